This is an optimization exercise on Yosys and OpenROAD, whose aim is small area, a short achievable clock period and few clock cycles per item, not a production implementation.
At most, simulation tests tie the RTL to the original design; equivalence was not proved.
Runs are listed by start time; runs that overlapped did not see each other's results, and the first one shown may already differ from the original design.
The series may have gaps, and a smaller design here may also do less where the tests do not look.
Function not checked in run 2: the RTL went through the layout flow alone.
Power figures rest on the tool's default switching activity, not on a simulated workload.

### design/flow/design.v
module hilo_mdu #(
  parameter int WIDTH   = 32,
  parameter int MUL_LAT = 2
) (
  input  logic             clk,
  input  logic             rst,
  input  logic             op_valid,
  input  logic [2:0]       op,
  input  logic [WIDTH-1:0] src_a,
  input  logic [WIDTH-1:0] src_b,
  input  logic             cancel,
  output logic             busy,
  output logic             done,
  output logic [WIDTH-1:0] hi_out,
  output logic [WIDTH-1:0] lo_out
);
  localparam int CW = $clog2(WIDTH) + 1;
  typedef enum logic [1:0] {
    S_IDLE = 2'd0,
    S_MUL  = 2'd1,
    S_DIV  = 2'd2,
    S_FIX  = 2'd3
  } state_e;
  state_e           state_q, state_d;
  logic [CW-1:0]    cnt_q, cnt_d;
  logic [WIDTH-1:0] hi_q, hi_d;
  logic [WIDTH-1:0] lo_q, lo_d;
  logic             done_q, done_d;
  logic [WIDTH-1:0] opa_q, opa_d;
  logic [WIDTH-1:0] opb_q, opb_d;
  logic [WIDTH-1:0] rem_q, rem_d;
  logic             msgn_q, msgn_d;    
  logic             qneg_q, qneg_d;    
  logic             rneg_q, rneg_d;    
  logic [2*WIDTH-1:0] mul_a_ext, mul_b_ext, prod;
  assign mul_a_ext = msgn_q ? {{WIDTH{opa_q[WIDTH-1]}}, opa_q} : {{WIDTH{1'b0}}, opa_q};
  assign mul_b_ext = msgn_q ? {{WIDTH{opb_q[WIDTH-1]}}, opb_q} : {{WIDTH{1'b0}}, opb_q};
  assign prod      = mul_a_ext * mul_b_ext;
  logic [WIDTH:0] rem_sh, rem_sub;
  assign rem_sh  = {rem_q, opa_q[WIDTH-1]};
  assign rem_sub = rem_sh - {1'b0, opb_q};
  logic             div_sgn;
  logic             a_neg, b_neg;
  logic [WIDTH-1:0] a_abs, b_abs;
  assign div_sgn = ~op[0];
  assign a_neg   = div_sgn & src_a[WIDTH-1];
  assign b_neg   = div_sgn & src_b[WIDTH-1];
  assign a_abs   = a_neg ? (~src_a + 1'b1) : src_a;
  assign b_abs   = b_neg ? (~src_b + 1'b1) : src_b;
  always_comb begin
    state_d = state_q;
    cnt_d   = cnt_q;
    hi_d    = hi_q;
    lo_d    = lo_q;
    done_d  = 1'b0;
    opa_d   = opa_q;
    opb_d   = opb_q;
    rem_d   = rem_q;
    msgn_d  = msgn_q;
    qneg_d  = qneg_q;
    rneg_d  = rneg_q;
    case (state_q)
      S_IDLE: begin
        if (op_valid && !cancel) begin
          case (op)
            3'b000, 3'b001: begin
              state_d = S_MUL;
              cnt_d   = '0;
              opa_d   = src_a;
              opb_d   = src_b;
              msgn_d  = ~op[0];
            end
            3'b010, 3'b011: begin
              state_d = S_DIV;
              cnt_d   = '0;
              opa_d   = a_abs;
              opb_d   = b_abs;
              rem_d   = '0;
              qneg_d  = a_neg ^ b_neg;
              rneg_d  = a_neg;
            end
            3'b100:  hi_d = src_a;
            3'b101:  lo_d = src_a;
            default: ;
          endcase
        end
      end
      S_MUL: begin
        if (cancel) begin
          state_d = S_IDLE;
        end else if (cnt_q == CW'(MUL_LAT - 1)) begin
          state_d = S_IDLE;
          hi_d    = prod[2*WIDTH-1:WIDTH];
          lo_d    = prod[WIDTH-1:0];
          done_d  = 1'b1;
        end else begin
          cnt_d = cnt_q + CW'(1);
        end
      end
      S_DIV: begin
        if (cancel) begin
          state_d = S_IDLE;
        end else begin
          if (!rem_sub[WIDTH]) begin
            rem_d = rem_sub[WIDTH-1:0];
            opa_d = {opa_q[WIDTH-2:0], 1'b1};
          end else begin
            rem_d = rem_sh[WIDTH-1:0];
            opa_d = {opa_q[WIDTH-2:0], 1'b0};
          end
          if (cnt_q == CW'(WIDTH - 1)) begin
            state_d = S_FIX;
          end else begin
            cnt_d = cnt_q + CW'(1);
          end
        end
      end
      S_FIX: begin
        state_d = S_IDLE;
        if (!cancel) begin
          done_d = 1'b1;
          if (opb_q != '0) begin
            lo_d = qneg_q ? (~opa_q + 1'b1) : opa_q;
            hi_d = rneg_q ? (~rem_q + 1'b1) : rem_q;
          end
        end
      end
      default: state_d = S_IDLE;
    endcase
  end
  always_ff @(posedge clk or posedge rst) begin
    if (rst) begin
      state_q <= S_IDLE;
      cnt_q   <= '0;
      hi_q    <= '0;
      lo_q    <= '0;
      done_q  <= 1'b0;
      opa_q   <= '0;
      opb_q   <= '0;
      rem_q   <= '0;
      msgn_q  <= 1'b0;
      qneg_q  <= 1'b0;
      rneg_q  <= 1'b0;
    end else begin
      state_q <= state_d;
      cnt_q   <= cnt_d;
      hi_q    <= hi_d;
      lo_q    <= lo_d;
      done_q  <= done_d;
      opa_q   <= opa_d;
      opb_q   <= opb_d;
      rem_q   <= rem_d;
      msgn_q  <= msgn_d;
      qneg_q  <= qneg_d;
      rneg_q  <= rneg_d;
    end
  end
  assign busy   = (state_q != S_IDLE);
  assign done   = done_q;
  assign hi_out = hi_q;
  assign lo_out = lo_q;
endmodule
### design/flow/run.sh
#!/bin/bash
# synth_recipe.tcl (not shown) runs the flow's synth.tcl, then flattens the netlist and writes it again
# the make line also repeats each setting of config.mk as NAME=value (left out here)
make -C /OpenROAD-flow-scripts/flow DESIGN_CONFIG=/design/flow/config.mk WORK_HOME=/design/flow/orfs CLKGATE_MAP_FILE= SYNTH_SCRIPT=/design/flow/synth_recipe.tcl finish
### design/flow/config.mk
export PLATFORM = sky130hd
export DESIGN_NAME = hilo_mdu
export DESIGN_NICKNAME = hilo_mdu
export VERILOG_FILES = /design/flow/design.v
export SDC_FILE = /design/flow/constraint.sdc
export NUM_CORES = 4
export LEC_CHECK = 0
export CAP_MARGIN = 20
export CORE_MARGIN = 2
export CORE_UTILIZATION = 40
export SLEW_MARGIN = 20
### design/flow/constraint.sdc
create_clock -name core_clock -period 10.5 [get_ports {clk}]
set_input_delay 2.1000 -clock core_clock [delete_from_list [all_inputs] [get_ports {clk}]]
set_output_delay 2.1000 -clock core_clock [all_outputs]
set_load 0.01 [all_outputs]
==> summary.txt, run 1 <==
Status
  • Status: timing/DRC/antenna clean

Finish
  • Fraction of layout cells with a size suffix above 1: 0.0381
  • Nets: 8420
  • Area Growth Syn to Fin: 7.34%

Global routing
  • Congestion Overflow GR: 0
  • Tot GR Track Use: 0.267
  • Largest net degree at the start of global routing: 66
  • Initial antenna violation count: 10
  • First-pass GRT wire length: slightly above 300000 um
  • Vias in the first global route: 48100

Synth
  • Post-synthesis cell area: between 50000 and 60000 sq um
  • Number of synthesized register bits: between 150 and 200
  • Count leader, synth: inv_1
  • Yosys cell types: just over 80
  • Synth top area cells: fa_1 47%, inv_1 9.9%, ha_1 7.3%
  • Synthesized Nets: 8456
  • Post-synth top area cell: fa_1
  • Post-synth top area share: 0.474
  • Post-synthesis sequential area ratio: 0.0718
  • Yosys warning count: 1
  • Number of flops mapped to enable cells by yosys: 0
  • Post-synthesis cell count: 6614
  • Asr flop ratio synth: 1.00
  • Most common library cells after synthesis: 1584 x inv_1, 1420 x fa_1, 763 x nand2_1
  • Avg Inst Size Synth: a little over 9 sq um
  • Main synth FF type: dfrtp_1

Clock network
  • Post-cts resize count: 0
  • Worst skew pair latency: 0.53 ns
  • Clock Root Buffer: clkbuf_16
  • CTS tree: built
  • Worst-case clock buffer depth: 2
  • Worst-path clk slew: 0.09 ns
  • Post-CTS Setup Bufs: 0
  • # hold bufs at CTS: 0
  • CTS H-tree depth: 4
  • CTS sink cnt: 172
  • Cts bufs inserted: 17

Critical path
  • CP delay by family, top: adder cells
  • Worst path depth: 30
  • Worst Path Max Fanout: 19
  • CP arrival: around 10 ns
  • Worst EP required: 10.93 ns
  • Critical path origin: opa_q[18]
  • FF-to-FF Start: opa_q[18]
  • CP most frequent cell: fa_1
  • CP Launch Type: flip-flop
  • Worst Reg-to-Reg Cells: 30
  • Worst path bufs/invs: 9
  • Worst Setup End Kind: flip-flop
  • CP max stage cell: dfrtp_1
  • Kind of critical path: reg -> reg
  • Biggest cell delay along the critical path: 0.93 ns
  • R2R Setup Slk: 0.55 ns

Detailed routing
  • Total iterations of the first detailed-routing run: 6
  • # DRC: 0
  • Initial DRC count: 3441
  • Post-DR wirelength/cell: ~23 um
  • WL final: 197000 um
  • DR vias/cell: around 5.3
  • Post-route ant nets: 0
  • DR vias: about 45000

Timing
  • Final Hold Fails: 0
  • Tcrit/Tclk final: 0.947
  • Fin crit period: roughly 9.9 ns
  • Total negative slack: 0 ns
  • Worst clock skew: ~0.024 ns
  • Maximum clock frequency: approximately 100 MHz
  • Unrepaired setup endpoints after global routing: no
  • Measured slew at the worst slew-check pin: 1.18 ns
  • Final number of setup-violating endpoints: 0
  • Pins over their slew limit: 0
  • Slew HR: 0.210

Worst hold path
  • Worst hold path stage count: 2
  • Hold path start: lo_q[29]
  • Min-Delay Path Class: reg -> reg

Die
  • I/O pin count: 137
  • Die Ht: 391 um
  • Die ar.: around 150000 sq um
  • Core area: 149000 sq um
  • Initial Util: 0.401
  • Die width: 391 um
  • Rows: 142

Placement
  • Hpwl dp: 166000 um
  • Gpl congestion: 0.979
  • IO buf count: 136

Run
  • Max-capacitance violation count: 0
## cell usage in the layout, fill, tap and decap left out, drive strengths merged, types with 14 or more instances in the layout
cell / netlist / layout
a221oi: 36 / 36
mux2i: 39 / 39
nor4: 22 / 22
clkbuf: 315 / 17
a21oi: 182 / 182
xnor2: 186 / 186
xor2: 75 / 75
o31ai: 47 / 47
dfrtp: 172 / 172
clkdlybuf4s50: 0 / 136
and3: 28 / 28
nor2b: 14 / 14
nand3: 33 / 33
o21bai: 17 / 17
o41ai: 16 / 16
o21ai: 237 / 237
fa: 1420 / 1420
nand2: 763 / 763
nor2: 212 / 212
inv: 1585 / 1594
nand4: 20 / 20
ha: 351 / 351
nand2b: 25 / 25
or3: 15 / 15
a31oi: 19 / 19
o22ai: 14 / 14
a21o: 42 / 42
nor3: 29 / 29
and2: 519 / 519
buf: 33 / 157
## logic make-up (layout without fill, tap and decap cells)
group | count (synthesis) | count (layout) | share of synthesized area
AO/OA/AOI/OAI | 710 | 710 | 0.0744
XOR/XNOR | 261 | 261 | 0.0381
adder cells (fa/ha/maj) | 1774 | 1774 | 0.548
buffers and inverters | 1934 | 1910 | 0.122
flip-flops | 172 | 172 | 0.0718
multiplexers | 40 | 40 | 0.00670
other | 0 | 5 | 0
AND/OR/NAND/NOR | 1723 | 1723 | 0.140
## through the flow
step / util / hold WS, ns / cell area (sq um) / setup slack (ns) / std cells
2_1_floorplan: - / 0.469 / 60000 / 1.44 / 6614
4_1_cts: 0.431 / 0.491 / 64400 / 0.666 / 8606
5_1_grt: 0.431 / 0.499 / 64400 / 0.148 / 8606
3_3_place_gp: 0.427 / 0.464 / 63800 / 0.734 / 8575
3_5_place_dp: 0.427 / 0.470 / 63800 / 0.714 / 8575
6_report: 0.431 / 0.485 / 64400 / 0.552 / 8611
## path summary, 6_finish.rpt
| path | end |
|---|---|
| setup / recovery | hi_q[25] |
| hold / removal | lo_q[29] |
| setup reg to reg | hi_q[25] |
| hold reg to reg | lo_q[29] |
| max in group asynchronous | opb_q[24] |
| min in group asynchronous | cnt_q[4] |
## final cells by class
class	instances	area, sq um
sequential	172	4320
tap	2016	2520
timing repair buffer	293	2560
antenna	5	12.5
inverter	1586	5960
multi-input combinational	4508	48400
fill	14800	85000
clock inverter	14	143
clock buffer	17	425
## worst reg2reg max path: cells and delay by family (launching register included)
| family | cells | cell delay, ns |
|---|---|---|
| AOI/OAI and AO/OA | 6 | 2.07 |
| buffers and inverters | 9 | 1.19 |
| DFF | 1 | 0.93 |
| adders and majority gates | 11 | 5.18 |
| and+or+nand+nor | 4 | 0.52 |
## registers in the layout (all words and copies together), names as in the netlist
| signal | flops |
|---|---|
| msgn_q | 1 |
| rneg_q | 1 |
| done_q | 1 |
| hi_q | 32 |
| opb_q | 32 |
| cnt_q | 6 |
| qneg_q | 1 |
| lo_q | 32 |
| state_q | 2 |
| rem_q | 32 |
| opa_q | 32 |
## routing by layer
metal,GRT usage,wire length (um),up-vias
met1,0.356,80100,23700
met3,0.0380,13300,361
met4,0.117,9950,4
met2,0.435,93800,1669
li1,-,-,19600
met5,0,26,-
Testbench counts, summed over its fixed seeds: cycles 32,866, items 2,400.
Power of run 1 is not shown: default switching activity piles up to over one toggle a cycle in this logic, so the estimate is an artifact.
==> run 2, diff against run 1 <==
==> design/flow/design.v (replaced) <==
module hilo_mdu (
  input  logic        clk,
  input  logic        rst,
  input  logic        op_valid,
  input  logic [2:0]  op,
  input  logic [31:0] src_a,
  input  logic [31:0] src_b,
  input  logic        cancel,
  output logic        busy,
  output logic        done,
  output logic [31:0] hi_out,
  output logic [31:0] lo_out
);
  logic s_mstep, s_mshft, s_mcorr, s_dnega, s_dskip, s_dstep, s_dnegq, s_dnegr;
  logic busy_q, done_q;
  logic [4:0]  cnt_q;      
  logic [31:0] hi_q, lo_q;
  logic        hx_q;       
  logic [31:0] bh_q, bl_q;   
  logic [31:0] z_q;          
  logic        prev_q;       
  logic        sgn_q;        
  logic        corr_q;       
  logic        bneg_q;       
  logic        qneg_q, rneg_q;
  logic        rz_q;         
  logic [34:0] add_a, add_b, add_bx, sum;
  logic        add_inv;
  logic [34:0] zext;
  assign zext = {{3{sgn_q & z_q[31]}}, z_q};
  logic bo_one, bo_two, bo_neg;
  assign bo_neg = lo_q[1];
  assign bo_one = lo_q[0] ^ prev_q;
  assign bo_two = (lo_q[1] & ~lo_q[0] & ~prev_q) | (~lo_q[1] & lo_q[0] & prev_q);
  logic m_shift;    
  assign m_shift = s_mshft | (s_mstep & rz_q & (cnt_q[1:0] == 2'd0));
  always_comb begin
    add_a = '0;
    if (s_mstep | s_mcorr) add_a = {{2{hx_q}}, hx_q, hi_q};
    if (s_dstep)           add_a = {2'b00, hi_q, lo_q[31]};
    if (s_dskip)           add_a = {10'd0, hi_q[24:0], lo_q[31:24]};
    if (s_mshft)           add_a = {{10{hx_q}}, hx_q, hi_q[31:8]};
  end
  always_comb begin
    add_b   = '0;
    add_inv = 1'b0;
    if (s_mstep) begin
      add_b   = ({35{bo_two}} & {zext[33:0], 1'b0}) | ({35{bo_one}} & zext);
      add_inv = bo_neg;
    end
    if (s_mcorr) add_b = zext;
    if (s_dskip | s_dstep) begin
      add_b   = zext;
      add_inv = ~bneg_q;
    end
    if (s_dnega | s_dnegq) begin     
      add_b   = {3'b000, lo_q};
      add_inv = 1'b1;
    end
    if (s_dnegr) begin               
      add_b   = {3'b000, hi_q};
      add_inv = 1'b1;
    end
  end
  assign add_bx = add_b ^ {35{add_inv}};
  logic [34:0] pg_g [0:6];
  logic [34:0] pg_p [0:6];
  assign pg_g[0] = {add_a[34:1] & add_bx[34:1], (add_a[0] & add_bx[0]) | ((add_a[0] ^ add_bx[0]) & add_inv)};
  assign pg_p[0] = add_a ^ add_bx;
  for (genvar l = 0; l < 6; l++) begin : g_lvl
    for (genvar i = 0; i < 35; i++) begin : g_bit
      if (((i >> l) & 1) == 1) begin : g_op
        localparam int J = ((i >> l) << l) - 1;
        assign pg_g[l+1][i] = pg_g[l][i] | (pg_p[l][i] & pg_g[l][J]);
        assign pg_p[l+1][i] = pg_p[l][i] & pg_p[l][J];
      end else begin : g_pass
        assign pg_g[l+1][i] = pg_g[l][i];
        assign pg_p[l+1][i] = pg_p[l][i];
      end
    end
  end
  assign sum = pg_p[0] ^ {pg_g[6][33:0], add_inv};
  logic q_bit;
  assign q_bit = ~sum[34];
  logic accept, go_mul, go_div, div_zero;
  assign accept   = ~busy_q & op_valid & ~cancel;
  assign go_mul   = accept & (op[2:1] == 2'b00);
  assign go_div   = accept & (op[2:1] == 2'b01);
  assign div_zero = (src_b == 32'd0);
  logic fin;
  logic n_mstep, n_mshft, n_mcorr, n_dnega, n_dskip, n_dstep, n_dnegq, n_dnegr;
  logic [4:0] cnt_d;
  logic [32:0] hi_d;
  logic [31:0] lo_d;
  logic last_m, last_g, last_d;
  assign last_m = (cnt_q[3:0] == 4'd15);
  assign last_g = (cnt_q[3:2] == 2'd3);
  assign last_d = (cnt_q == 5'd31);
  logic last_b;
  assign last_b = (cnt_q[4:3] == 2'd3);
  always_comb begin
    fin = 1'b0;
    {n_mstep, n_mshft, n_mcorr, n_dnega, n_dskip, n_dstep, n_dnegq, n_dnegr} = '0;
    cnt_d = cnt_q;
    hi_d  = {hx_q, hi_q};
    lo_d  = lo_q;
    if (m_shift) begin
      hi_d  = {{8{hx_q}}, hx_q, hi_q[31:8]};
      lo_d  = {hi_q[7:0], lo_q[31:8]};
      cnt_d = cnt_q + 5'd4;
      fin   = last_g & ~corr_q;
      n_mshft = ~last_g;
      n_mcorr = last_g & corr_q;
    end else if (s_mstep) begin
      hi_d  = sum[34:2];
      lo_d  = {sum[1:0], lo_q[31:2]};
      cnt_d = cnt_q + 5'd1;
      fin   = last_m & ~corr_q;
      n_mstep = ~last_m;
      n_mcorr = last_m & corr_q;
    end
    if (s_mcorr) begin
      hi_d = sum[32:0];
      fin  = 1'b1;
    end
    if (s_dnega) begin
      lo_d    = sum[31:0];
      n_dskip = 1'b1;
    end
    if (s_dskip) begin
      if (sum[34]) begin
        hi_d  = {1'b0, hi_q[23:0], lo_q[31:24]};
        lo_d  = {lo_q[23:0], 8'd0};
        cnt_d = cnt_q + 5'd8;
        fin     = last_b & ~(qneg_q | rneg_q);
        n_dskip = ~last_b;
        n_dnegq = last_b & qneg_q;
        n_dnegr = last_b & ~qneg_q & rneg_q;
      end else begin
        n_dstep = 1'b1;
      end
    end
    if (s_dstep) begin
      hi_d  = {1'b0, q_bit ? sum[31:0] : {hi_q[30:0], lo_q[31]}};
      lo_d  = {lo_q[30:0], q_bit};
      cnt_d = cnt_q + 5'd1;
      fin     = last_d & ~(qneg_q | rneg_q);
      n_dstep = ~last_d;
      n_dnegq = last_d & qneg_q;
      n_dnegr = last_d & ~qneg_q & rneg_q;
    end
    if (s_dnegq) begin
      lo_d    = sum[31:0];
      fin     = ~rneg_q;
      n_dnegr = rneg_q;
    end
    if (s_dnegr) begin
      hi_d = {1'b0, sum[31:0]};
      fin  = 1'b1;
    end
    if (busy_q & cancel) begin
      hi_d = {1'b0, bh_q};
      lo_d = bl_q;
      {n_mstep, n_mshft, n_mcorr, n_dnega, n_dskip, n_dstep, n_dnegq, n_dnegr} = '0;
    end
    if (!busy_q) begin
      cnt_d = '0;
      if (go_mul | (go_div & ~div_zero)) begin
        hi_d = '0;
        lo_d = src_a;
      end
      if (accept && op == 3'b100) hi_d = {1'b0, src_a};
      if (accept && op == 3'b101) lo_d = src_a;
      n_mstep = go_mul;
      n_dnega = go_div & ~div_zero & ~op[0] & src_a[31];
      n_dskip = go_div & ~div_zero & ~(~op[0] & src_a[31]);
    end
  end
  always_ff @(posedge clk or posedge rst) begin
    if (rst) begin
      busy_q  <= 1'b0;
      done_q  <= 1'b0;
      {s_mstep, s_mshft, s_mcorr, s_dnega, s_dskip, s_dstep, s_dnegq, s_dnegr} <= '0;
      hi_q    <= '0;
      lo_q    <= '0;
    end else begin
      {s_mstep, s_mshft, s_mcorr, s_dnega, s_dskip, s_dstep, s_dnegq, s_dnegr} <=
        {n_mstep, n_mshft, n_mcorr, n_dnega, n_dskip, n_dstep, n_dnegq, n_dnegr};
      if (busy_q) begin
        busy_q <= ~(cancel | fin);
        done_q <= ~cancel & fin;
      end else begin
        busy_q <= go_mul | (go_div & ~div_zero);
        done_q <= go_div & div_zero;
      end
      hi_q <= hi_d[31:0];
      lo_q <= lo_d;
    end
  end
  always_ff @(posedge clk) begin
    hx_q  <= hi_d[32];
    cnt_q <= cnt_d;
    if (!busy_q) begin
      bh_q   <= hi_q;
      bl_q   <= lo_q;
      z_q    <= src_b;
      prev_q <= 1'b0;
      rz_q   <= 1'b0;
      sgn_q  <= ~op[0];
      corr_q <= op[0] & src_a[31];
      bneg_q <= ~op[0] & src_b[31];
      qneg_q <= ~op[0] & (src_a[31] ^ src_b[31]);
      rneg_q <= ~op[0] & src_a[31];
    end else if (s_mstep) begin
      prev_q <= lo_q[1];
      case (cnt_q[3:2])
        2'd0:    rz_q <= (lo_q[25:1] == {25{lo_q[1]}});
        2'd1:    rz_q <= (lo_q[17:1] == {17{lo_q[1]}});
        default: rz_q <= (lo_q[9:1]  == {9{lo_q[1]}});
      endcase
    end
  end
  assign busy   = busy_q;
  assign done   = done_q;
  assign hi_out = hi_q;
  assign lo_out = lo_q;
endmodule
==> summary.txt, run 2 <==
Timing
  • Final number of setup-violating endpoints: 0
  • Measured slew at the worst slew-check pin: 1.20 ns
  • Final Hold Fails: 0
  • Unrepaired setup endpoints after global routing: no
  • Slew HR: 0.200
  • Tcrit/Tclk final: 0.622
  • Worst clock skew: between 0.02 and 0.025 ns
  • Pins over their slew limit: 0
  • Post-route setup slack: roughly 4.0 ns
  • Total negative slack: 0 ns
  • Maximum clock frequency: between 150 and 200 MHz
  • Fin crit period: 6.54 ns

Critical path
  • CP Launch Type: flip-flop
  • Worst Path Max Fanout: 60
  • Worst path cell trace: or3b_2 > a2111oi_4 > buf_4 > a221oi_1 > nor3_1 > a21oi_1 > xnor2_1 > ha_1 > o21ai_0 > o21ai_0 > o21ai_1 > o21a_1 > o21ai_1 > a211o_2 > buf_4 > nand2_2 > o21ai_2 > a221oi_1 > nor2_1
  • CP arrival: 6.95 ns
  • CP max stage cell: dfrtp_1
  • Worst path bufs/invs: 2
  • Biggest cell delay along the critical path: 0.76 ns
  • Worst EP required: 10.91 ns
  • CP delay by family, top: compound AO/OA/AOI/OAI gates
  • Worst Setup End Kind: flip-flop
  • Kind of critical path: reg -> reg

Synth
  • Count leader, synth: nor2_1
  • Number of synthesized register bits: 183
  • Main synth FF type: edfxtp_1
  • Yosys warning count: 3
  • Post-synthesis cell area: about 14000 sq um
  • Synthesized Nets: between 1500 and 2000
  • Number of flops mapped to enable cells by yosys: 101
  • Asr flop ratio synth: 0.404
  • Post-synthesis cell count: 1674
  • Most common library cells after synthesis: 167 x nor2_1, 145 x a21oi_1, 134 x nand2_1
  • Synth top area cells: edfxtp_1 21%, dfrtp_1 13%, a21oi_1 5.1%
  • Avg Inst Size Synth: 8.52 sq um
  • Post-synthesis sequential area ratio: 0.354
  • Yosys cell types: a little over 90
  • Post-synth top area share: 0.213
  • Post-synth top area cell: edfxtp_1

Detailed routing
  • DR vias: ~16000
  • Routed wl met2: 28700 um
  • Initial DRC count: 2515
  • DR vias/cell: 7.13
  • Total iterations of the first detailed-routing run: 8
  • Post-DR wirelength/cell: between 30 and 40 um
  • # DRC: 0
  • Top layer in use: met5
  • Post-route ant nets: 0
  • Routed wl met3: 9550 um
  • WL final: 69800 um
  • Post-Route M1 WL: 26800 um

Global routing
  • Vias in the first global route: 14600
  • First-pass GRT wire length: 100000 um
  • Initial antenna violation count: 3
  • Tot GR Track Use: 0.376
  • Largest net degree at the start of global routing: slightly below 80
  • Congestion Overflow GR: 0

Finish
  • Fraction of layout cells with a size suffix above 1: 0.0794
  • Fillers: 3485
  • Reg area: 5050 sq um
  • Most frequent cells in the layout: 165 x nor2_1, 145 x a21oi_1, 136 x clkdlybuf4s50_1
  • Most common cell after layout, fill and taps aside: nor2_1
  • Nets: 1841
  • Finished Core Util: 0.471
  • Area Growth Syn to Fin: 16.7%
  • Multi-input logic area: 8370 sq um
  • Design area: 16600 sq um

Die
  • Die width: 193 um
  • I/O pin count: ~140
  • Rows: 69
  • Die ar.: 37200 sq um
  • Die Ht: slightly below 200 um
  • Initial Util: 0.404
  • Core area: ~35000 sq um

Clock network
  • Worst-case clock buffer depth: 2
  • Clock Root Buffer: clkbuf_16
  • Worst-path clk slew: 0.08 ns
  • Post-CTS Setup Bufs: 0
  • CTS H-tree depth: 4
  • Post-cts resize count: 0
  • Worst skew pair latency: approximately 0.49 ns
  • Cts bufs inserted: 17
  • CTS tree: built
  • CTS sink cnt: 183
  • # hold bufs at CTS: 0

Run
  • Max-capacitance violation count: 0

Power and ir drop
  • Pwr/cell area: just over 300 nW/um^2
  • Total Power: between 5 and 6 mW
  • Static leakage: 6.09 nW
  • Peak VDD IR: 201 uV

Placement
  • Hpwl dp: 46600 um
  • IO buf count: 136
  • Pre-CTS setup slack: a little over 4 ns
  • Post-placement cell area: roughly 16000 sq um
  • Gpl congestion: 0.986

Worst hold path
  • Min-Delay Path Class: reg -> reg

Status
  • Status: timing/DRC/antenna clean
## run 2: changes by cell type in the layout (fill, tap and decap cells not counted), sizes merged, moves of 44 or more
| cell | delta |
|---|---|
| nor2 | -44 |
| a211oi | +71 |
| o21ai | -101 |
| buf | -95 |
| ha | -312 |
| xnor2 | -138 |
| fa | -1414 |
| dfrtp | -98 |
| nor3 | +44 |
| and2 | -513 |
| edfxtp | +101 |
| nand2 | -628 |
| xor2 | -58 |
| inv | -1541 |
## run 2: per-layer routing
metal | global-route usage | vias up
met5 | 0 | -
li1 | - | 6511
met4 | 0.232 | 4
met3 | 0.127 | 326
met2 | 0.527 | 1250
met1 | 0.494 | 7601
## run 2: area by class of cell
cell class | instances | share of cell area
Multi-Input combinational cell | 1277 | 0.503
Sequential cell | 183 | 0.304
Timing Repair Buffer | 198 | 0.110
Tap cell | 461 | 0.0347
Clock buffer | 18 | 0.0264
Inverter | 48 | 0.0111
Clock inverter | 14 | 0.0108
Antenna cell | 1 | 0.000150
## run 2: kinds of logic after synthesis
logic type,share of synthesized area
buf+inv,0.0618
compound gates,0.313
fa+ha+maj,0.0427
simple gates,0.144
xor+xnor,0.0405
mux,0.0439
flops,0.354
## run 2: stage by stage
step	std cells	hold WS, ns
after floorplan	1674	0.448
final	2200	0.487
after CTS	2199	0.490
after global placement	2167	0.473
after global routing	2199	0.516
after detailed placement	2167	0.473
## run 2: final timing paths
path                       startpoint        to  slack (ns)  cells after the start
max                           lo_q[1]  lo_q[31]        3.96                     19
min                          bh_q[15]  hi_q[15]        0.49                      2
max reg2reg                   lo_q[1]  lo_q[31]        3.96                     19
min reg2reg                  bh_q[15]  hi_q[15]        0.49                      2
max in group asynchronous         rst  hi_q[22]        7.31                      3
min in group asynchronous         rst   lo_q[2]        1.98                      2
## run 2: where the power goes
| part | switching [mW] | leakage (nW) | internal, mW | total (mW) |
|---|---|---|---|---|
| Sequential | 0.540 | 2.02 | 1.05 | 1.59 |
| Clock | 0.336 | 0.300 | 0.369 | 0.704 |
| Combinational | 1.82 | 3.76 | 1.05 | 2.87 |
## run 2: worst register-to-register path: stages (launching register included)
cell	delay, ns
dfrtp_1	0.76
or3b_2	0.54
a2111oi_4	0.35
buf_4	0.34
a221oi_1	0.16
nor3_1	0.30
a21oi_1	0.11
xnor2_1	0.18
ha_1	0.37
o21ai_0	0.13
o21ai_0	0.16
o21ai_1	0.12
o21a_1	0.21
o21ai_1	0.49
a211o_2	0.19
buf_4	0.58
nand2_2	0.57
o21ai_2	0.53
a221oi_1	0.22
nor2_1	0.16
==> run 3, diff against run 2 <==
==> design/flow/design.v (replaced) <==
module hilo_mdu (
  input  logic        clk,
  input  logic        rst,
  input  logic        op_valid,
  input  logic [2:0]  op,
  input  logic [31:0] src_a,
  input  logic [31:0] src_b,
  input  logic        cancel,
  output logic        busy,
  output logic        done,
  output logic [31:0] hi_out,
  output logic [31:0] lo_out
);
  logic s_mstep, s_mshft, s_mcorr, s_dnega, s_div, s_dnegq, s_dnegr;
  logic busy_q, done_q;
  logic [4:0]  cnt_q;      
  logic [31:0] hi_q, lo_q;
  logic        hx_q;       
  logic [31:0] bh_q, bl_q;   
  logic [31:0] z_q;          
    logic        sgn_q;        
  logic        corr_q;       
  logic        bneg_q;       
  logic        qneg_q, rneg_q;
  logic        rz_q;         
  logic [34:0] add_a, add_b, add_bx, sum;
  logic        add_inv;
  logic [34:0] zext;
  assign zext = {{3{sgn_q & z_q[31]}}, z_q};
  logic m_shift;    
  assign m_shift = s_mshft | (s_mstep & rz_q & (cnt_q[1:0] == 2'd0));
  logic a_mul_q, a_div_q, b_two_q, b_one_q, b_z_q, b_lo_q, b_hi_q, inv_q;
  assign add_a = ({35{a_mul_q}} & {{2{hx_q}}, hx_q, hi_q})
               | ({35{a_div_q}} & {2'b00, hi_q, lo_q[31]});
  assign add_b = ({35{b_two_q}} & {zext[33:0], 1'b0})
               | ({35{b_one_q | b_z_q}} & zext)
               | ({35{b_lo_q}} & {3'b000, lo_q})
               | ({35{b_hi_q}} & {3'b000, hi_q});
  assign add_inv = inv_q;
  assign add_bx = add_b ^ {35{add_inv}};
  logic [34:0] pg_g [0:6];
  logic [34:0] pg_p [0:6];
  assign pg_g[0] = {add_a[34:1] & add_bx[34:1], (add_a[0] & add_bx[0]) | ((add_a[0] ^ add_bx[0]) & add_inv)};
  assign pg_p[0] = add_a ^ add_bx;
  for (genvar l = 0; l < 6; l++) begin : g_lvl
    for (genvar i = 0; i < 35; i++) begin : g_bit
      if (((i >> l) & 1) == 1) begin : g_op
        localparam int J = ((i >> l) << l) - 1;
        assign pg_g[l+1][i] = pg_g[l][i] | (pg_p[l][i] & pg_g[l][J]);
        assign pg_p[l+1][i] = pg_p[l][i] & pg_p[l][J];
      end else begin : g_pass
        assign pg_g[l+1][i] = pg_g[l][i];
        assign pg_p[l+1][i] = pg_p[l][i];
      end
    end
  end
  assign sum = pg_p[0] ^ {pg_g[6][33:0], add_inv};
  logic q_bit;
  assign q_bit = ~sum[34];
  logic [31:0] zmag, zabove;
  logic [32:0] win;
  logic        d_skip;
  assign zmag = z_q ^ {32{bneg_q}};
  always_comb begin
    zabove[31] = 1'b0;
    for (int i = 30; i >= 0; i--) zabove[i] = zabove[i+1] | zmag[i+1];
  end
  assign win    = {hi_q[24:0], lo_q[31:24]};
  assign d_skip = ((win[31:0] & ~zabove) == 32'd0) & ~win[32] & ~(cnt_q[4] & cnt_q[3] & (cnt_q[2:0] != 3'd0));
  logic accept, go_mul, go_div, div_zero;
  assign accept   = ~busy_q & op_valid & ~cancel;
  assign go_mul   = accept & (op[2:1] == 2'b00);
  assign go_div   = accept & (op[2:1] == 2'b01);
  assign div_zero = (src_b == 32'd0);
  logic [2:0] fit_a, fit_b;    
  logic       swap;
  logic [31:0] mplier, mcand;
  assign fit_a = {src_a[31:7] == {25{src_a[31]}}, src_a[31:15] == {17{src_a[31]}}, src_a[31:23] == {9{src_a[31]}}};
  assign fit_b = {src_b[31:7] == {25{src_b[31]}}, src_b[31:15] == {17{src_b[31]}}, src_b[31:23] == {9{src_b[31]}}};
  always_comb begin
    swap = (fit_b[2] & ~fit_a[2]) | (fit_b[1] & ~fit_a[1]) | (fit_b[0] & ~fit_a[0]);
    if (fit_a == fit_b) swap = op[0] & src_a[31] & ~src_b[31];
    swap = swap & ~op[2] & ~op[1];
  end
  assign mplier = swap ? src_b : src_a;
  assign mcand  = swap ? src_a : src_b;
  logic fin;
  logic n_mstep, n_mshft, n_mcorr, n_dnega, n_div, n_dnegq, n_dnegr;
  logic [4:0]  cnt_d;
  logic [32:0] hi_d;
  logic [31:0] lo_d;
  logic last_m, last_g, last_s, last_d;
  assign last_m = (cnt_q[3:0] == 4'd15);
  assign last_g = (cnt_q[3:2] == 2'd3);
  assign last_s = (cnt_q == 5'd24);
  assign last_d = (cnt_q == 5'd31);
  always_comb begin
    fin = 1'b0;
    {n_mstep, n_mshft, n_mcorr, n_dnega, n_div, n_dnegq, n_dnegr} = '0;
    cnt_d = cnt_q;
    hi_d  = {hx_q, hi_q};
    lo_d  = lo_q;
    if (m_shift) begin
      hi_d  = {{8{hx_q}}, hx_q, hi_q[31:8]};
      lo_d  = {hi_q[7:0], lo_q[31:8]};
      cnt_d = cnt_q + 5'd4;
      fin   = last_g & ~corr_q;
      n_mshft = ~last_g;
      n_mcorr = last_g & corr_q;
    end else if (s_mstep) begin
      hi_d  = sum[34:2];
      lo_d  = {sum[1:0], lo_q[31:2]};
      cnt_d = cnt_q + 5'd1;
      fin   = last_m & ~corr_q;
      n_mstep = ~last_m;
      n_mcorr = last_m & corr_q;
    end
    if (s_mcorr) begin
      hi_d = sum[32:0];
      fin  = 1'b1;
    end
    if (s_dnega) begin
      lo_d  = sum[31:0];
      n_div = 1'b1;
    end
    if (s_div) begin
      if (d_skip) begin
        hi_d  = {1'b0, win[31:0]};
        lo_d  = {lo_q[23:0], 8'd0};
        cnt_d = cnt_q + 5'd8;
        fin     = last_s & ~(qneg_q | rneg_q);
        n_div   = ~last_s;
        n_dnegq = last_s & qneg_q;
        n_dnegr = last_s & ~qneg_q & rneg_q;
      end else begin
        hi_d  = {1'b0, q_bit ? sum[31:0] : {hi_q[30:0], lo_q[31]}};
        lo_d  = {lo_q[30:0], q_bit};
        cnt_d = cnt_q + 5'd1;
        fin     = last_d & ~(qneg_q | rneg_q);
        n_div   = ~last_d;
        n_dnegq = last_d & qneg_q;
        n_dnegr = last_d & ~qneg_q & rneg_q;
      end
    end
    if (s_dnegq) begin
      lo_d    = sum[31:0];
      fin     = ~rneg_q;
      n_dnegr = rneg_q;
    end
    if (s_dnegr) begin
      hi_d = {1'b0, sum[31:0]};
      fin  = 1'b1;
    end
    if (busy_q & cancel) begin
      hi_d = {1'b0, bh_q};
      lo_d = bl_q;
      {n_mstep, n_mshft, n_mcorr, n_dnega, n_div, n_dnegq, n_dnegr} = '0;
    end
    if (!busy_q) begin
      cnt_d = '0;
      if (go_mul | (go_div & ~div_zero)) begin
        hi_d = '0;
        lo_d = mplier;
      end
      if (accept && op == 3'b100) hi_d = {1'b0, src_a};
      if (accept && op == 3'b101) lo_d = src_a;
      n_mstep = go_mul;
      n_dnega = go_div & ~div_zero & ~op[0] & src_a[31];
      n_div   = go_div & ~div_zero & ~(~op[0] & src_a[31]);
    end
  end
  always_ff @(posedge clk or posedge rst) begin
    if (rst) begin
      busy_q  <= 1'b0;
      done_q  <= 1'b0;
      {s_mstep, s_mshft, s_mcorr, s_dnega, s_div, s_dnegq, s_dnegr} <= '0;
      hi_q    <= '0;
      lo_q    <= '0;
    end else begin
      {s_mstep, s_mshft, s_mcorr, s_dnega, s_div, s_dnegq, s_dnegr} <=
        {n_mstep, n_mshft, n_mcorr, n_dnega, n_div, n_dnegq, n_dnegr};
      if (busy_q) begin
        busy_q <= ~(cancel | fin);
        done_q <= ~cancel & fin;
      end else begin
        busy_q <= go_mul | (go_div & ~div_zero);
        done_q <= go_div & div_zero;
      end
      hi_q <= hi_d[31:0];
      lo_q <= lo_d;
    end
  end
  logic nb_one, nb_two, nb_neg, n_bneg;
  always_comb begin
    if (!busy_q) begin
      nb_one = mplier[0];
      nb_two = mplier[1] & ~mplier[0];
      nb_neg = mplier[1];
      n_bneg = ~op[0] & src_b[31];
    end else begin
      nb_one = lo_q[2] ^ lo_q[1];
      nb_two = (lo_q[3] & ~lo_q[2] & ~lo_q[1]) | (~lo_q[3] & lo_q[2] & lo_q[1]);
      nb_neg = lo_q[3];
      n_bneg = bneg_q;
    end
  end
  always_ff @(posedge clk or posedge rst) begin
    if (rst) begin
      {a_mul_q, a_div_q, b_two_q, b_one_q, b_z_q, b_lo_q, b_hi_q, inv_q} <= '0;
    end else begin
      a_mul_q <= n_mstep | n_mcorr;
      a_div_q <= n_div;
      b_two_q <= n_mstep & nb_two;
      b_one_q <= n_mstep & nb_one;
      b_z_q   <= n_mcorr | n_div;
      b_lo_q  <= n_dnega | n_dnegq;
      b_hi_q  <= n_dnegr;
      inv_q   <= (n_mstep & nb_neg) | (n_div & ~n_bneg) | n_dnega | n_dnegq | n_dnegr;
    end
  end
  always_ff @(posedge clk) begin
    hx_q  <= hi_d[32];
    cnt_q <= cnt_d;
    if (!busy_q) begin
      bh_q     <= hi_q;
      bl_q     <= lo_q;
      z_q      <= mcand;
      rz_q     <= 1'b0;
      sgn_q    <= ~op[0];
      corr_q   <= op[0] & mplier[31];
      bneg_q   <= ~op[0] & src_b[31];
      qneg_q   <= ~op[0] & (src_a[31] ^ src_b[31]);
      rneg_q   <= ~op[0] & src_a[31];
    end else if (s_mstep) begin
      case (cnt_q[3:2])
        2'd0:    rz_q <= (lo_q[25:1] == {25{lo_q[1]}});
        2'd1:    rz_q <= (lo_q[17:1] == {17{lo_q[1]}});
        default: rz_q <= (lo_q[9:1]  == {9{lo_q[1]}});
      endcase
    end
  end
  assign busy   = busy_q;
  assign done   = done_q;
  assign hi_out = hi_q;
  assign lo_out = lo_q;
endmodule
--- a/design/flow/config.mk
+++ b/design/flow/config.mk
@@ -8,4 +8,5 @@
 export CAP_MARGIN = 20
 export CORE_MARGIN = 2
 export CORE_UTILIZATION = 40
+export SETUP_SLACK_MARGIN = 5
 export SLEW_MARGIN = 20
==> summary.txt, run 3 <==
Detailed routing
  • DR vias: around 17000
  • Post-route ant nets: 0
  • DR vias/cell: between 7 and 8
  • WL final: 76300 um
  • Total iterations of the first detailed-routing run: 10
  • # DRC: 0
  • Post-DR wirelength/cell: ~32 um
  • Initial DRC count: 3070

Synth
  • Synth top area cells: edfxtp_1 20%, dfrtp_1 13%, nand2_1 5.2%
  • Most common library cells after synthesis: 208 x nand2_1, 132 x o21ai_0, 124 x nor2_1
  • Post-synthesis cell area: 15100 sq um
  • Number of flops mapped to enable cells by yosys: 100
  • Count leader, synth: nand2_1
  • Main synth FF type: edfxtp_1
  • Post-synth top area share: 0.198
  • Post-synthesis cell count: 1783
  • Synthesized Nets: ~1900
  • Yosys cell types: 74
  • Yosys warning count: 3
  • Avg Inst Size Synth: 8.49 sq um
  • Post-synthesis sequential area ratio: 0.339
  • Post-synth top area cell: edfxtp_1
  • Asr flop ratio synth: 0.422
  • Number of synthesized register bits: 187

Global routing
  • Vias in the first global route: 15800
  • Congestion Overflow GR: 0
  • Initial antenna violation count: 2
  • First-pass GRT wire length: 109000 um
  • Tot GR Track Use: 0.383
  • Largest net degree at the start of global routing: 70

Critical path
  • Worst Path Max Fanout: 12
  • CP most frequent cell: a21oi_1
  • CP arrival: 5.81 ns
  • Worst Setup End Kind: flip-flop
  • R2R Setup Slk: between 5 and 6 ns
  • CP Launch Type: input pin
  • Biggest cell delay along the critical path: 0.57 ns
  • Worst path bufs/invs: 3
  • CP delay by family, top: simple AND/OR/NAND/NOR gates
  • Kind of critical path: in -> reg
  • Worst EP required: 10.89 ns
  • Worst path cell trace: clkdlybuf4s50_1 > clkinv_2 > ha_1 > nor4b_1 > nand4_1 > or4_1 > nand2b_1 > nor2b_1 > buf_4 > nand3_1 > a21oi_1 > o31ai_1 > a21oi_1 > a221o_1
  • CP max stage cell: or4_1

Clock network
  • Worst-path clk slew: around 0.070 ns
  • Worst-case clock buffer depth: 2
  • Worst skew pair latency: 0.46 ns
  • CTS sink cnt: 187
  • CTS tree: built
  • Cts bufs inserted: 17
  • CTS H-tree depth: 4
  • # hold bufs at CTS: 0
  • Clock Root Buffer: clkbuf_16

Timing
  • Pins over their slew limit: 0
  • Tcrit/Tclk final: 0.517
  • Unrepaired setup endpoints after global routing: no
  • Final Hold Fails: 0
  • Total negative slack: 0 ns
  • Fin crit period: approximately 5.4 ns
  • Worst clock skew: around 0.018 ns
  • Slew HR: 0.253
  • Maximum clock frequency: 184 MHz
  • Measured slew at the worst slew-check pin: ~1.1 ns
  • Final number of setup-violating endpoints: 0
  • Post-route setup slack: roughly 5.1 ns
  • WHS: ~0.49 ns

Die
  • Rows: a little over 70
  • I/O pin count: 137
  • Core area: 37500 sq um
  • Die Ht: 199 um
  • Die ar.: ~40000 sq um
  • Initial Util: 0.404
  • Die width: 199 um

Worst hold path
  • Min-Delay Path Class: reg -> reg

Placement
  • Gpl congestion: 1.03
  • Hpwl dp: 53300 um
  • Dpl cells: 2320
  • Pre-CTS setup slack: between 3 and 4 ns
  • IO buf count: 136

Finish
  • Area Growth Syn to Fin: 17.2%
  • Most frequent cells in the layout: 205 x nand2_1, 133 x clkdlybuf4s50_1, 131 x o21ai_0
  • Fraction of layout cells with a size suffix above 1: 0.0968
  • Nets: ~2000
  • Most common cell after layout, fill and taps aside: nand2_1
  • Final Non-Filler Cells: about 2400

Power and ir drop
  • Pwr/cell area: ~230 nW/um^2
  • Peak VDD IR: around 120 uV
  • Static leakage: 6.99 nW

Status
  • Status: timing/DRC/antenna clean

Run
  • Max-capacitance violation count: 0
==> run 3: stage by stage <==
| step | power (mW) | utilization | cell area, sq um |
|---|---|---|---|
| after floorplan | 2.28 | - | 15100 |
| after global placement | 3.19 | 0.451 | 16900 |
| after detailed placement | 3.20 | 0.451 | 16900 |
| after CTS | 3.92 | 0.469 | 17600 |
| after global routing | 4.14 | 0.473 | 17700 |
| final | 4.03 | 0.473 | 17700 |
==> run 3: path summary, 6_finish.rpt <==
| check | start | to | cells past startpoint |
|---|---|---|---|
| worst max-delay path | src_b[31] | hi_q[7] | 14 |
| worst min-delay path | bh_q[7] | hi_q[7] | 1 |
| worst max register to register | s_dnegr | hi_q[30] | 19 |
| worst min register to register | bh_q[7] | hi_q[7] | 1 |
| max in group asynchronous | rst | hi_q[7] | 3 |
| min in group asynchronous | rst | b_two_q | 2 |
==> run 3: per-layer routing <==
metal / wire length (um) / GRT usage / up-vias
met2: 31100 / 0.552 / 1468
met3: 11500 / 0.129 / 312
met1: 29100 / 0.512 / 8095
li1: - / - / 6937
met4: 4650 / 0.192 / 2
met5: 12 / 0 / -
==> run 3: logic make-up after synthesis <==
| group | synth area share |
|---|---|
| multiplexers | 0.0738 |
| XOR/XNOR | 0.0393 |
| adder cells (fa/ha/maj) | 0.0443 |
| AO/OA/AOI/OAI | 0.286 |
| AND/OR/NAND/NOR | 0.165 |
| buffers and inverters | 0.0527 |
| flip-flops | 0.339 |
==> run 3: worst register-to-register path, delay by kind of cell, from the launching register on <==
kind,cells,cell delay (ns)
AO/OA/AOI/OAI,12,2.69
adder cells (fa/ha/maj),2,0.83
flip-flops,1,0.66
AND/OR/NAND/NOR,3,0.42
buffers and inverters,1,0.33
XOR/XNOR,1,0.18
==> run 3: power breakdown <==
group / switching (mW) / internal [mW]
Clock: 0.327 / 0.407
Combinational: 0.953 / 0.719
Sequential: 0.556 / 1.07
==> run 3: timing repair <==
action | 4_1_cts | 5_1_grt
pin swaps | 1 | 3
gates resized for setup | 8 | 25
setup endpoints to repair | 73 | 40
gates cloned | 2 | 0
hold endpoints to repair | 0 | 0
setup buffers | 0 | 6
==> run 3: layout make-up <==
| class | instances | area, sq um |
|---|---|---|
| Fill cell | 3678 | 19700 |
| Multi-Input combinational cell | 1396 | 9360 |
| Sequential cell | 187 | 5150 |
| Timing Repair Buffer | 191 | 1790 |
| Tap cell | 511 | 639 |
| Clock buffer | 19 | 433 |
| Clock inverter | 13 | 204 |
| Inverter | 43 | 166 |
| Antenna cell | 2 | 5.00 |
Testbench counts for the RTL of run 3, summed over its fixed seeds: cycles 24,177, items 2,400.
==> run 4, diff against run 3 <==
==> design/flow/flow/run.sh (new file) <==
#!/bin/bash
# The standard layout (standard.sh, standard synthesis unchanged), with two
# changes to how it is made:
#  * the ports are buffered by the smallest buffer instead of clkdlybuf4s50_1 (the
#    repair steps upsize any port buffer that needs it);
#  * setup repair aims for 6 ns of slack at the design's 10.5 ns clock.
# The constraints (constraint.sdc) and the clock are the standard flow's, unchanged.
set -euo pipefail
cd "$(dirname "$0")/.."
cat >> config.mk <<'EOC'
export BUFFER_PORTS_ARGS = -buffer_cell sky130_fd_sc_hd__buf_1
export SETUP_SLACK_MARGIN = 6
EOC
bash standard.sh > flow_standard.log 2>&1
==> design/flow/standard.sh (new file) <==
#!/bin/bash
# synth_recipe.tcl (not shown) runs the flow's synth.tcl, then flattens the netlist and writes it again
# the make line also repeats each setting of config.mk as NAME=value (left out here)
make -C /OpenROAD-flow-scripts/flow DESIGN_CONFIG=/design/flow/config.mk WORK_HOME=/design/flow/orfs CLKGATE_MAP_FILE= SYNTH_SCRIPT=/design/flow/synth_recipe.tcl "${@:-finish}"
--- a/design/flow/config.mk
+++ b/design/flow/config.mk
@@ -8,5 +8,6 @@
 export CAP_MARGIN = 20
 export CORE_MARGIN = 2
 export CORE_UTILIZATION = 40
-export SETUP_SLACK_MARGIN = 5
 export SLEW_MARGIN = 20
+export BUFFER_PORTS_ARGS = -buffer_cell sky130_fd_sc_hd__buf_1
+export SETUP_SLACK_MARGIN = 6
removed: design/flow/run.sh
==> summary.txt, run 4 <==
Critical path
  • Biggest cell delay along the critical path: 0.37 ns
  • Worst EP required: between 10 and 15 ns
  • CP most frequent cell: buf_12
  • CP max stage cell: nor4_1
  • CP Launch Type: input pin
  • Kind of critical path: in -> reg
  • Worst Path Max Fanout: 7
  • FF-to-FF Start: s_dnegr
  • Worst path bufs/invs: 4
  • Worst path cell trace: buf_2 > nor4_1 > a31oi_2 > or2_4 > ha_4 > nand3_4 > o21ai_2 > nand2_2 > buf_12 > a21oi_4 > buf_12 > buf_12 > o22ai_4 > a211oi_2 > nand2_1 > o211ai_1
  • Critical path origin: src_a[10]
  • R2R Setup Slk: 5.96 ns
  • CP delay by family, top: compound AO/OA/AOI/OAI gates
  • Worst Setup End Kind: flip-flop
  • CP arrival: 4.93 ns

Placement
  • Dpl cells: 2319
  • Hpwl dp: 53000 um
  • Gpl congestion: 1.01
  • IO buf count: around 140

Timing
  • WHS: approximately 0.5 ns
  • Worst clock skew: 0.0175 ns
  • Maximum clock frequency: 219 MHz
  • Pins over their slew limit: 0
  • Tcrit/Tclk final: 0.435
  • Final Hold Fails: 0
  • Measured slew at the worst slew-check pin: 1.33 ns
  • Final number of setup-violating endpoints: 0
  • Fin crit period: 4.57 ns
  • Unrepaired setup endpoints after global routing: yes
  • Slew HR: 0.115
  • Total negative slack: 0 ns

Synth
  • Count leader, synth: nand2_1
  • Post-synthesis cell count: 1783
  • Post-synth top area share: 0.198
  • Post-synthesis sequential area ratio: 0.339
  • Main synth FF type: edfxtp_1
  • Synth top area cells: edfxtp_1 20%, dfrtp_1 13%, nand2_1 5.2%
  • Most common library cells after synthesis: 208 x nand2_1, 132 x o21ai_0, 124 x nor2_1
  • Number of synthesized register bits: around 190
  • Number of flops mapped to enable cells by yosys: 100
  • Post-synth top area cell: edfxtp_1
  • Post-synthesis cell area: approximately 15000 sq um
  • Avg Inst Size Synth: 8.49 sq um
  • Asr flop ratio synth: 0.422
  • Synthesized Nets: 1904
  • Yosys cell types: 74
  • Yosys warning count: 3

Detailed routing
  • WL final: slightly below 80000 um
  • Post-Route M1 WL: 28700 um
  • Routed wl met3: 12100 um
  • Initial DRC count: 3231
  • DR vias: between 15000 and 20000
  • Routed wl met2: 32700 um
  • Post-DR wirelength/cell: 32.4 um
  • # DRC: 0
  • DR vias/cell: 7.12
  • Post-route ant nets: 0
  • Top layer in use: met4
  • Total iterations of the first detailed-routing run: 13

Global routing
  • Congestion Overflow GR: 0
  • Largest net degree at the start of global routing: 68
  • Vias in the first global route: 15600
  • First-pass GRT wire length: about 110000 um
  • Tot GR Track Use: 0.387
  • Initial antenna violation count: 2

Finish
  • Most common cell after layout, fill and taps aside: nand2_1
  • Final Non-Filler Cells: about 2400
  • Nets: 2004
  • Finished Core Util: 0.481
  • Area Growth Syn to Fin: 19.0%
  • Fraction of layout cells with a size suffix above 1: 0.172
  • Most frequent cells in the layout: 202 x nand2_1, 121 x o21ai_0, 116 x nor2_1
  • Fillers: 3614

Die
  • Die ar.: 39400 sq um
  • I/O pin count: 137
  • Rows: 71
  • Die Ht: 199 um
  • Die width: between 150 and 200 um
  • Core area: 37500 sq um
  • Initial Util: 0.404

Power and ir drop
  • Pwr/cell area: ~220 nW/um^2
  • Static leakage: 7.14 nW
  • Comb power frac: 0.399
  • Clk pwr share: 0.180
  • Total Power: around 4 mW
  • Peak VDD IR: 111 uV
  • Internal power: 2.02 mW
  • NetSw: 1.88 mW
  • Sw Ratio: 0.483
  • Sequential Power Share: 0.422

Clock network
  • CTS H-tree depth: 4
  • Cts bufs inserted: 17
  • Clock Root Buffer: clkbuf_16
  • Worst skew pair latency: 0.47 ns
  • CTS sink cnt: roughly 190
  • Worst-case clock buffer depth: 2
  • CTS tree: built
  • # hold bufs at CTS: 0
  • Worst-path clk slew: 0.08 ns

Run
  • Max-capacitance violation count: 0

Status
  • Status: timing/DRC/antenna clean

Worst hold path
  • Hold path start: bh_q[3]
  • Min-Delay Path Class: reg -> reg
[run 4: repair_timing]
action,CTS,global route
setup buffers,36,15
cloned,3,2
endpoints found under the setup margin,101,92
gates resized for setup,103,87
pin swaps,26,60
endpoints found under the hold margin,0,0
[run 4: routing by layer]
metal	vias up	GRT usage
met3	348	0.124
met1	8180	0.513
li1	7022	-
met5	-	0
met2	1618	0.564
met4	0	0.198
[run 4: kinds of logic (layout without fill, tap and decap cells)]
logic type / Yosys count / count (layout) / share of synthesized area
buffers and inverters: 202 / 315 / 0.0527
DFF: 187 / 187 / 0.339
other: 0 / 3 / 0
and+or+nand+nor: 545 / 545 / 0.165
muxes: 106 / 106 / 0.0738
AOI/OAI and AO/OA: 625 / 625 / 0.286
adders and majority gates: 50 / 50 / 0.0443
xor gates and xnor gates: 68 / 68 / 0.0393
[run 4: final cells by class]
cell class                 count  area [sq um]  area share
multi-input combinational   1394          9840       0.546
sequential                   187          5150       0.286
timing repair buffer         240          1610      0.0893
tap                          511           639      0.0355
clock buffer                  17           425      0.0236
clock inverter                15           181      0.0101
inverter                      43           170     0.00944
antenna                        3          7.51    0.000416
[run 4: stage by stage]
stage	worst slack, ns	cell area, sq um
global route	5.80	18000
floorplan	6.00	15200
detailed placement	4.44	16100
finish	5.93	18000
CTS	5.97	17500
global placement	4.54	16100
[run 4: path summary, 6_finish.rpt]
check / end / cells after the start
worst max-delay path: lo_q[11] / 16
worst min-delay path: hi_q[3] / 2
worst max register to register: hi_q[30] / 20
worst min register to register: hi_q[3] / 2
max in group asynchronous: a_div_q / 3
min in group asynchronous: busy_q / 2
[run 4: power by group through the flow]
| stage | clock [mW] | sequential (mW) | combinational [mW] |
|---|---|---|---|
| final | 0.701 | 1.65 | 1.56 |
| after global routing | 0.721 | 1.64 | 1.64 |
| after CTS | 0.696 | 1.59 | 1.45 |
| after detailed placement | 0 | 1.61 | 1.41 |
| after global placement | 0 | 1.61 | 1.40 |
| after floorplan | 0 | 1.32 | 0.961 |
[run 4: tightest hold or removal path, stage by stage (launching register included)]
cell	delay, ns
edfxtp_1	0.32
a22oi_1	0.07
o21ai_1	0.07
==> run 5, diff against run 4 <==
--- a/design/flow/design.v
+++ b/design/flow/design.v
@@ -23,7 +23,7 @@
   logic        bneg_q;       
   logic        qneg_q, rneg_q;
   logic        rz_q;         
-  logic [34:0] add_a, add_b, add_bx, sum;
+  logic [34:0] add_a, add_bx, pp, gg, cc;
   logic        add_inv;
   logic [34:0] zext;
   assign zext = {{3{sgn_q & z_q[31]}}, z_q};
@@ -32,31 +32,16 @@
   logic a_mul_q, a_div_q, b_two_q, b_one_q, b_z_q, b_lo_q, b_hi_q, inv_q;
   assign add_a = ({35{a_mul_q}} & {{2{hx_q}}, hx_q, hi_q})
                | ({35{a_div_q}} & {2'b00, hi_q, lo_q[31]});
-  assign add_b = ({35{b_two_q}} & {zext[33:0], 1'b0})
-               | ({35{b_one_q | b_z_q}} & zext)
-               | ({35{b_lo_q}} & {3'b000, lo_q})
-               | ({35{b_hi_q}} & {3'b000, hi_q});
+  logic [34:0] zinv;
+  assign zinv    = zext ^ {35{inv_q}};
   assign add_inv = inv_q;
-  assign add_bx = add_b ^ {35{add_inv}};
-  logic [34:0] pg_g [0:6];
-  logic [34:0] pg_p [0:6];
-  assign pg_g[0] = {add_a[34:1] & add_bx[34:1], (add_a[0] & add_bx[0]) | ((add_a[0] ^ add_bx[0]) & add_inv)};
-  assign pg_p[0] = add_a ^ add_bx;
-  for (genvar l = 0; l < 6; l++) begin : g_lvl
-    for (genvar i = 0; i < 35; i++) begin : g_bit
-      if (((i >> l) & 1) == 1) begin : g_op
-        localparam int J = ((i >> l) << l) - 1;
-        assign pg_g[l+1][i] = pg_g[l][i] | (pg_p[l][i] & pg_g[l][J]);
-        assign pg_p[l+1][i] = pg_p[l][i] & pg_p[l][J];
-      end else begin : g_pass
-        assign pg_g[l+1][i] = pg_g[l][i];
-        assign pg_p[l+1][i] = pg_p[l][i];
-      end
-    end
-  end
-  assign sum = pg_p[0] ^ {pg_g[6][33:0], add_inv};
-  logic q_bit;
-  assign q_bit = ~sum[34];
+  assign add_bx  = ({35{b_two_q}} & {zinv[33:0], inv_q})
+                 | ({35{b_one_q | b_z_q}} & zinv)
+                 | ({35{b_lo_q}} & {3'b111, ~lo_q})
+                 | ({35{b_hi_q}} & {3'b111, ~hi_q});
+  hilo_mdu_xor   u_p (.a(add_a), .b(add_bx), .y(pp));
+  hilo_mdu_and   u_g (.a(add_a), .b(add_bx), .y(gg));
+  hilo_mdu_carry u_c (.g(gg), .p(pp), .cin(add_inv), .c(cc));
   logic [31:0] zmag, zabove;
   logic [32:0] win;
   logic        d_skip;
@@ -71,24 +56,25 @@
   assign accept   = ~busy_q & op_valid & ~cancel;
   assign go_mul   = accept & (op[2:1] == 2'b00);
   assign go_div   = accept & (op[2:1] == 2'b01);
-  assign div_zero = (src_b == 32'd0);
+  assign div_zero = (z_q == 32'd0) & (s_dnega | s_div);
   logic [2:0] fit_a, fit_b;    
-  logic       swap;
+  logic       swap, b_fewer, a_fewer;
   logic [31:0] mplier, mcand;
   assign fit_a = {src_a[31:7] == {25{src_a[31]}}, src_a[31:15] == {17{src_a[31]}}, src_a[31:23] == {9{src_a[31]}}};
   assign fit_b = {src_b[31:7] == {25{src_b[31]}}, src_b[31:15] == {17{src_b[31]}}, src_b[31:23] == {9{src_b[31]}}};
   always_comb begin
-    swap = (fit_b[2] & ~fit_a[2]) | (fit_b[1] & ~fit_a[1]) | (fit_b[0] & ~fit_a[0]);
-    if (fit_a == fit_b) swap = op[0] & src_a[31] & ~src_b[31];
-    swap = swap & ~op[2] & ~op[1];
+    b_fewer = (fit_b[2] & ~fit_a[2]) | (fit_b[1] & ~fit_a[1]) | (fit_b[0] & ~fit_a[0]);
+    a_fewer = (fit_a[2] & ~fit_b[2]) | (fit_a[1] & ~fit_b[1]) | (fit_a[0] & ~fit_b[0]);
+    swap = (b_fewer | (~a_fewer & op[0] & src_a[31] & ~src_b[31])) & ~op[2] & ~op[1];
   end
   assign mplier = swap ? src_b : src_a;
   assign mcand  = swap ? src_a : src_b;
   logic fin;
   logic n_mstep, n_mshft, n_mcorr, n_dnega, n_div, n_dnegq, n_dnegr;
   logic [4:0]  cnt_d;
-  logic [32:0] hi_d;
-  logic [31:0] lo_d;
+  logic [32:0] hi_e, hi_d;    
+  logic [31:0] lo_e, lo_d;
+  logic        s_hi2, s_hi0, s_hiq, s_lo2, s_lo0, s_loq;
   logic last_m, last_g, last_s, last_d;
   assign last_m = (cnt_q[3:0] == 4'd15);
   assign last_g = (cnt_q[3:2] == 2'd3);
@@ -98,43 +84,47 @@
     fin = 1'b0;
     {n_mstep, n_mshft, n_mcorr, n_dnega, n_div, n_dnegq, n_dnegr} = '0;
     cnt_d = cnt_q;
-    hi_d  = {hx_q, hi_q};
-    lo_d  = lo_q;
+    hi_e  = {hx_q, hi_q};
+    lo_e  = lo_q;
+    {s_hi2, s_hi0, s_hiq, s_lo2, s_lo0, s_loq} = '0;
     if (m_shift) begin
-      hi_d  = {{8{hx_q}}, hx_q, hi_q[31:8]};
-      lo_d  = {hi_q[7:0], lo_q[31:8]};
+      hi_e  = {{8{hx_q}}, hx_q, hi_q[31:8]};
+      lo_e  = {hi_q[7:0], lo_q[31:8]};
       cnt_d = cnt_q + 5'd4;
       fin   = last_g & ~corr_q;
       n_mshft = ~last_g;
       n_mcorr = last_g & corr_q;
     end else if (s_mstep) begin
-      hi_d  = sum[34:2];
-      lo_d  = {sum[1:0], lo_q[31:2]};
+      s_hi2 = 1'b1;
+      s_lo2 = 1'b1;
+      lo_e  = {2'b00, lo_q[31:2]};
       cnt_d = cnt_q + 5'd1;
       fin   = last_m & ~corr_q;
       n_mstep = ~last_m;
       n_mcorr = last_m & corr_q;
     end
     if (s_mcorr) begin
-      hi_d = sum[32:0];
+      s_hi0 = 1'b1;
       fin  = 1'b1;
     end
     if (s_dnega) begin
-      lo_d  = sum[31:0];
+      s_lo0 = 1'b1;
       n_div = 1'b1;
     end
     if (s_div) begin
       if (d_skip) begin
-        hi_d  = {1'b0, win[31:0]};
-        lo_d  = {lo_q[23:0], 8'd0};
+        hi_e  = {1'b0, win[31:0]};
+        lo_e  = {lo_q[23:0], 8'd0};
         cnt_d = cnt_q + 5'd8;
         fin     = last_s & ~(qneg_q | rneg_q);
         n_div   = ~last_s;
         n_dnegq = last_s & qneg_q;
         n_dnegr = last_s & ~qneg_q & rneg_q;
       end else begin
-        hi_d  = {1'b0, q_bit ? sum[31:0] : {hi_q[30:0], lo_q[31]}};
-        lo_d  = {lo_q[30:0], q_bit};
+        hi_e  = {1'b0, hi_q[30:0], lo_q[31]};
+        lo_e  = {lo_q[30:0], 1'b0};
+        s_hiq = 1'b1;
+        s_loq = 1'b1;
         cnt_d = cnt_q + 5'd1;
         fin     = last_d & ~(qneg_q | rneg_q);
         n_div   = ~last_d;
@@ -143,32 +133,35 @@
       end
     end
     if (s_dnegq) begin
-      lo_d    = sum[31:0];
+      s_lo0   = 1'b1;
       fin     = ~rneg_q;
       n_dnegr = rneg_q;
     end
     if (s_dnegr) begin
-      hi_d = {1'b0, sum[31:0]};
+      s_hi0 = 1'b1;
       fin  = 1'b1;
     end
-    if (busy_q & cancel) begin
-      hi_d = {1'b0, bh_q};
-      lo_d = bl_q;
+    if (busy_q & (cancel | div_zero)) begin
+      hi_e = {1'b0, bh_q};
+      lo_e = bl_q;
+      fin  = 1'b1;
+      {s_hi2, s_hi0, s_hiq, s_lo2, s_lo0, s_loq} = '0;
       {n_mstep, n_mshft, n_mcorr, n_dnega, n_div, n_dnegq, n_dnegr} = '0;
     end
     if (!busy_q) begin
       cnt_d = '0;
-      if (go_mul | (go_div & ~div_zero)) begin
-        hi_d = '0;
-        lo_d = mplier;
-      end
-      if (accept && op == 3'b100) hi_d = {1'b0, src_a};
-      if (accept && op == 3'b101) lo_d = src_a;
       n_mstep = go_mul;
-      n_dnega = go_div & ~div_zero & ~op[0] & src_a[31];
-      n_div   = go_div & ~div_zero & ~(~op[0] & src_a[31]);
-    end
-  end
+      n_dnega = go_div & ~op[0] & src_a[31];
+      n_div   = go_div & ~(~op[0] & src_a[31]);
+    end
+  end
+  hilo_mdu_fin u_fin (
+    .p(pp), .c(cc), .hi_e(hi_e), .lo_e(lo_e),
+    .src_a(src_a), .src_b(src_b), .i_hi0(go_mul | go_div), .i_hia(accept & (op == 3'b100)),
+    .i_lo(go_mul | go_div | (accept & (op == 3'b101))), .i_swp(swap),
+    .s_hi2(s_hi2), .s_hi0(s_hi0), .s_hiq(s_hiq), .s_lo2(s_lo2), .s_lo0(s_lo0), .s_loq(s_loq),
+    .hi_d(hi_d), .lo_d(lo_d)
+  );
   always_ff @(posedge clk or posedge rst) begin
     if (rst) begin
       busy_q  <= 1'b0;
@@ -183,8 +176,8 @@
         busy_q <= ~(cancel | fin);
         done_q <= ~cancel & fin;
       end else begin
-        busy_q <= go_mul | (go_div & ~div_zero);
-        done_q <= go_div & div_zero;
+        busy_q <= go_mul | go_div;
+        done_q <= 1'b0;
       end
       hi_q <= hi_d[31:0];
       lo_q <= lo_d;
@@ -215,7 +208,7 @@
       b_z_q   <= n_mcorr | n_div;
       b_lo_q  <= n_dnega | n_dnegq;
       b_hi_q  <= n_dnegr;
-      inv_q   <= (n_mstep & nb_neg) | (n_div & ~n_bneg) | n_dnega | n_dnegq | n_dnegr;
+      inv_q   <= (n_mstep & nb_neg & (nb_one | nb_two)) | (n_div & ~n_bneg) | n_dnega | n_dnegq | n_dnegr;
     end
   end
   always_ff @(posedge clk) begin
@@ -244,3 +237,65 @@
   assign hi_out = hi_q;
   assign lo_out = lo_q;
 endmodule
+module hilo_mdu_xor (
+  input  logic [34:0] a,
+  input  logic [34:0] b,
+  output logic [34:0] y
+);
+  assign y = a ^ b;
+endmodule
+module hilo_mdu_and (
+  input  logic [34:0] a,
+  input  logic [34:0] b,
+  output logic [34:0] y
+);
+  assign y = a & b;
+endmodule
+module hilo_mdu_carry (
+  input  logic [34:0] g,
+  input  logic [34:0] p,
+  input  logic        cin,
+  output logic [34:0] c
+);
+  logic [34:0] pg_g [0:6];
+  logic [34:0] pg_p [0:6];
+  assign pg_g[0] = {g[34:1], g[0] | (p[0] & cin)};
+  assign pg_p[0] = p;
+  for (genvar l = 0; l < 6; l++) begin : g_lvl
+    for (genvar i = 0; i < 35; i++) begin : g_bit
+      if (((i >> l) & 1) == 1) begin : g_op
+        localparam int J = ((i >> l) << l) - 1;
+        assign pg_g[l+1][i] = pg_g[l][i] | (pg_p[l][i] & pg_g[l][J]);
+        assign pg_p[l+1][i] = pg_p[l][i] & pg_p[l][J];
+      end else begin : g_pass
+        assign pg_g[l+1][i] = pg_g[l][i];
+        assign pg_p[l+1][i] = pg_p[l][i];
+      end
+    end
+  end
+  assign c = {pg_g[6][33:0], cin};
+endmodule
+module hilo_mdu_fin (
+  input  logic [34:0] p,
+  input  logic [34:0] c,
+  input  logic [32:0] hi_e,
+  input  logic [31:0] lo_e,
+  input  logic        s_hi2, s_hi0, s_hiq, s_lo2, s_lo0, s_loq,
+  input  logic [31:0] src_a,
+  input  logic [31:0] src_b,
+  input  logic        i_hi0, i_hia, i_lo, i_swp,
+  output logic [32:0] hi_d,
+  output logic [31:0] lo_d
+);
+  logic [34:0] sum;
+  logic        q;
+  assign sum = p ^ c;
+  assign q   = ~sum[34];
+  logic [32:0] hi_i;
+  logic [31:0] lo_i;
+  assign hi_i = i_hia ? {1'b0, src_a} : (i_hi0 ? 33'd0 : hi_e);
+  assign lo_i = i_lo ? (i_swp ? src_b : src_a) : lo_e;
+  assign hi_d = s_hi2 ? sum[34:2] : ((s_hi0 | (s_hiq & q)) ? sum[32:0] : hi_i);
+  assign lo_d = s_lo0 ? sum[31:0]
+              : {s_lo2 ? sum[1:0] : lo_i[31:30], lo_i[29:1], lo_i[0] | (s_loq & q)};
+endmodule
--- a/design/flow/config.mk
+++ b/design/flow/config.mk
@@ -9,5 +9,6 @@
 export CORE_MARGIN = 2
 export CORE_UTILIZATION = 40
 export SLEW_MARGIN = 20
+export SYNTH_HIERARCHICAL = 1
 export BUFFER_PORTS_ARGS = -buffer_cell sky130_fd_sc_hd__buf_1
 export SETUP_SLACK_MARGIN = 6
==> summary.txt, run 5 <==
Worst hold path
  • Min-Delay Path Class: reg -> reg

Detailed routing
  • WL final: around 63000 um
  • Post-route ant nets: 0
  • Total iterations of the first detailed-routing run: 6
  • # DRC: 0
  • Initial DRC count: 2090
  • DR vias/cell: 6.54
  • Post-DR wirelength/cell: ~27 um
  • DR vias: 15100

Run
  • Max-capacitance violation count: 0

Placement
  • IO buf count: around 140
  • Hpwl dp: 40700 um
  • Gpl congestion: approximately 0.94
  • Post-placement cell area: between 15000 and 20000 sq um

Finish
  • Fraction of layout cells with a size suffix above 1: 0.140
  • Most common cell after layout, fill and taps aside: nand2_1
  • Design area: 17400 sq um
  • Number of diodes: 0
  • Area Growth Syn to Fin: 12.6%
  • Fillers: 3814
  • Nets: 1864
  • Finished Core Util: 0.453
  • Most frequent cells in the layout: 173 x nand2_1, 134 x buf_1, 132 x mux2i_1

Global routing
  • Largest net degree at the start of global routing: slightly above 70
  • Congestion Overflow GR: 0
  • Initial antenna violation count: 1
  • First-pass GRT wire length: between 90000 and 100000 um
  • Tot GR Track Use: 0.302
  • Vias in the first global route: 13800

Critical path
  • Worst path bufs/invs: 3
  • CP arrival: ~4.8 ns
  • Worst Setup End Kind: flip-flop
  • Worst path cell trace: buf_1 > buf_4 > nand3_1 > nor3_1 > a31oi_1 > a2111oi_2 > a31o_4 > buf_16 > mux2_1 > o211a_1 > o221ai_2 > o2111ai_1
  • Worst Path Max Fanout: 12
  • Biggest cell delay along the critical path: about 0.74 ns
  • Kind of critical path: in -> reg
  • CP Launch Type: input pin
  • CP max stage cell: a2111oi_2
  • Worst EP required: 10.84 ns
  • CP delay by family, top: compound AO/OA/AOI/OAI gates

Clock network
  • Worst-case clock buffer depth: 2
  • Clock Root Buffer: clkbuf_16
  • Worst skew pair latency: approximately 0.48 ns
  • CTS tree: built
  • # hold bufs at CTS: 0
  • Cts bufs inserted: 17
  • CTS H-tree depth: 4
  • CTS sink cnt: 187
  • Worst-path clk slew: approximately 0.080 ns

Die
  • Die ar.: 40300 sq um
  • Die Ht: 201 um
  • Rows: 72
  • I/O pin count: 137
  • Core area: 38500 sq um
  • Initial Util: 0.402
  • Die width: 201 um

Power and ir drop
  • Static leakage: 6.69 nW
  • Internal power: 1.91 mW
  • Comb power frac: 0.377
  • Total Power: between 3 and 4 mW
  • NetSw: 1.55 mW
  • Sw Ratio: 0.447
  • Sequential Power Share: 0.436
  • Peak VDD IR: 129 uV
  • Clk pwr share: 0.187
  • Pwr/cell area: about 200 nW/um^2

Synth
  • Yosys warning count: 10
  • Post-synthesis cell area: about 15000 sq um
  • Post-synthesis cell count: 1737
  • Synthesized Nets: 1816
  • Avg Inst Size Synth: 8.91 sq um

Status
  • Status: timing/DRC/antenna clean

Timing
  • Final number of setup-violating endpoints: 0
  • Fin crit period: 4.46 ns
  • Slew HR: 0.264
  • Maximum clock frequency: 224 MHz
  • Total negative slack: 0 ns
  • Unrepaired setup endpoints after global routing: yes
  • Tcrit/Tclk final: 0.425
  • Measured slew at the worst slew-check pin: around 1.1 ns
  • Final Hold Fails: 0
  • Worst clock skew: 0.0158 ns
  • Pins over their slew limit: 0
## run 5: cell type report
class	instances	area, sq um	share of cell area
repair buffers	198	1240	0.0712
clock inverters	14	124	0.00710
well taps	518	648	0.0372
flip-flops and latches	187	5150	0.295
inverters	27	113	0.00646
clock buffers	18	439	0.0252
multi-input cells	1354	9720	0.558
## run 5: through the flow
stage               setup slack (ns)  hold slack (ns)  cells
floorplan                       6.01            0.473   1737
global placement                4.59            0.523   2246
detailed placement              4.52            0.531   2247
CTS                             6.01            0.548   2294
global route                    5.99            0.573   2316
finish                          6.04            0.548   2316
## run 5: path summary, 6_finish.rpt
check | startpoint | endpoint | slack, ns | cells past startpoint
max | src_b[31] | inv_q | 6.04 | 12
min | rz_q | rz_q | 0.55 | 2
max reg2reg | b_one_q | hx_q | 6.05 | 16
min reg2reg | rz_q | rz_q | 0.55 | 2
max in group asynchronous | rst | s_div | 7.61 | 3
min in group asynchronous | rst | lo_q[2] | 1.75 | 2
## run 5: what timing repair did
item                                    4_1_cts  5_1_grt
resized for setup                            24       43
setup buffers                                12       17
pin swaps                                     6       25
endpoints found under the hold margin         0        0
gates cloned                                  3        5
endpoints found under the setup margin       76       71
## run 5: worst register-to-register path, cell delays in order (launching register included)
cell and delay (ns):
dfrtp_2 0.47, or2_4 0.33, a221o_1 0.31, nand2_1 0.08
o221ai_2 0.10, xor2_1 0.26, buf_4 0.16, nand4_2 0.10
a2111o_1 0.52, a21o_1 0.28, and2_4 0.21, o31ai_4 0.29
a41o_1 0.27, xnor2_2 0.12, a211o_4 0.41, buf_12 0.18
o221a_2 0.25
## run 5: power by group through the flow
stage | Sequential, mW | Clock (mW) | Combinational [mW]
detailed placement | 1.50 | 0 | 1.24
global route | 1.52 | 0.687 | 1.41
CTS | 1.48 | 0.653 | 1.25
floorplan | 1.23 | 0 | 0.948
finish | 1.51 | 0.648 | 1.31
global placement | 1.49 | 0 | 1.22
## run 5: metal layers
| layer | up-vias | track usage | share of wire |
|---|---|---|---|
| met2 | 925 | 0.470 | 0.45 |
| met1 | 7378 | 0.412 | 0.41 |
| met3 | 156 | 0.0604 | 0.10 |
| met5 | - | 0 | 0.00016 |
| met4 | 2 | 0.118 | 0.040 |
| li1 | 6688 | - | - |
Testbench counts for the RTL of run 5, summed over its fixed seeds: cycles 24,177, items 2,400.
==> run 6, diff against run 5 <==
--- a/design/flow/design.v
+++ b/design/flow/design.v
@@ -60,8 +60,11 @@
   logic [2:0] fit_a, fit_b;    
   logic       swap, b_fewer, a_fewer;
   logic [31:0] mplier, mcand;
-  assign fit_a = {src_a[31:7] == {25{src_a[31]}}, src_a[31:15] == {17{src_a[31]}}, src_a[31:23] == {9{src_a[31]}}};
-  assign fit_b = {src_b[31:7] == {25{src_b[31]}}, src_b[31:15] == {17{src_b[31]}}, src_b[31:23] == {9{src_b[31]}}};
+  logic [30:7] eq_a, eq_b;
+  assign eq_a  = src_a[30:7] ~^ src_a[31:8];
+  assign eq_b  = src_b[30:7] ~^ src_b[31:8];
+  assign fit_a = {&eq_a[30:7], &eq_a[30:15], &eq_a[30:23]};
+  assign fit_b = {&eq_b[30:7], &eq_b[30:15], &eq_b[30:23]};
   always_comb begin
     b_fewer = (fit_b[2] & ~fit_a[2]) | (fit_b[1] & ~fit_a[1]) | (fit_b[0] & ~fit_a[0]);
     a_fewer = (fit_a[2] & ~fit_b[2]) | (fit_a[1] & ~fit_b[1]) | (fit_a[0] & ~fit_b[0]);
==> design/flow/flow/run.sh (replaced) <==
#!/bin/bash
# The standard layout (standard.sh, standard synthesis unchanged), with two
# changes to how it is made:
#  * the ports are buffered by the smallest buffer instead of clkdlybuf4s50_1 (the
#    repair steps upsize any port buffer that needs it);
#  * setup repair aims for 7 ns of slack at the design's 10.5 ns clock (with
#    TNS_END_PERCENT 5 from config.mk, only the worst paths are repaired).
# The constraints (constraint.sdc) and the clock are the standard flow's, unchanged.
set -euo pipefail
cd "$(dirname "$0")/.."
cat >> config.mk <<'EOC'
export BUFFER_PORTS_ARGS = -buffer_cell sky130_fd_sc_hd__buf_1
export SETUP_SLACK_MARGIN = 7
EOC
bash standard.sh > flow_standard.log 2>&1
--- a/design/flow/config.mk
+++ b/design/flow/config.mk
@@ -10,5 +10,6 @@
 export CORE_UTILIZATION = 40
 export SLEW_MARGIN = 20
 export SYNTH_HIERARCHICAL = 1
+export TNS_END_PERCENT = 5
 export BUFFER_PORTS_ARGS = -buffer_cell sky130_fd_sc_hd__buf_1
-export SETUP_SLACK_MARGIN = 6
+export SETUP_SLACK_MARGIN = 7
==> summary.txt, run 6 <==
Detailed routing
  • Top layer in use: met4
  • Post-DR wirelength/cell: between 20 and 30 um
  • DR vias: 15400
  • Post-route ant nets: 0
  • Total iterations of the first detailed-routing run: 7
  • Initial DRC count: 1977
  • WL final: 64500 um
  • # DRC: 0
  • DR vias/cell: roughly 6.6
  • Post-Route M1 WL: 26900 um
  • Routed wl met2: 28900 um
  • Routed wl met3: 5780 um

Critical path
  • CP Launch Type: input pin
  • CP arrival: about 4.6 ns
  • Worst Setup End Kind: flip-flop
  • Worst Path Max Fanout: 12
  • Kind of critical path: in -> reg
  • Worst EP required: 10.83 ns

Status
  • Status: timing/DRC/antenna clean

Synth
  • Post-synthesis cell area: 15500 sq um
  • Yosys warning count: 10
  • Synthesized Nets: 1819
  • Post-synthesis cell count: 1740
  • Avg Inst Size Synth: 8.90 sq um

Finish
  • Most frequent cells in the layout: 173 x nand2_1, 134 x mux2i_1, 125 x buf_1
  • Most common cell after layout, fill and taps aside: nand2_1
  • Nets: 1887
  • Area Growth Syn to Fin: 14.3%
  • Fraction of layout cells with a size suffix above 1: 0.160
  • Final Non-Filler Cells: 2340

Clock network
  • Worst-path clk slew: 0.07 ns
  • Cts bufs inserted: 17
  • CTS H-tree depth: 4
  • CTS sink cnt: 187
  • Worst skew pair latency: 0.47 ns
  • CTS tree: built
  • Worst-case clock buffer depth: 2
  • Clock Root Buffer: clkbuf_16

Placement
  • IO buf count: 136
  • Pre-CTS setup slack: 4.99 ns
  • Hpwl dp: 40200 um
  • Gpl congestion: 0.946
  • Dpl cells: 2253

Worst hold path
  • Min-Delay Path Class: reg -> reg

Global routing
  • Vias in the first global route: ~14000
  • Tot GR Track Use: 0.309
  • Congestion Overflow GR: 0
  • Initial antenna violation count: 0
  • First-pass GRT wire length: 94500 um
  • Largest net degree at the start of global routing: 76

Power and ir drop
  • Comb power frac: 0.370
  • Total Power: 3.48 mW
  • NetSw: 1.54 mW
  • Peak VDD IR: 140 uV
  • Static leakage: a little under 7 nW
  • Clk pwr share: 0.197
  • Pwr/cell area: about 200 nW/um^2
  • Sequential Power Share: 0.433
  • Internal power: 1.94 mW
  • Sw Ratio: 0.442

Die
  • Core area: roughly 38000 sq um
  • Die width: between 200 and 250 um
  • Rows: 72
  • Die ar.: a little over 40000 sq um
  • Die Ht: 201 um
  • I/O pin count: roughly 140
  • Initial Util: 0.403

Timing
  • Tcrit/Tclk final: 0.407
  • Unrepaired setup endpoints after global routing: yes
  • Worst clock skew: ~0.015 ns
  • Maximum clock frequency: 234 MHz
  • Post-route setup slack: 6.23 ns
  • Total negative slack: 0 ns
  • Slew HR: 0.348
  • Fin crit period: 4.27 ns
  • Pins over their slew limit: 0
  • Final Hold Fails: 0
  • Final number of setup-violating endpoints: 0
  • Measured slew at the worst slew-check pin: 0.979 ns

Run
  • Max-capacitance violation count: 0
## run 6: power by group through the flow
stage	combinational [mW]	sequential [mW]	clock (mW)
finish	1.29	1.51	0.687
global route	1.39	1.51	0.713
CTS	1.24	1.47	0.690
detailed placement	1.20	1.49	0
global placement	1.18	1.49	0
floorplan	0.938	1.22	0
## run 6: timing repair
| item | CTS | global route |
|---|---|---|
| hold buffers | 0 | 0 |
| setup buffers | 20 | 26 |
| setup endpoints to repair | 122 | 132 |
| resized for setup | 52 | 39 |
| gates cloned | 6 | 1 |
| pin swaps | 26 | 30 |
## run 6: final timing paths
kind,startpoint,endpoint,slack [ns],cells past startpoint
setup / recovery,src_b[29],inv_q,6.23,12
hold / removal,rz_q,rz_q,0.54,2
setup reg to reg,b_z_q,hi_q[27],6.23,16
hold reg to reg,rz_q,rz_q,0.54,2
max in group asynchronous,rst,s_div,7.96,3
min in group asynchronous,rst,lo_q[5],1.62,2
## run 6: area by class of cell
cell class,count,area [sq um]
Clock inverter,12,135
Tap cell,518,648
Clock buffer,20,457
Sequential cell,187,5150
Inverter,25,100
Timing Repair Buffer,216,1350
Fill cell,3755,20800
Multi-Input combinational cell,1361,9860
Antenna cell,1,2.50
## run 6: stage by stage
| stage | hold slack, ns | instance area (sq um) | utilization |
|---|---|---|---|
| 3_3_place_gp | 0.507 | 16200 | 0.421 |
| 4_1_cts | 0.537 | 17300 | 0.449 |
| 3_5_place_dp | 0.525 | 16200 | 0.421 |
| 2_1_floorplan | 0.460 | 15500 | - |
| 5_1_grt | 0.568 | 17700 | 0.460 |
| 6_report | 0.539 | 17700 | 0.460 |
## run 6: routing by layer
metal | track usage | vias to the layer above
met1 | 0.419 | 7607
met3 | 0.0550 | 159
met4 | 0.151 | 0
met5 | 0 | -
met2 | 0.477 | 892
li1 | - | 6714
## run 6: worst max-delay path, stage by stage
cell and delay, ns:
buf_2 0.15, nand4_1 0.16, or3_4 0.42, a21boi_4 0.27, nand2_2 0.11, o211ai_1 0.17
buf_4 0.16, buf_12 0.14, mux2_2 0.35, o211a_1 0.22, o221ai_1 0.18, o2111ai_1 0.13
Testbench counts for the RTL of run 6, summed over its fixed seeds: cycles 24,177, items 2,400.

re-timing with driven ports:
No port has a modelled driver above. Below, the same layouts with a new extraction and two added sets of constraints. Step 1 sets driving cells, clkbuf_16 on the clock port and buf_2 on the other inputs (assumed; they add their load-dependent delay and slew). Step 2 times the ports against the registers' clock, not the clock port: input delays grow and output delays shrink by t, the midpoint of the rising clock arrivals with the driver on. Three values: ideal, step 1, step 2; two values: the first two.
run | t, ns | setup slack, ns | worst data-port slew with drivers (ns) | pins driven straight from the clock port
run 1 | 0.581 | 0.552 / 0.552 / 0.552 | 0.07 | 1
run 2 | 0.531 | 3.965 / 3.965 / 3.965 | 0.04 | 1
run 3 | 0.509 | 5.074 / 5.101 / 4.592 | 0.04 | 1
run 4 | 0.518 | 5.932 / 5.961 / 5.444 | 0.05 | 1
run 5 | 0.527 | 6.040 / 6.049 / 5.547 | 0.06 | 1
run 6 | 0.518 | 6.228 / 6.235 / 5.742 | 0.05 | 1
After both steps setup and hold are still met in every run listed. The setup slack of run 5, which loses most, moves by +0.009 ns with the drivers and by -0.493 ns with both steps.
